What follows belongs to an exercise in optimizing a design on an open flow for small area; a production flow would make more cautious choices.
At most, simulation tests tie the RTL to the original design; equivalence was not proved.
The runs stand in the order in which they began. Some may have run side by side, so a run need not build on the results above it, and the first need not be the original design.
Some runs may be left out. An edit can pass the tests and still lose a function that they never use.
For runs 3 and 10, only the layout was checked, not whether the RTL still works.
Power is estimated from default activity; no workload was simulated.

==> design.v <==
`timescale 1ns/1ps
package pe_pkg;
    localparam int DATA_W = 32;
endpackage
`timescale 1ns/1ps
`timescale 1ns/1ps
`timescale 1ns/1ps
`timescale 1ns/1ps
`timescale 1ns/1ps
`timescale 1ns/1ps
module pe_top
(
    input  logic         clk,
    input  logic         rst_n,            
    input  logic [65:0]  instr_i,          
    input  logic         instr_valid_i,
    output logic         instr_ready_o,
    input  logic [33:0]  fwd1_i,           
    input  logic [33:0]  fwd2_i,
    output logic         wb_cyc_o,
    output logic         wb_stb_o,
    output logic         wb_we_o,
    output logic [31:0]  wb_adr_o,
    output logic [31:0]  wb_dat_o,
    output logic [3:0]   wb_sel_o,
    input  logic         wb_ack_i,
    input  logic [31:0]  wb_dat_i,
    output logic [31:0]  result_o,
    output logic [8:0]   tgt1_o,           
    output logic [8:0]   tgt2_o,
    output logic         branch_o,
    output logic         term_o,
    output logic         done_o,
    output logic [5:0]   icount_o
);
    localparam logic [1:0] S_IDLE  = 2'd0;    
    localparam logic [1:0] S_SETUP = 2'd1;    
    localparam logic [1:0] S_EXEC  = 2'd2;    
    localparam logic [1:0] S_POST  = 2'd3;    
    logic [2:0]   i_op;
    logic [3:0]   i_fn;
    logic         i_immab;
    logic [5:0]   i_immlo;
    logic [25:0]  i_immhi;
    logic [9:0]   i_off;
    assign i_op    = instr_i[65:63];
    assign i_fn    = instr_i[62:59];
    assign i_immab = instr_i[58];
    assign i_immlo = instr_i[57:52];
    assign i_immhi = instr_i[51:26];
    assign i_off   = instr_i[25:16];
    logic [31:0]  r1, r2;
    logic [2:0]   op_q;
    logic [3:0]   fn_q;
    logic [15:0]  tg_q;        
    logic [9:0]   off_q;       
    logic [5:0]   icnt;
    logic [4:0]   cnt;         
    logic         c;           
    logic [1:0]   st;
    logic         cyc_q;
    logic         done_q;
    logic         prefix_q;
    logic  idle, accept, i_pre, i_alu, i_sh, i_sll, i_run;
    assign idle   = (st == S_IDLE);
    assign accept = idle && instr_valid_i;
    assign i_pre  = (i_op == 3'b100);
    assign i_alu  = (i_op == 3'b000);
    assign i_sh   = i_alu && (i_fn == 4'd7 || i_fn == 4'd8 || i_fn == 4'd9);
    assign i_sll  = i_alu && (i_fn == 4'd7);
    assign i_run  = (i_alu && !i_sh) || i_op == 3'b001 || i_op == 3'b010;
    logic  f1a, f1b, f2a, f2b;
    logic  aF1, aF2, aIm, bF1, bF2, bIm;
    logic  s1f1, s1f2, s1im, s2f1, s2f2, s2im, s2pre;
    logic [31:0] imm;
    assign f1a = (fwd1_i[33:32] == 2'b10);
    assign f1b = (fwd1_i[33:32] == 2'b11);
    assign f2a = (fwd2_i[33:32] == 2'b10);
    assign f2b = (fwd2_i[33:32] == 2'b11);
    assign aF1 = f1a;
    assign aF2 = !f1a && f2a;
    assign aIm = !f1a && !f2a && !i_immab;
    assign bF1 = f1b;
    assign bF2 = !f1b && f2b;
    assign bIm = !f1b && !f2b && i_immab;
    assign s1f1  = idle && (i_sll ? bF1 : aF1);
    assign s1f2  = idle && (i_sll ? bF2 : aF2);
    assign s1im  = idle && (i_sll ? bIm : aIm);
    assign s2f1  = !i_pre && (i_sll ? aF1 : bF1);
    assign s2f2  = !i_pre && (i_sll ? aF2 : bF2);
    assign s2im  = !i_pre && (i_sll ? aIm : bIm);
    assign s2pre = i_pre;
    assign imm = {(prefix_q ? r2[31:6] : 26'd0), i_immlo};
    logic  q_alu, q_ld, q_st, q_mem, q_term, q_shr, q_sll, q_inv, q_slt;
    assign q_alu  = (op_q == 3'b000);
    assign q_ld   = (op_q == 3'b001);
    assign q_st   = (op_q == 3'b010);
    assign q_mem  = q_ld || q_st;
    assign q_term = (op_q == 3'b101) && (fn_q == 4'd4);
    assign q_sll  = q_alu && (fn_q == 4'd7);
    assign q_shr  = q_alu && (fn_q == 4'd8 || fn_q == 4'd9);
    assign q_inv  = q_alu && (fn_q == 4'd4 || fn_q == 4'd5 || fn_q == 4'd6);
    assign q_slt  = q_alu && (fn_q == 4'd5 || fn_q == 4'd6);
    logic  last, step, a, b, bx, sum, cout, lt, w;
    assign last = (cnt == 5'd31);
    assign step = (st == S_EXEC) && !(q_shr && last);
    assign a    = r1[0];
    assign b    = q_st ? off_q[0] : r2[0];
    assign bx   = b ^ q_inv;
    assign sum  = a ^ bx ^ c;
    assign cout = (a & bx) | (a & c) | (bx & c);
    assign lt   = fn_q[0] ? ((a ^ b) ? a : !c) : !cout;
    always_comb
    begin
        w = 1'b0;
        if (q_mem)
            w = sum;
        else
            case (fn_q)
                4'd0:        w = a | b;
                4'd1:        w = a & b;
                4'd2:        w = a ^ b;
                4'd3, 4'd4:  w = sum;
                4'd7:        w = r2[0];    
                4'd9:        w = r1[31];   
                default:     w = 1'b0;
            endcase
    end
    logic [31:0]  ext;
    logic         sx;
    always_comb
    begin
        sx  = (fn_q == 4'd1) ? wb_dat_i[7] : (fn_q == 4'd2) ? wb_dat_i[15] : 1'b0;
        ext = wb_dat_i;
        case (fn_q)
            4'd1, 4'd4:  ext[31:8]  = {24{sx}};
            4'd2, 4'd5:  ext[31:16] = {16{sx}};
            default:     ;
        endcase
    end
    logic  ld1, post, fin;
    assign post = (st == S_POST);
    assign fin  = post && !cyc_q;
    assign ld1  = accept || (st == S_SETUP && q_sll) || (fin && !(q_alu || q_ld));
    always_ff @(posedge clk)
    begin
        if (ld1)
            r1 <= ({32{s1f1}} & fwd1_i[31:0]) | ({32{s1f2}} & fwd2_i[31:0]) | ({32{s1im}} & imm);
        else if (cyc_q && wb_ack_i)
            r1 <= ext;
        else if (step)
        begin
            r1 <= {w, r1[31:1]};
            if (last && q_slt)
                r1[0] <= lt;
        end
    end
    always_ff @(posedge clk)
    begin
        if (accept)
        begin
            r2 <= ({32{s2f1}} & fwd1_i[31:0]) | ({32{s2f2}} & fwd2_i[31:0]) | ({32{s2im}} & imm);
            if (s2pre)
                r2[31:6] <= i_immhi;
        end
        else if (step)
            r2 <= {r2[0], r2[31:1]};
    end
    always_ff @(posedge clk)
    begin
        if (accept)
        begin
            op_q <= i_op;
            fn_q <= i_fn;
            tg_q <= instr_i[15:0];
        end
    end
    always_ff @(posedge clk)
    begin
        if (accept)
            off_q <= i_off;
        else
            off_q <= {1'b0, off_q[9:1]};
    end
    always_ff @(posedge clk)
    begin
        if (accept)
            c <= i_alu && (i_fn == 4'd4 || i_fn == 4'd5 || i_fn == 4'd6);
        else if (step)
            c <= cout;
    end
    always_ff @(posedge clk)
    begin
        if (accept)
            cnt <= 5'd0;
        else if (st == S_SETUP)
            cnt <= q_sll ? r1[4:0] : ~r2[4:0];
        else
            cnt <= cnt + 5'd1;
    end
    logic  zero, take;
    assign zero = (r1 == 32'd0);
    assign take = q_alu && !tg_q[9] && (tg_q[8] ^ zero);
    always_ff @(posedge clk)
    begin
        if (!rst_n)
        begin
            st       <= S_IDLE;
            cyc_q    <= 1'b0;
            done_q   <= 1'b0;
            prefix_q <= 1'b0;
            icnt     <= 6'd0;
        end
        else
        begin
            done_q <= fin;
            if (accept)
                prefix_q <= i_pre;
            case (st)
                S_IDLE:
                    if (accept)
                    begin
                        if (i_pre)
                            icnt <= icnt + 6'd1;
                        else if (i_sh)
                            st <= S_SETUP;
                        else if (i_run)
                            st <= S_EXEC;
                        else
                            st <= S_POST;
                    end
                S_SETUP: st <= S_EXEC;
                S_EXEC:
                    if (last)
                    begin
                        st    <= S_POST;
                        cyc_q <= q_mem;
                    end
                default:
                    if (cyc_q)
                    begin
                        if (wb_ack_i)
                            cyc_q <= 1'b0;
                    end
                    else
                    begin
                        st <= S_IDLE;
                        if (take)
                            icnt <= tg_q[15:10];
                        else if (!q_term)
                            icnt <= icnt + 6'd1;
                    end
            endcase
        end
    end
    assign instr_ready_o = idle;
    assign wb_cyc_o      = cyc_q;
    assign wb_stb_o      = cyc_q;
    assign wb_we_o       = q_st;
    assign wb_adr_o      = r1;
    assign wb_dat_o      = r2;
    assign wb_sel_o      = (fn_q == 4'd1 || fn_q == 4'd4) ? 4'b0001 :
                           (fn_q == 4'd2 || fn_q == 4'd5) ? 4'b0011 : 4'b1111;
    assign result_o      = r1;
    assign tgt1_o        = {(q_alu || q_ld) && tg_q[9], tg_q[15:8]};
    assign tgt2_o        = {(q_alu || q_ld) && tg_q[1], tg_q[7:0]};
    assign branch_o      = take;
    assign term_o        = q_term;
    assign done_o        = done_q;
    assign icount_o      = icnt;
endmodule
==> run.sh <==
#!/bin/bash
# synth_recipe.tcl (not shown) runs the flow's synth.tcl, then flattens the netlist and writes it again
# the make line also repeats each setting of config.mk as NAME=value (left out here)
make -C /OpenROAD-flow-scripts/flow DESIGN_CONFIG=/design/flow/config.mk WORK_HOME=/design/flow/orfs CLKGATE_MAP_FILE= SYNTH_SCRIPT=/design/flow/synth_recipe.tcl finish
==> config.mk <==
export PLATFORM = sky130hd
export DESIGN_NAME = pe_top
export DESIGN_NICKNAME = pe_top
export VERILOG_FILES = /design/flow/design.v
export SDC_FILE = /design/flow/constraint.sdc
export NUM_CORES = 4
export LEC_CHECK = 0
export CAP_MARGIN = 20
export CORE_MARGIN = 2
export CORE_UTILIZATION = 40
export SLEW_MARGIN = 20
==> constraint.sdc <==
create_clock -name core_clock -period 7.0 [get_ports {clk}]
set_input_delay 1.4000 -clock core_clock [delete_from_list [all_inputs] [get_ports {clk}]]
set_output_delay 1.4000 -clock core_clock [all_outputs]
set_load 0.01 [all_outputs]
==> reports/metrics.yaml, run 1 <==
cts:
  cts_buffer_depth: 2
  cts_resized: 0
  numCtsBuffers: 17
  cts_tree: "done"
  clock_latency_ns: 0.42
  cts_root_buf: "clkbuf_16"
  post-cts-setup-buffer-count: 0
  h-tree-depth: 4
  cts_sinks: 114
  ctsHoldBuffers: 0
  clk_pin_slew_ns: 0.05
synth:
  netlist_instances: 794
  avgSynthCellArea_um2: 9.044
  ys_types: 62
  yosysTopAreaCellShare: 0.3680
  syn_area_um2: 7181
  yosys-top-cells-count: "a21oi_1 (128), nand2_1 (100), edfxtp_1 (88), nor2_1 (76), buf_4 (48)"
  synth.area.top_cells: "edfxtp_1 (37%), a21oi_1 (8.9%), dfxtp_1 (7.2%), nand2_1 (5.2%), buf_4 (5.0%)"
  synthMuxAreaShare: 0.01429
  synth_comb_area_leader: "compound AO/OA/AOI/OAI gates"
  ys_async_sr_fraction: 0
  synth_fp_nets: 974
  yosys_most_used_dff: "edfxtp_1"
  synthAdderAreaFrac: 0.01847
  synth-compound-area-share: 0.2384
  ys_seq_area_frac: 0.4405
  yosys.area.top_type: "edfxtp_1"
  ys_ff_latch: 114
  yosys_warnings: 1
  synthXorXnorAreaFrac: 0.007318
  yosys.area_share.simple: 0.1894
  synth_most_common_cell: "a21oi_1"
  synth-edff-count: 88
hold_path:
  worstHoldPathType: "reg2reg"
  min_path_cells: 2
  worstHoldStart: "off_q[6]$_DFF_P_"
critical_path:
  cp-startpoint: "instr_valid_i"
  ff2ff_path_depth: 8
  path_buf_inv: 3
  worstPathArrival_ns: 4.35
  cp.depth: 7
  cp-start-kind: "input pin"
  path_class: "in2reg"
  slowest_stage: "nand2_1"
  reg2reg_slack_ns: 3.25
  slowest_delay_ns: 0.85
  cp_cell_sequence: "clkdlybuf4s50_1, nand2_1, buf_4, inv_2, nand2_1, a21oi_1, a21oi_1"
  worstPathMaxFanout: 47
  critical_path.endpoint_type: "flop"
  path_delay_family: "buffers and inverters"
  critPathRequiredTime_ns: 7.15
  reg2reg_from: "st[1]$_SDFFE_PN0P_"
floorplan:
  die_w_um: 138.0
  coreArea_um2: 17420
  die_y_um: 138.0
  die_area_um2: 19040
  initial_core_util: 0.4123
  num_rows: 48
  ios: 301
route:
  drt_iter0_markers: 1003
  final_antenna_net_count: 0
  avgViaCountPerCell: 5.785
  dr_total_vias: 7301
  drc: 0
  drt-wirelength-per-cell_um: 21.15
  dr.pass1.iters: 8
  postRouteWirelength_mm: 26.69
timing:
  slew_headroom: 0.2834
  skew_ns: 0.01529
  min_period_ns: 4.197
  finalSetupViolCount: 0
  rsz0062_at_grt: "no"
  fmax_ghz: 0.2382
  worst_pin_slew_ns: 1.075
  fin_tns_setup_ns: 0
  hold_slack_ns: 0.4272
  fin_ws_ns: 2.803
  fin_crit_sh: 0.5996
  slew_violations: 0
  hold_viol: 0
layout:
  fillers: 1553
  final_nets: 1204
  seqCellArea_um2: 3163
  multiInputGateArea_um2: 3374
  n_antenna_cell: 0
  drive_gt1_frac: 0.05111
  fin_cells: 1262
  syn_to_final_growth_pct: 46.19
  final_cell_area_um2: 10500
power:
  peakVddDrop_mv: 0.2058
  p_leak_nw: 3.831
  powerDensity_nw_per_um2: 415.7
global_route:
  grt_pass1_wl_mm: 38.98
  antenna_found_initial: 1
  grt_pass1_vias: 6826
  track_usage: 0.2767
  grt_overflow: 0
  grt_max_degree: 50
run_status:
  status: "finished clean"
placement:
  place.gp.congestion: 0.9687
  dp_hpwl_mm: 19.84
  port_buffers: 299
  dpl_cell_area_um2: 9917
  dp_cells: 1230
  pre_cts_ws_ns: 2.428
job:
  drv_cap: 0
[worst paths after layout]
check                endpoint
max          r2[14]$_DFFE_PP_
min          off_q[5]$_DFF_P_
max reg2reg  r2[14]$_DFFE_PP_
min reg2reg  off_q[5]$_DFF_P_
[placed cells by master (no fill, tap or decap), types with 8 or more instances in the layout]
cell,n
o21ai_0,34
nand2_1,100
buf_4,9
clkbuf_16,21
clkdlybuf4s50_1,299
mux2i_1,8
and3_1,12
a22oi_1,33
a21oi_1,128
nor4_1,11
a222oi_1,26
ha_1,9
dfxtp_1,26
inv_1,9
or3_1,28
nor2b_1,10
edfxtp_1,88
nor2_1,75
nand3_1,8
[flip-flops by register name (all words and copies together), names as in the netlist]
signal    cells
cnt           5
off_q        10
prefix_q      1
cyc_q         1
st            2
fn_q          4
c             1
done_q        1
tg_q         16
icnt          6
op_q          3
r2           32
r1           32
[metal layers]
layer,track usage,part of all wire,wire (um),up-vias
li1,-,-,-,3397
met1,0.3774,0.41,10830,3425
met2,0.4296,0.47,12490,430
met3,0.05885,0.096,2553,47
met4,0.1100,0.030,808,2
met5,0,0.00049,13,-
[area by class of cell]
class | instances | area share
multi-input combinational | 573 | 0.3215
sequential | 114 | 0.3013
timing repair buffer | 308 | 0.2915
clock buffer | 29 | 0.05387
tap | 225 | 0.02682
inverter | 10 | 0.003576
clock inverter | 3 | 0.001430
[through the flow]
step	power (W)	util
4_1_cts	0.004369	0.6027
3_5_place_dp	0.003521	0.5694
2_1_floorplan	0.002580	-
5_1_grt	0.004632	0.6027
3_3_place_gp	0.003485	0.5693
6_report	0.004364	0.6027
[worst register-to-register path: stages (launching register included)]
cell and delay [ns]:
dfxtp_1 0.34, inv_1 0.12, ha_1 0.56, nand2_1 0.10
buf_4 0.30, inv_2 0.75, nand2_1 0.85, a21oi_1 0.36
a21oi_1 0.11
[power breakdown]
group | switching (W) | internal (W)
logic | 0.00103 | 0.000995
clock network | 0.000292 | 0.000545
registers | 0.000325 | 0.00117
total | 0.00165 | 0.00271
[logic make-up after synthesis]
logic type	count (synthesis)
flip-flops	114
adder cells (fa/ha/maj)	10
buffers and inverters	107
AO/OA/AOI/OAI	266
XOR/XNOR	6
multiplexers	10
other	1
AND/OR/NAND/NOR	280
==> run 2, diff against run 1 <==
==> flow/run.sh (new file) <==
#!/bin/bash
# Standard layout, with the port buffers made of the smallest buffer cell.
cp standard.sh standard_sh.log
export BUFFER_PORTS_ARGS="-buffer_cell sky130_fd_sc_hd__buf_1"
bash standard.sh > standard.log 2>&1
status=$?
tail -20 standard.log
exit $status
==> standard.sh (new file) <==
#!/bin/bash
# synth_recipe.tcl (not shown) runs the flow's synth.tcl, then flattens the netlist and writes it again
# the make line also repeats each setting of config.mk as NAME=value (left out here)
make -C /OpenROAD-flow-scripts/flow DESIGN_CONFIG=/design/flow/config.mk WORK_HOME=/design/flow/orfs CLKGATE_MAP_FILE= SYNTH_SCRIPT=/design/flow/synth_recipe.tcl "${@:-finish}"
removed: run.sh
==> run 2 against run 1 <==
  * Via count rose by 0.34%
  * Critical path depth rose by 2
  * Synthesized cell count did not move
  * Power fell by 9.2%
  * Cell count barely moved
  * Clock skew fell by 0.0097 ns
  * Clock power rose by 5.9%
  * Critical endpoint is now icnt[0]$_SDFFE_PN0P_
  * Utilization fell by 11 points
  * Worst hold slack got worse by 0.0066 ns
==> reports/metrics.yaml, run 2 <==
cts:
  cts_resized: 0  # unchanged
  cts_tree: "done"  # unchanged
  h-tree-depth: 4  # unchanged
  cts_sinks: 114  # unchanged
  post-cts-setup-buffer-count: 0  # unchanged
  clock_latency_ns: 0.42  # about the same
  clk_pin_slew_ns: 0.05  # about the same
  cts_buffer_depth: 2  # unchanged
  numCtsBuffers: 17  # unchanged
  ctsHoldBuffers: 0  # unchanged
  cts_root_buf: "clkbuf_16"  # unchanged
timing:
  worst_pin_slew_ns: 1.077  # was 1.075 ns
  rsz0062_at_grt: "no"  # unchanged
  skew_ns: 0.005603  # was 0.01529 ns
  finalSetupViolCount: 0  # unchanged
  slew_violations: 0  # unchanged
  fin_crit_sh: 0.5668  # was 0.5996
  hold_viol: 0  # unchanged
  min_period_ns: 3.968  # was 4.197 ns
  fmax_ghz: 0.2520  # was 0.2382 GHz
  fin_tns_setup_ns: 0  # unchanged
  slew_headroom: 0.2822  # was 0.2834
route:
  avgViaCountPerCell: 5.800  # was 5.785
  final_antenna_net_count: 0  # unchanged
  drt_iter0_markers: 914  # was 1003
  dr.pass1.iters: 6  # was 8
  drt-wirelength-per-cell_um: 20.81  # was 21.15 um
  postRouteWirelength_mm: 26.29  # was 26.69 mm
  dr_total_vias: 7326  # was 7301
  drc: 0  # unchanged
job:
  drv_cap: 0  # unchanged
critical_path:
  worstPathMaxFanout: 47  # unchanged
  path_class: "in2reg"  # unchanged
  slowest_stage: "inv_2"  # was nand2_1
  worstPathArrival_ns: 4.27  # was 4.35 ns
  cp_cell_sequence: "buf_1, nand2_1, buf_4, inv_2, buf_4, nand2_1, a21oi_2, and2b_1, o31a_1"  # was clkdlybuf4s50_1, nand2_1, buf_4, inv_2, nand2_1, a21oi_1, a21oi_1
  path_delay_family: "buffers and inverters"  # unchanged
  critical_path.endpoint_type: "flop"  # unchanged
  critPathRequiredTime_ns: 7.31  # was 7.15 ns
  cp-start-kind: "input pin"  # unchanged
  slowest_delay_ns: 0.66  # was 0.85 ns
  path_buf_inv: 4  # was 3
synth:
  yosys_warnings: 1  # unchanged
  yosysTopAreaCellShare: 0.3680  # unchanged
  avgSynthCellArea_um2: 9.044  # unchanged
  yosys.area.top_type: "edfxtp_1"  # unchanged
  ys_ff_latch: 114  # unchanged
  ys_seq_area_frac: 0.4405  # unchanged
  yosys_most_used_dff: "edfxtp_1"  # unchanged
  synth_most_common_cell: "a21oi_1"  # unchanged
  yosys-top-cells-count: "a21oi_1 (128), nand2_1 (100), edfxtp_1 (88), nor2_1 (76), buf_4 (48)"  # unchanged
  netlist_instances: 794  # unchanged
  synth_fp_nets: 974  # unchanged
  syn_area_um2: 7181  # unchanged
  ys_types: 62  # unchanged
  synth-edff-count: 88  # unchanged
  synth.area.top_cells: "edfxtp_1 (37%), a21oi_1 (8.9%), dfxtp_1 (7.2%), nand2_1 (5.2%), buf_4 (5.0%)"  # unchanged
  ys_async_sr_fraction: 0  # unchanged
floorplan:
  die_y_um: 138.0  # unchanged
  initial_core_util: 0.4123  # unchanged
  coreArea_um2: 17420  # unchanged
  ios: 301  # unchanged
  die_area_um2: 19040  # unchanged
  num_rows: 48  # unchanged
  die_w_um: 138.0  # unchanged
power:
  powerDensity_nw_per_um2: 458.0  # was 415.7 nW/um^2
  peakVddDrop_mv: 0.2410  # was 0.2058 mV
  power_w: 0.003962  # was 0.004364 W
  p_leak_nw: 3.032  # was 3.831 nW
run_status:
  status: "finished clean"  # unchanged
layout:
  final_cell_mix: "buf_1 (299), a21oi_1 (128), nand2_1 (100)"  # was clkdlybuf4s50_1 (299), a21oi_1 (128), nand2_1 (100)
  fin_cells: 1263  # was 1262
  top_regs: "r1 (32), r2 (32), tg_q (16)"  # unchanged
  drive_gt1_frac: 0.05684  # was 0.05111
  final_nets: 1205  # was 1204
  final_common_cell: "buf_1"  # was clkdlybuf4s50_1
  post-route-util: 0.4966  # was 0.6027
  n_antenna_cell: 0  # unchanged
  syn_to_final_growth_pct: 20.46  # was 46.19%
global_route:
  antenna_found_initial: 1  # unchanged
  grt_overflow: 0  # unchanged
  grt_pass1_wl_mm: 37.93  # was 38.98 mm
  grt_max_degree: 50  # unchanged
  grt_pass1_vias: 6477  # was 6826
  track_usage: 0.2692  # was 0.2767
placement:
  dp_hpwl_mm: 19.05  # was 19.84 mm
  place.gp.congestion: 0.9472  # was 0.9687
  port_buffers: 299  # unchanged
  dp_cells: 1231  # was 1230
hold_path:
  worstHoldPathType: "reg2reg"  # unchanged
-- run 2: metrics by stage --
step	setup WS [ns]	hold slack (ns)	instance area (um^2)
after floorplan	3.466	0.3988	7181
after global placement	2.665	0.4055	8053
after detailed placement	2.561	0.4151	8053
after CTS	2.999	0.4268	8648
after global routing	2.754	0.4439	8650
final	3.032	0.4206	8650
-- run 2: where the power goes --
group          internal, W  switching, W
registers          0.00117      0.000327
logic             0.000538       0.00104
clock network     0.000574      0.000312
total              0.00228       0.00168
-- run 2: kinds of logic after synthesis --
family	synth area share
simple gates	0.1894
compound gates	0.2384
flops	0.4405
buf+inv	0.09113
fa+ha+maj	0.01847
mux	0.01429
xor+xnor	0.007318
other cells	0.0005222
-- run 2: final cells by class --
class	instances	area, um^2
multi-input cells	573	3374
clock buffers	21	460.4
inverters	10	37.54
clock inverters	11	135.1
flip-flops and latches	114	3163
well taps	225	281.5
repair buffers	309	1197
fillers	1737	8767
-- run 2: worst paths after layout --
kind | endpoint | slack [ns] | from | depth (start not counted)
worst max-delay path | icnt[0]$_SDFFE_PN0P_ | 3.03 | instr_valid_i | 9
worst min register to register | off_q[3]$_DFF_P_ | 0.42 | off_q[4]$_DFF_P_ | 2
worst min-delay path | off_q[3]$_DFF_P_ | 0.42 | off_q[4]$_DFF_P_ | 2
worst max register to register | icnt[0]$_SDFFE_PN0P_ | 3.12 | st[1]$_SDFFE_PN0P_ | 10
-- run 2: metal layers --
| layer | vias to the layer above | global-route usage | part of all wire |
|---|---|---|---|
| met1 | 3461 | 0.3843 | 0.43 |
| met2 | 432 | 0.4024 | 0.45 |
| li1 | 3397 | - | - |
| met3 | 34 | 0.06908 | 0.10 |
| met5 | - | 0 | 0.00049 |
| met4 | 2 | 0.07823 | 0.017 |
-- run 2: tightest hold or removal path, cell delays in order, from the launching register on --
cell and delay (ns):
dfxtp_1 0.30, nand2_1 0.04, nand2_1 0.05
==> run 3, diff against run 2 <==
--- a/design.v
+++ b/design.v
@@ -74,3 +74,2 @@
     logic  s1f1, s1f2, s1im, s2f1, s2f2, s2im, s2pre;
-    logic [31:0] imm;
     assign f1a = (fwd1_i[33:32] == 2'b10);
@@ -88,7 +87,6 @@
     assign s1im  = idle && (i_sll ? bIm : aIm);
-    assign s2f1  = !i_pre && (i_sll ? aF1 : bF1);
-    assign s2f2  = !i_pre && (i_sll ? aF2 : bF2);
-    assign s2im  = !i_pre && (i_sll ? aIm : bIm);
-    assign s2pre = i_pre;
-    assign imm = {(prefix_q ? r2[31:6] : 26'd0), i_immlo};
+    assign s2f1  = idle && !i_pre && (i_sll ? aF1 : bF1);
+    assign s2f2  = idle && !i_pre && (i_sll ? aF2 : bF2);
+    assign s2im  = idle && !i_pre && (i_sll ? aIm : bIm);
+    assign s2pre = idle && i_pre;
     logic  q_alu, q_ld, q_st, q_mem, q_term, q_shr, q_sll, q_inv, q_slt;
@@ -144,25 +142,28 @@
     assign ld1  = accept || (st == S_SETUP && q_sll) || (fin && !(q_alu || q_ld));
-    always_ff @(posedge clk)
-    begin
-        if (ld1)
-            r1 <= ({32{s1f1}} & fwd1_i[31:0]) | ({32{s1f2}} & fwd2_i[31:0]) | ({32{s1im}} & imm);
-        else if (cyc_q && wb_ack_i)
-            r1 <= ext;
-        else if (step)
-        begin
-            r1 <= {w, r1[31:1]};
-            if (last && q_slt)
-                r1[0] <= lt;
-        end
-    end
-    always_ff @(posedge clk)
-    begin
-        if (accept)
-        begin
-            r2 <= ({32{s2f1}} & fwd1_i[31:0]) | ({32{s2f2}} & fwd2_i[31:0]) | ({32{s2im}} & imm);
-            if (s2pre)
-                r2[31:6] <= i_immhi;
-        end
-        else if (step)
-            r2 <= {r2[0], r2[31:1]};
+    logic         cap, h1, h2, h2hi, s1imh, s2imh;
+    logic [31:0]  sh1, sh2;
+    assign cap   = cyc_q && wb_ack_i;
+    assign h1    = !(ld1 || cap || step);
+    assign h2    = !(accept || step);
+    assign s1imh = s1im && prefix_q;
+    assign s2imh = s2im && prefix_q;
+    assign h2hi  = h2 || s2imh;    
+    assign sh1   = {w, r1[31:2], (last && q_slt) ? lt : r1[1]};
+    assign sh2   = {r2[0], r2[31:1]};
+    always_ff @(posedge clk)
+    begin
+        r1[5:0]  <= ({6{s1f1}} & fwd1_i[5:0]) | ({6{s1f2}} & fwd2_i[5:0]) |
+                    ({6{s1im}} & i_immlo) | ({6{cap}} & ext[5:0]) | ({6{step}} & sh1[5:0]) |
+                    ({6{h1}} & r1[5:0]);
+        r1[31:6] <= ({26{s1f1}} & fwd1_i[31:6]) | ({26{s1f2}} & fwd2_i[31:6]) |
+                    ({26{s1imh}} & r2[31:6]) | ({26{cap}} & ext[31:6]) |
+                    ({26{step}} & sh1[31:6]) | ({26{h1}} & r1[31:6]);
+    end
+    always_ff @(posedge clk)
+    begin
+        r2[5:0]  <= ({6{s2f1}} & fwd1_i[5:0]) | ({6{s2f2}} & fwd2_i[5:0]) |
+                    ({6{s2im}} & i_immlo) | ({6{step}} & sh2[5:0]) | ({6{h2}} & r2[5:0]);
+        r2[31:6] <= ({26{s2f1}} & fwd1_i[31:6]) | ({26{s2f2}} & fwd2_i[31:6]) |
+                    ({26{s2pre}} & i_immhi) | ({26{step}} & sh2[31:6]) |
+                    ({26{h2hi}} & r2[31:6]);
     end
==> flow/run.sh (replaced) <==
#!/bin/bash
# The standard layout (standard.sh) with two changes:
#  - synthesis maps the logic with an area-oriented ABC script (flow/area.abc) in place of
#    ORFS's speed script; everything else in synth_recipe.tcl is kept as it is
#  - the port buffers are the smallest buffer cell, sky130_fd_sc_hd__buf_1
# Each ORFS step keeps its own log under orfs/logs; the make output goes to standard.log.
set -o pipefail
W=$(pwd)
{
  echo 'proc abc {args} {'
  echo '  set i [lsearch -exact $args -script]'
  echo '  if { $i >= 0 } { set args [lreplace $args [expr {$i + 1}] [expr {$i + 1}] $::env(MY_ABC_SCRIPT)] }'
  echo '  yosys abc {*}$args'
  echo '}'
  cat synth_recipe.tcl
} > my_synth.tcl
sed "s#SYNTH_SCRIPT=[^ ]*#SYNTH_SCRIPT=$W/my_synth.tcl#" standard.sh > my_standard.sh
export MY_ABC_SCRIPT=$W/flow/area.abc
export BUFFER_PORTS_ARGS="-buffer_cell sky130_fd_sc_hd__buf_1"
bash my_standard.sh > standard.log 2>&1
status=$?
tail -20 standard.log
exit $status
==> flow/area.abc (new file) <==
&get -n
&st
&dch
&nf -R 1000
&put
--- a/config.mk
+++ b/config.mk
@@ -9,3 +9,5 @@
 export CORE_MARGIN = 2
-export CORE_UTILIZATION = 40
+export CORE_UTILIZATION = 65
+export CTS_BUF_LIST = sky130_fd_sc_hd__clkbuf_4 sky130_fd_sc_hd__clkbuf_8
+export PLACE_DENSITY = 0.75
 export SLEW_MARGIN = 20
==> run 3 against run 2 <==
  * Largest cell class unchanged
  * Register-to-register slack better by 0.12 ns
  * Sequential share of layout area is 1.5 points lower
  * Critical path type is now reg2out
  * Global-route usage increased by 14 points
  * Synthesized area decreased by 20%
  * Clock skew increased by 0.010 ns
  * Clock power fell by 31%
==> reports/metrics.yaml, run 3 <==
run_status:
  status: "finished clean"  # unchanged
route:
  postRouteWirelength_mm: 20.88  # was 26.29 mm
  dr.pass1.iters: 9  # was 6
  dr_total_vias: 7072  # was 7326
  drt-wirelength-per-cell_um: 19.89  # was 20.81 um
  drt_iter0_markers: 1145  # was 914
  final_antenna_net_count: 0  # unchanged
  avgViaCountPerCell: 6.735  # was 5.800
  drc: 0  # unchanged
global_route:
  grt_overflow: 0  # unchanged
  antenna_found_initial: 0  # was 1
  grt_pass1_vias: 6717  # was 6477
  track_usage: 0.4114  # was 0.2692
  grt_pass1_wl_mm: 32.34  # was 37.93 mm
  grt_max_degree: 65  # was 50
power:
  powerDensity_nw_per_um2: 465.1  # was 458.0 nW/um^2
  power_switching_w: 0.001528  # was 0.001679 W
  p_leak_nw: 2.609  # was 3.032 nW
  p_int_w: 0.001819  # was 0.002283 W
  clkPwrFrac: 0.184  # was 0.224
  peakVddDrop_mv: 0.3210  # was 0.2410 mV
  netSwitchingFraction: 0.4565  # was 0.4237
  p_comb_frac: 0.428  # was 0.398
  seqPwrFrac: 0.388  # was 0.378
cts:
  cts_tree: "done"  # unchanged
  post-cts-setup-buffer-count: 0  # unchanged
  clock_latency_ns: 0.43  # was 0.42 ns
  cts_resized: 0  # unchanged
  clk_pin_slew_ns: 0.08  # was 0.05 ns
  cts_root_buf: "clkbuf_8"  # was clkbuf_16
  cts_sinks: 114  # unchanged
  cts_buffer_depth: 2  # unchanged
  ctsHoldBuffers: 0  # unchanged
  h-tree-depth: 4  # unchanged
  numCtsBuffers: 17  # unchanged
floorplan:
  die_area_um2: 9585  # was 19040 um^2
  coreArea_um2: 8636  # was 17420 um^2
  ios: 301  # unchanged
  die_w_um: 97.91  # was 138.0 um
  die_y_um: 97.91  # was 138.0 um
  initial_core_util: 0.6637  # was 0.4123
  num_rows: 34  # was 48
critical_path:
  critical_path.endpoint_type: "output pin"  # was flop
  cp-start-kind: "flop"  # was input pin
  critPathRequiredTime_ns: 5.60  # was 7.31 ns
  worstPathMaxFanout: 18  # was 47
  path_class: "reg2out"  # was in2reg
  worstPathArrival_ns: 3.16  # was 4.27 ns
  cp-startpoint: "fn_q[0]$_DFFE_PP_"  # was instr_valid_i
  reg2reg_from: "st[1]$_SDFFE_PN0P_"  # unchanged
  reg2reg_slack_ns: 3.24  # was 3.12 ns
synth:
  ys_types: 39  # was 62
  synth.area.top_cells: "dfxtp_1 (31%), edfxtp_1 (13%), a222oi_1 (12%), nand2_1 (9.3%), o21ai_0 (4.9%)"  # was edfxtp_1 (37%), a21oi_1 (8.9%), dfxtp_1 (7.2%), nand2_1 (5.2%), buf_4 (5.0%)
  yosysTopAreaCellShare: 0.3143  # was 0.3680
  netlist_instances: 640  # was 794
  yosys.area.top_type: "dfxtp_1"  # was edfxtp_1
  ys_async_sr_fraction: 0  # unchanged
  synth_fp_nets: 820  # was 974
  yosys-top-cells-count: "nand2_1 (142), dfxtp_1 (90), a222oi_1 (69), o21ai_0 (56), buf_4 (36)"  # was a21oi_1 (128), nand2_1 (100), edfxtp_1 (88), nor2_1 (76), buf_4 (48)
  avgSynthCellArea_um2: 8.956  # was 9.044 um^2
  yosys_most_used_dff: "dfxtp_1"  # was edfxtp_1
  syn_area_um2: 5732  # was 7181 um^2
  synth-edff-count: 24  # was 88
  synth_most_common_cell: "nand2_1"  # was a21oi_1
  ys_seq_area_frac: 0.4401  # was 0.4405
  ys_ff_latch: 114  # unchanged
  yosys_warnings: 1  # unchanged
layout:
  syn_to_final_growth_pct: 25.56  # was 20.46%
  final_cell_area_um2: 7197  # was 8650 um^2
  n_antenna_cell: 0  # unchanged
  post-route-util: 0.8334  # was 0.4966
  final_cell_mix: "buf_1 (299), nand2_1 (142), dfxtp_1 (90)"  # was buf_1 (299), a21oi_1 (128), nand2_1 (100)
  drive_gt1_frac: 0.04989  # was 0.05684
  final_nets: 1109  # was 1205
  final_common_cell: "buf_1"  # unchanged
  fillers: 588  # was 1737
  top_regs: "r1 (32), r2 (32), tg_q (16)"  # unchanged
  fin_cells: 1050  # was 1263
timing:
  hold_slack_ns: 0.4267  # was 0.4206 ns
  slew_headroom: 0.2433  # was 0.2822
  worst_pin_slew_ns: 1.133  # was 1.077 ns
  finalSetupViolCount: 0  # unchanged
  fmax_ghz: 0.2192  # was 0.2520 GHz
  slew_violations: 0  # unchanged
  min_period_ns: 4.563  # was 3.968 ns
  fin_tns_setup_ns: 0  # unchanged
  hold_viol: 0  # unchanged
  fin_crit_sh: 0.6518  # was 0.5668
  rsz0062_at_grt: "no"  # unchanged
  skew_ns: 0.01597  # was 0.005603 ns
hold_path:
  worstHoldStart: "off_q[6]$_DFF_P_"  # was off_q[4]$_DFF_P_
  worstHoldPathType: "reg2reg"  # unchanged
placement:
  dp_hpwl_mm: 14.73  # was 19.05 mm
  port_buffers: 299  # unchanged
  place.gp.congestion: 0.9874  # was 0.9472
  dp_cells: 1018  # was 1231
  dpl_cell_area_um2: 6799  # was 8053 um^2
job:
  drv_cap: 0  # unchanged
==> run 3: cell count changes in the layout (fill, tap and decap cells not counted), moves of 9 or more <==
cell / change
a21oi_1: -101
a222oi_1: +43
clkbuf_16: -17
clkbuf_8: +15
clkinv_1: +13
dfxtp_1: +64
edfxtp_1: -64
inv_1: -9
nand2_1: +42
nand4_1: +18
nor2_1: -55
o21ai_0: +22
or3_1: -26
==> run 3: routing by layer <==
metal,share of wire,global-route usage,vias up
met2,0.49,0.6839,655
met1,0.34,0.4938,3239
met3,0.13,0.09735,112
li1,-,-,3066
met5,0,0,-
met4,0.046,0.2233,0
==> run 3: power by group through the flow <==
stage / Clock, W / Combinational (W) / Sequential, W
floorplan: 0 / 0.000917 / 0.00131
global placement: 0 / 0.00135 / 0.00127
detailed placement: 0 / 0.00139 / 0.00129
CTS: 0.000612 / 0.00141 / 0.00128
global route: 0.000642 / 0.00156 / 0.00133
finish: 0.000614 / 0.00143 / 0.00130
==> run 3: cell type report <==
| class | count | area (um^2) | area share |
|---|---|---|---|
| Tap cell | 108 | 135.1 | 0.01878 |
| Sequential cell | 114 | 2522 | 0.3505 |
| Multi-Input combinational cell | 477 | 2922 | 0.4059 |
| Inverter | 13 | 48.80 | 0.006780 |
| Timing Repair Buffer | 306 | 1175 | 0.1632 |
| Clock buffer | 17 | 234.0 | 0.03251 |
| Clock inverter | 15 | 160.2 | 0.02225 |
==> run 3: critical path: stages (launching register included) <==
cell	delay, ns
edfxtp_1	0.52
or2_0	0.35
nor2b_1	0.29
or2_0	0.52
clkinv_1	0.19
nand2_1	0.50
clkinv_1	0.19
buf_1	0.17
==> run 3: final timing paths <==
kind                            cells past startpoint          endpoint
worst max-delay path                                7       wb_sel_o[2]
worst min-delay path                                2  off_q[5]$_DFF_P_
worst max register to register                     10     r2[6]$_DFF_P_
worst min register to register                      2  off_q[5]$_DFF_P_
==> run 3: logic make-up after synthesis <==
kind of cell,Yosys count,synth area share
mux,2,0.003493
xor+xnor,7,0.01070
compound gates,211,0.2694
simple gates,246,0.1969
other cells,1,0.0006543
fa+ha+maj,10,0.02314
buf+inv,49,0.05567
flops,114,0.4401
==> run 3: through the flow <==
step           total power (W)  worst slack [ns]
2_1_floorplan         0.002225             2.221
3_3_place_gp          0.002624             2.553
3_5_place_dp          0.002685             2.293
4_1_cts               0.003299             2.548
5_1_grt               0.003527             2.203
6_report              0.003347             2.437
==> run 4, diff against run 3 <==
--- a/design.v
+++ b/design.v
@@ -126,14 +126,6 @@
     end
-    logic [31:0]  ext;
-    logic         sx;
-    always_comb
-    begin
-        sx  = (fn_q == 4'd1) ? wb_dat_i[7] : (fn_q == 4'd2) ? wb_dat_i[15] : 1'b0;
-        ext = wb_dat_i;
-        case (fn_q)
-            4'd1, 4'd4:  ext[31:8]  = {24{sx}};
-            4'd2, 4'd5:  ext[31:16] = {16{sx}};
-            default:     ;
-        endcase
-    end
+    logic  sx, k1, k2;    
+    assign sx = (fn_q == 4'd1) ? wb_dat_i[7] : (fn_q == 4'd2) ? wb_dat_i[15] : 1'b0;
+    assign k1 = !(fn_q == 4'd1 || fn_q == 4'd4);
+    assign k2 = k1 && !(fn_q == 4'd2 || fn_q == 4'd5);
     logic  ld1, post, fin;
@@ -142,5 +134,9 @@
     assign ld1  = accept || (st == S_SETUP && q_sll) || (fin && !(q_alu || q_ld));
-    logic         cap, h1, h2, h2hi, s1imh, s2imh;
+    logic         cap, ck1, ck2, cf1, cf2, h1, h2, h2hi, s1imh, s2imh;
     logic [31:0]  sh1, sh2;
     assign cap   = cyc_q && wb_ack_i;
+    assign ck1   = cap && k1;
+    assign ck2   = cap && k2;
+    assign cf1   = cap && !k1 && sx;
+    assign cf2   = cap && !k2 && sx;
     assign h1    = !(ld1 || cap || step);
@@ -154,8 +150,14 @@
     begin
-        r1[5:0]  <= ({6{s1f1}} & fwd1_i[5:0]) | ({6{s1f2}} & fwd2_i[5:0]) |
-                    ({6{s1im}} & i_immlo) | ({6{cap}} & ext[5:0]) | ({6{step}} & sh1[5:0]) |
-                    ({6{h1}} & r1[5:0]);
-        r1[31:6] <= ({26{s1f1}} & fwd1_i[31:6]) | ({26{s1f2}} & fwd2_i[31:6]) |
-                    ({26{s1imh}} & r2[31:6]) | ({26{cap}} & ext[31:6]) |
-                    ({26{step}} & sh1[31:6]) | ({26{h1}} & r1[31:6]);
+        r1[5:0]   <= ({6{s1f1}} & fwd1_i[5:0]) | ({6{s1f2}} & fwd2_i[5:0]) |
+                     ({6{s1im}} & i_immlo) | ({6{cap}} & wb_dat_i[5:0]) |
+                     ({6{step}} & sh1[5:0]) | ({6{h1}} & r1[5:0]);
+        r1[7:6]   <= ({2{s1f1}} & fwd1_i[7:6]) | ({2{s1f2}} & fwd2_i[7:6]) |
+                     ({2{s1imh}} & r2[7:6]) | ({2{cap}} & wb_dat_i[7:6]) |
+                     ({2{step}} & sh1[7:6]) | ({2{h1}} & r1[7:6]);
+        r1[15:8]  <= ({8{s1f1}} & fwd1_i[15:8]) | ({8{s1f2}} & fwd2_i[15:8]) |
+                     ({8{s1imh}} & r2[15:8]) | ({8{ck1}} & wb_dat_i[15:8]) | {8{cf1}} |
+                     ({8{step}} & sh1[15:8]) | ({8{h1}} & r1[15:8]);
+        r1[31:16] <= ({16{s1f1}} & fwd1_i[31:16]) | ({16{s1f2}} & fwd2_i[31:16]) |
+                     ({16{s1imh}} & r2[31:16]) | ({16{ck2}} & wb_dat_i[31:16]) | {16{cf2}} |
+                     ({16{step}} & sh1[31:16]) | ({16{h1}} & r1[31:16]);
     end
@@ -212,3 +214,2 @@
             prefix_q <= 1'b0;
-            icnt     <= 6'd0;
         end
@@ -224,3 +225,3 @@
                         if (i_pre)
-                            icnt <= icnt + 6'd1;
+                            st <= S_IDLE;    
                         else if (i_sh)
@@ -248,6 +249,2 @@
                         st <= S_IDLE;
-                        if (take)
-                            icnt <= tg_q[15:10];
-                        else if (!q_term)
-                            icnt <= icnt + 6'd1;
                     end
@@ -256,2 +253,8 @@
     end
+    logic  ic_ld, ic_inc, ic_hold;
+    assign ic_ld   = rst_n && fin && take;
+    assign ic_inc  = rst_n && ((accept && i_pre) || (fin && !take && !q_term));
+    assign ic_hold = rst_n && !ic_ld && !ic_inc;
+    always_ff @(posedge clk)
+        icnt <= ({6{ic_ld}} & tg_q[15:10]) | ({6{ic_inc}} & (icnt + 6'd1)) | ({6{ic_hold}} & icnt);
     assign instr_ready_o = idle;
--- a/config.mk
+++ b/config.mk
@@ -9,5 +9,5 @@
 export CORE_MARGIN = 2
-export CORE_UTILIZATION = 65
+export CORE_UTILIZATION = 55
 export CTS_BUF_LIST = sky130_fd_sc_hd__clkbuf_4 sky130_fd_sc_hd__clkbuf_8
-export PLACE_DENSITY = 0.75
+export PLACE_DENSITY = 0.7
 export SLEW_MARGIN = 20
==> run 4 against run 3 <==
  * First-iteration DRC count increased by 6.6%
  * Worst hold slack better by 0.0032 ns
  * Register-to-register slack worse by 0.30 ns
  * Critical endpoint is now r1[14]$_DFF_P_
  * Largest cell class unchanged
  * Largest power group unchanged
==> reports/metrics.yaml, run 4 <==
cts:
  cts_resized: 0  # unchanged
  cts_tree: "done"  # unchanged
  numCtsBuffers: 17  # unchanged
  cts_buffer_depth: 2  # unchanged
  ctsHoldBuffers: 0  # unchanged
  cts_root_buf: "clkbuf_8"  # unchanged
  cts_sinks: 114  # unchanged
  h-tree-depth: 4  # unchanged
  post-cts-setup-buffer-count: 0  # unchanged
  clock_latency_ns: 0.43  # about the same
  clk_pin_slew_ns: 0.07  # was 0.08 ns
synth:
  synth_most_common_cell: "nand2_1"  # unchanged
  synth_fp_nets: 779  # was 820
  ys_seq_area_frac: 0.4484  # was 0.4401
  yosys_warnings: 1  # unchanged
  syn_area_um2: 5625  # was 5732 um^2
  avgSynthCellArea_um2: 9.407  # was 8.956 um^2
  ys_ff_latch: 114  # unchanged
  netlist_instances: 598  # was 640
  synth-edff-count: 24  # unchanged
  ys_types: 42  # was 39
  yosys-top-cells-count: "nand2_1 (118), dfxtp_1 (90), a222oi_1 (72), a22oi_1 (46), buf_4 (37)"  # was nand2_1 (142), dfxtp_1 (90), a222oi_1 (69), o21ai_0 (56), buf_4 (36)
  yosys.area.top_type: "dfxtp_1"  # unchanged
  ys_async_sr_fraction: 0  # unchanged
  synth.area.top_cells: "dfxtp_1 (32%), a222oi_1 (13%), edfxtp_1 (13%), nand2_1 (7.9%), a22oi_1 (6.1%)"  # was dfxtp_1 (31%), edfxtp_1 (13%), a222oi_1 (12%), nand2_1 (9.3%), o21ai_0 (4.9%)
  yosysTopAreaCellShare: 0.3203  # was 0.3143
  yosys_most_used_dff: "dfxtp_1"  # unchanged
route:
  final_antenna_net_count: 0  # unchanged
  dr_total_vias: 6627  # was 7072
  avgViaCountPerCell: 6.422  # was 6.735
  drt_iter0_markers: 1221  # was 1145
  drc: 0  # unchanged
  dr.pass1.iters: 14  # was 9
  drt-wirelength-per-cell_um: 20.44  # was 19.89 um
  postRouteWirelength_mm: 21.09  # was 20.88 mm
critical_path:
  cp_cell_sequence: "ha_1, and3_1, ha_1, clkinv_1, o41a_2, buf_4, nor2_1, nand3_1, a21oi_4, a222oi_1, nand4_1"  # was or2_0, nor2b_1, or2_0, clkinv_1, nand2_1, clkinv_1, buf_1
  reg2reg_from: "cnt[0]$_SDFF_PP0_"  # was st[1]$_SDFFE_PN0P_
  worstPathArrival_ns: 4.41  # was 3.16 ns
  path_delay_family: "compound AO/OA/AOI/OAI gates"  # was simple AND/OR/NAND/NOR gates
  critPathRequiredTime_ns: 7.35  # was 5.60 ns
  slowest_stage: "a21oi_4"  # was edfxtp_1
  crit_path_frequent_cell: "ha_1"
  slowest_delay_ns: 0.85  # was 0.52 ns
  worstPathMaxFanout: 65  # was 18
  critical_path.endpoint_type: "flop"  # was output pin
  cp-startpoint: "cnt[0]$_SDFF_PP0_"  # was fn_q[0]$_DFFE_PP_
  path_class: "reg2reg"  # was reg2out
  path_buf_inv: 2  # was 3
  cp-start-kind: "flop"  # unchanged
layout:
  syn_to_final_growth_pct: 27.60  # was 25.56%
  final_common_cell: "buf_1"  # unchanged
  fin_cells: 1032  # was 1050
  n_antenna_cell: 0  # unchanged
  final_nets: 1067  # was 1109
  final_cell_mix: "buf_1 (299), nand2_1 (117), dfxtp_1 (90)"  # was buf_1 (299), nand2_1 (142), dfxtp_1 (90)
  top_regs: "r1 (32), r2 (32), tg_q (16)"  # unchanged
  drive_gt1_frac: 0.05117  # was 0.04989
floorplan:
  die_area_um2: 11050  # was 9585 um^2
  die_w_um: 105.1  # was 97.91 um
  initial_core_util: 0.5703  # was 0.6637
  ios: 301  # unchanged
  num_rows: 36  # was 34
  die_y_um: 105.1  # was 97.91 um
  coreArea_um2: 9864  # was 8636 um^2
global_route:
  track_usage: 0.3677  # was 0.4114
  grt_max_degree: 66  # was 65
  grt_overflow: 0  # unchanged
  antenna_found_initial: 0  # unchanged
  grt_pass1_wl_mm: 32.07  # was 32.34 mm
  grt_pass1_vias: 6296  # was 6717
timing:
  min_period_ns: 4.059  # was 4.563 ns
  finalSetupViolCount: 0  # unchanged
  skew_ns: 0.01186  # was 0.01597 ns
  hold_viol: 0  # unchanged
  fin_tns_setup_ns: 0  # unchanged
  fin_ws_ns: 2.941  # was 2.437 ns
  worst_pin_slew_ns: 1.111  # was 1.133 ns
  rsz0062_at_grt: "no"  # unchanged
  hold_slack_ns: 0.4299  # was 0.4267 ns
  fin_crit_sh: 0.5798  # was 0.6518
  fmax_ghz: 0.2464  # was 0.2192 GHz
  slew_violations: 0  # unchanged
  slew_headroom: 0.2576  # was 0.2433
placement:
  dp_hpwl_mm: 14.59  # was 14.73 mm
  pre_cts_ws_ns: 2.435  # was 2.293 ns
  dp_cells: 1000  # was 1018
  place.gp.congestion: 0.9190  # was 0.9874
  port_buffers: 299  # unchanged
power:
  peakVddDrop_mv: 0.2489  # was 0.3210 mV
  powerDensity_nw_per_um2: 457.6  # was 465.1 nW/um^2
  p_leak_nw: 2.608  # was 2.609 nW
run_status:
  status: "finished clean"  # unchanged
hold_path:
  worstHoldStart: "off_q[5]$_DFF_P_"  # was off_q[6]$_DFF_P_
  worstHoldPathType: "reg2reg"  # unchanged
job:
  drv_cap: 0  # unchanged
==> run 4: path summary, 6_finish.rpt <==
kind / to / slack (ns) / depth (start not counted)
max reg2reg: r1[14]$_DFF_P_ / 2.94 / 11
min reg2reg: off_q[4]$_DFF_P_ / 0.43 / 2
min: off_q[4]$_DFF_P_ / 0.43 / 2
max: r1[14]$_DFF_P_ / 2.94 / 11
==> run 4: cell type report <==
| class | instances | area (um^2) |
|---|---|---|
| clock buffers | 19 | 249.0 |
| flip-flops and latches | 114 | 2522 |
| well taps | 133 | 166.4 |
| inverters | 11 | 41.29 |
| repair buffers | 306 | 1175 |
| multi-input cells | 436 | 2840 |
| fillers | 820 | 2686 |
| clock inverters | 13 | 183.9 |
==> run 4: through the flow <==
step	total power (W)	instance area (um^2)	util
2_1_floorplan	0.002133	5625	-
3_3_place_gp	0.002539	6743	0.6835
3_5_place_dp	0.002579	6743	0.6835
4_1_cts	0.003253	7176	0.7274
5_1_grt	0.003464	7178	0.7277
6_report	0.003285	7178	0.7277
==> run 4: worst min-delay path: stages, from the launching register on <==
cell     delay (ns)
dfxtp_1        0.31
nand2_1        0.04
nand2_1        0.05
==> run 4: cell families (layout without fill, tap and decap cells) <==
family          count (synthesis)  after routing  share of synthesized area
fa+ha+maj                      11             11                    0.02580
other cells                     1              1                  0.0006666
mux                             2              2                   0.003559
buf+inv                        48            349                    0.05672
flops                         114            114                     0.4484
xor+xnor                        5              5                   0.007786
simple gates                  227            227                     0.1833
compound gates                190            190                     0.2738
==> run 4: power by group <==
| part | total, W | internal, W | switching (W) |
|---|---|---|---|
| logic | 0.00133 | 0.000502 | 0.000826 |
| registers | 0.00128 | 0.000961 | 0.000321 |
| clock network | 0.000675 | 0.000396 | 0.000279 |
==> run 4: layer usage <==
metal / vias up / track usage / share of wire
met5: - / 0 / 0
met4: 0 / 0.1514 / 0.035
met3: 76 / 0.09669 / 0.11
met2: 523 / 0.5988 / 0.47
met1: 3043 / 0.4625 / 0.38
li1: 2985 / - / -
==> run 5, diff against run 4 <==
--- a/config.mk
+++ b/config.mk
@@ -10,3 +10,3 @@
 export CORE_UTILIZATION = 55
-export CTS_BUF_LIST = sky130_fd_sc_hd__clkbuf_4 sky130_fd_sc_hd__clkbuf_8
+export CTS_BUF_LIST = sky130_fd_sc_hd__clkbuf_4
 export PLACE_DENSITY = 0.7
==> run 5 against run 4 <==
  * Sequential share of layout area up 0.53 points
  * Combinational power about the same
  * Sequential power about the same
  * Synthesized area unchanged
  * Critical path depth is the same
  * Cell count is the same
  * Die area is the same
  * Synthesized cell count did not move
  * Critical path type unchanged
  * Critical endpoint unchanged
  * Highest routed layer unchanged
==> reports/metrics.yaml, run 5 <==
timing:
  slew_headroom: 0.2962  # was 0.2576
  fin_tns_setup_ns: 0  # unchanged
  min_period_ns: 4.070  # was 4.059 ns
  finalSetupViolCount: 0  # unchanged
  slew_violations: 0  # unchanged
  fmax_ghz: 0.2457  # was 0.2464 GHz
  skew_ns: 0.02494  # was 0.01186 ns
  fin_crit_sh: 0.5815  # was 0.5798
  worst_pin_slew_ns: 1.053  # was 1.111 ns
  rsz0062_at_grt: "no"  # unchanged
  hold_viol: 0  # unchanged
  hold_slack_ns: 0.4341  # was 0.4299 ns
cts:
  cts_tree: "done"  # unchanged
  clk_pin_slew_ns: 0.11  # was 0.07 ns
  numCtsBuffers: 17  # unchanged
  cts_resized: 0  # unchanged
  cts_buffer_depth: 2  # unchanged
  cts_sinks: 114  # unchanged
  h-tree-depth: 4  # unchanged
  cts_root_buf: "clkbuf_4"  # was clkbuf_8
  clock_latency_ns: 0.52  # was 0.43 ns
  post-cts-setup-buffer-count: 0  # unchanged
  ctsHoldBuffers: 0  # unchanged
synth:
  yosys-top-cells-count: "nand2_1 (118), dfxtp_1 (90), a222oi_1 (72), a22oi_1 (46), buf_4 (37)"  # unchanged
  synth_most_common_cell: "nand2_1"  # unchanged
  yosys_most_used_dff: "dfxtp_1"  # unchanged
  ys_async_sr_fraction: 0  # unchanged
  yosys.area.top_type: "dfxtp_1"  # unchanged
  yosysTopAreaCellShare: 0.3203  # unchanged
  synth_fp_nets: 779  # unchanged
  syn_area_um2: 5625  # unchanged
  avgSynthCellArea_um2: 9.407  # unchanged
  synth.area.top_cells: "dfxtp_1 (32%), a222oi_1 (13%), edfxtp_1 (13%), nand2_1 (7.9%), a22oi_1 (6.1%)"  # unchanged
  ys_types: 42  # unchanged
  yosys_warnings: 1  # unchanged
  netlist_instances: 598  # unchanged
  synth-edff-count: 24  # unchanged
  ys_seq_area_frac: 0.4484  # unchanged
  ys_ff_latch: 114  # unchanged
layout:
  drive_gt1_frac: 0.05117  # unchanged
  final_common_cell: "buf_1"  # unchanged
  final_cell_mix: "buf_1 (299), nand2_1 (117), dfxtp_1 (90)"  # unchanged
  n_antenna_cell: 0  # unchanged
  top_regs: "r1 (32), r2 (32), tg_q (16)"  # unchanged
  final_nets: 1067  # unchanged
  syn_to_final_growth_pct: 25.71  # was 27.60%
  final_cell_area_um2: 7072  # was 7178 um^2
floorplan:
  die_y_um: 105.1  # unchanged
  coreArea_um2: 9864  # unchanged
  die_w_um: 105.1  # unchanged
  die_area_um2: 11050  # unchanged
  initial_core_util: 0.5703  # unchanged
  num_rows: 36  # unchanged
  ios: 301  # unchanged
placement:
  port_buffers: 299  # unchanged
  place.gp.congestion: 0.9190  # unchanged
  dpl_cell_area_um2: 6743  # unchanged
  dp_hpwl_mm: 14.59  # unchanged
critical_path:
  worstPathArrival_ns: 4.51  # was 4.41 ns
  worstPathMaxFanout: 65  # unchanged
  path_class: "reg2reg"  # unchanged
  critical_path.endpoint_type: "flop"  # unchanged
  critPathRequiredTime_ns: 7.44  # was 7.35 ns
  cp-start-kind: "flop"  # unchanged
power:
  powerDensity_nw_per_um2: 446.0  # was 457.6 nW/um^2
  p_leak_nw: 2.564  # was 2.608 nW
  power_w: 0.003154  # was 0.003285 W
  peakVddDrop_mv: 0.2552  # was 0.2489 mV
route:
  avgViaCountPerCell: 6.480  # was 6.422
  drt-wirelength-per-cell_um: 20.20  # was 20.44 um
  drc: 0  # unchanged
  drt_iter0_markers: 1395  # was 1221
  final_antenna_net_count: 0  # unchanged
  dr.pass1.iters: 10  # was 14
  postRouteWirelength_mm: 20.85  # was 21.09 mm
  dr_total_vias: 6687  # was 6627
global_route:
  grt_pass1_vias: 6231  # was 6296
  track_usage: 0.3648  # was 0.3677
  grt_pass1_wl_mm: 31.93  # was 32.07 mm
  grt_overflow: 0  # unchanged
  grt_max_degree: 66  # unchanged
  antenna_found_initial: 0  # unchanged
job:
  drv_cap: 0  # unchanged
hold_path:
  worstHoldPathType: "reg2reg"  # unchanged
run_status:
  status: "finished clean"  # unchanged
## run 5: cell types whose count changed in the layout (fill, tap and decap cells not counted)
cell      delta
clkbuf_4    +17
clkbuf_8    -17
## run 5: stage by stage
stage                       util  setup slack [ns]  std cells
after global routing      0.7169             2.676       1032
after global placement    0.6835             2.675       1000
final                     0.7169             2.930       1032
after floorplan                -             2.321        598
after CTS                 0.7166             2.998       1032
after detailed placement  0.6835             2.435       1000
## run 5: routing by layer
| metal | vias up | GRT usage | share of wire |
|---|---|---|---|
| li1 | 2986 | - | - |
| met2 | 536 | 0.5988 | 0.47 |
| met5 | - | 0 | 0 |
| met4 | 0 | 0.1371 | 0.034 |
| met1 | 3092 | 0.4607 | 0.38 |
| met3 | 73 | 0.09545 | 0.11 |
## run 5: area by class of cell
cell class / instances / area, um^2
well taps: 133 / 166.4
multi-input cells: 436 / 2840
clock buffers: 19 / 142.6
inverters: 11 / 41.29
repair buffers: 306 / 1175
fillers: 835 / 2793
flip-flops and latches: 114 / 2522
clock inverters: 13 / 183.9
## run 5: cells by family (layout without fill, tap and decap cells)
logic type	count (synthesis)	after routing	synth area share
compound gates	190	190	0.2738
xor+xnor	5	5	0.007786
fa+ha+maj	11	11	0.02580
buf+inv	48	349	0.05672
flops	114	114	0.4484
mux	2	2	0.003559
other cells	1	1	0.0006666
simple gates	227	227	0.1833
## run 5: critical path, cell delays in order, from the launching register on
cell and delay, ns:
dfxtp_1 0.38, ha_1 0.19, and3_1 0.18, ha_1 0.20, clkinv_1 0.12, o41a_2 0.47, buf_4 0.35, nor2_1 0.63
nand3_1 0.25, a21oi_4 0.84, a222oi_1 0.21, nand4_1 0.16
## run 5: power breakdown
group | switching (W) | leakage (nW) | internal [W] | total [W]
logic | 0.000824 | 1.42 | 0.000501 | 0.00133
clock network | 0.000260 | 0.165 | 0.000292 | 0.000552
registers | 0.000318 | 0.980 | 0.000959 | 0.00128
## run 5: path summary, 6_finish.rpt
path	slack (ns)	end	cells past startpoint	startpoint
hold / removal	0.43	off_q[4]$_DFF_P_	2	off_q[5]$_DFF_P_
setup reg to reg	2.93	r1[14]$_DFF_P_	11	cnt[0]$_SDFF_PP0_
setup / recovery	2.93	r1[14]$_DFF_P_	11	cnt[0]$_SDFF_PP0_
hold reg to reg	0.43	off_q[4]$_DFF_P_	2	off_q[5]$_DFF_P_
==> run 6, diff against run 5 <==
--- a/flow/run.sh
+++ b/flow/run.sh
@@ -1,3 +1,3 @@
 #!/bin/bash
-# The standard layout (standard.sh) with two changes:
+# The standard layout (standard.sh) with these changes:
 #  - synthesis maps the logic with an area-oriented ABC script (flow/area.abc) in place of
@@ -5,2 +5,3 @@
 #  - the port buffers are the smallest buffer cell, sky130_fd_sc_hd__buf_1
+#  - clock tree synthesis gets its arguments from CTS_ARGS: small clock buffers, no dummy loads
 # Each ORFS step keeps its own log under orfs/logs; the make output goes to standard.log.
@@ -19,2 +20,3 @@
 export BUFFER_PORTS_ARGS="-buffer_cell sky130_fd_sc_hd__buf_1"
+export CTS_ARGS="-sink_clustering_enable -repair_clock_nets -buf_list {sky130_fd_sc_hd__clkbuf_4 sky130_fd_sc_hd__clkbuf_8} -dont_use_dummy_load"
 bash my_standard.sh > standard.log 2>&1
--- a/config.mk
+++ b/config.mk
@@ -9,5 +9,3 @@
 export CORE_MARGIN = 2
-export CORE_UTILIZATION = 55
-export CTS_BUF_LIST = sky130_fd_sc_hd__clkbuf_4
-export PLACE_DENSITY = 0.7
+export CORE_UTILIZATION = 50
 export SLEW_MARGIN = 20
==> run 6 against run 5 <==
  * Global-route usage fell by 2.0 points
  * Critical path depth did not move
  * Wire length rose by 3.8%
  * Die area rose by 9.6%
  * Sequential power barely moved
  * Synthesized area did not move
  * Worst hold slack got worse by 0.017 ns
  * Still clean
  * Synthesized cell count did not move
  * First-iteration DRC count fell by 16%
  * Combinational power barely moved
  * Setup slack improved by 0.023 ns
  * Register-to-register slack improved by 0.02 ns
==> reports/metrics.yaml, run 6 <==
run_status:
  status: "finished clean"  # unchanged
global_route:
  grt_pass1_wl_mm: 31.88  # was 31.93 mm
  antenna_found_initial: 0  # unchanged
  grt_pass1_vias: 6104  # was 6231
  track_usage: 0.3451  # was 0.3648
  grt_overflow: 0  # unchanged
  grt_max_degree: 66  # unchanged
layout:
  drive_gt1_frac: 0.03503  # was 0.05117
  final_nets: 1068  # was 1067
  final_common_cell: "buf_1"  # unchanged
  fillers: 1063  # was 835
  top_regs: "r1 (32), r2 (32), tg_q (16)"  # unchanged
  final_cell_mix: "buf_1 (299), nand2_1 (118), dfxtp_1 (90)"  # was buf_1 (299), nand2_1 (117), dfxtp_1 (90)
  final_cell_area_um2: 7000  # was 7072 um^2
  syn_to_final_growth_pct: 24.44  # was 25.71%
  n_antenna_cell: 0  # unchanged
timing:
  skew_ns: 0.02591  # was 0.02494 ns
  finalSetupViolCount: 0  # unchanged
  fmax_ghz: 0.2471  # was 0.2457 GHz
  slew_headroom: 0.2473  # was 0.2962
  min_period_ns: 4.048  # was 4.070 ns
  fin_tns_setup_ns: 0  # unchanged
  fin_crit_sh: 0.5782  # was 0.5815
  fin_ws_ns: 2.952  # was 2.930 ns
  worst_pin_slew_ns: 1.126  # was 1.053 ns
  slew_violations: 0  # unchanged
  rsz0062_at_grt: "no"  # unchanged
  hold_viol: 0  # unchanged
synth:
  ys_async_sr_fraction: 0  # unchanged
  yosys-top-cells-count: "nand2_1 (118), dfxtp_1 (90), a222oi_1 (72), a22oi_1 (46), buf_4 (37)"  # unchanged
  synth.area.top_cells: "dfxtp_1 (32%), a222oi_1 (13%), edfxtp_1 (13%), nand2_1 (7.9%), a22oi_1 (6.1%)"  # unchanged
  ys_seq_area_frac: 0.4484  # unchanged
  synth_most_common_cell: "nand2_1"  # unchanged
  yosys.area.top_type: "dfxtp_1"  # unchanged
  yosysTopAreaCellShare: 0.3203  # unchanged
  yosys_most_used_dff: "dfxtp_1"  # unchanged
  syn_area_um2: 5625  # unchanged
  synth_fp_nets: 779  # unchanged
  avgSynthCellArea_um2: 9.407  # unchanged
  netlist_instances: 598  # unchanged
  ys_ff_latch: 114  # unchanged
  ys_types: 42  # unchanged
  synth-edff-count: 24  # unchanged
  yosys_warnings: 1  # unchanged
critical_path:
  r2r_end: "r1[10]$_DFF_P_"  # was r1[14]$_DFF_P_
  worstPathMaxFanout: 65  # unchanged
  path_class: "reg2reg"  # unchanged
  critPathRequiredTime_ns: 7.34  # was 7.44 ns
  critical_path.endpoint_type: "flop"  # unchanged
  reg2reg_from: "cnt[0]$_SDFF_PP0_"  # unchanged
  cp-start-kind: "flop"  # unchanged
  worstPathArrival_ns: 4.39  # was 4.51 ns
  reg2reg_slack_ns: 2.95  # was 2.93 ns
  ff2ff_path_depth: 11  # unchanged
route:
  dr.pass1.iters: 9  # was 10
  avgViaCountPerCell: 6.385  # was 6.480
  drc: 0  # unchanged
  final_antenna_net_count: 0  # unchanged
  postRouteWirelength_mm: 21.65  # was 20.85 mm
  dr_total_vias: 6545  # was 6687
  drt-wirelength-per-cell_um: 21.12  # was 20.20 um
  drt_iter0_markers: 1178  # was 1395
cts:
  ctsHoldBuffers: 0  # unchanged
  cts_tree: "done"  # unchanged
  numCtsBuffers: 17  # unchanged
  cts_resized: 0  # unchanged
  post-cts-setup-buffer-count: 0  # unchanged
  clock_latency_ns: 0.43  # was 0.52 ns
  h-tree-depth: 4  # unchanged
  cts_buffer_depth: 2  # unchanged
  cts_sinks: 114  # unchanged
  clk_pin_slew_ns: 0.06  # was 0.11 ns
  cts_root_buf: "clkbuf_8"  # was clkbuf_4
floorplan:
  die_w_um: 110.1  # was 105.1 um
  coreArea_um2: 10890  # was 9864 um^2
  die_area_um2: 12120  # was 11050 um^2
  ios: 301  # unchanged
  num_rows: 38  # was 36
  initial_core_util: 0.5167  # was 0.5703
  die_y_um: 110.1  # was 105.1 um
power:
  power_w: 0.003048  # was 0.003154 W
  p_leak_nw: 2.527  # was 2.564 nW
  powerDensity_nw_per_um2: 435.5  # was 446.0 nW/um^2
  peakVddDrop_mv: 0.2342  # was 0.2552 mV
hold_path:
  min_path_cells: 2  # unchanged
  worstHoldStart: "off_q[2]$_DFF_P_"  # was off_q[5]$_DFF_P_
  holdPathEnd: "off_q[1]$_DFF_P_"  # was off_q[4]$_DFF_P_
  worstHoldPathType: "reg2reg"  # unchanged
placement:
  dpl_cell_area_um2: 6751  # was 6743 um^2
  place.gp.congestion: 0.9307  # was 0.9190
  dp_hpwl_mm: 15.20  # was 14.59 mm
  port_buffers: 299  # unchanged
  pre_cts_ws_ns: 2.526  # was 2.435 ns
job:
  drv_cap: 0  # unchanged
==> run 6: final cells by class <==
type,instances,area [um^2],share of cell area
clock buffers,17,234.0,0.03342
inverters,11,41.29,0.005898
repair buffers,307,1190,0.1700
flip-flops and latches,114,2522,0.3603
multi-input cells,436,2838,0.4054
well taps,140,175.2,0.02502
==> run 6: power by group <==
part	switching [W]	leakage (nW)	internal, W	total [W]
combinational	0.000818	1.42	0.000510	0.00133
clock	0.000221	0.122	0.000213	0.000433
sequential	0.000325	0.980	0.000962	0.00129
==> run 6: logic make-up (layout without fill, tap and decap cells) <==
| kind of cell | after synthesis | after routing | synth area share |
|---|---|---|---|
| other | 1 | 1 | 0.0006666 |
| adder cells (fa/ha/maj) | 11 | 11 | 0.02580 |
| AND/OR/NAND/NOR | 227 | 227 | 0.1833 |
| multiplexers | 2 | 2 | 0.003559 |
| buffers and inverters | 48 | 335 | 0.05672 |
| XOR/XNOR | 5 | 5 | 0.007786 |
| flip-flops | 114 | 114 | 0.4484 |
| AO/OA/AOI/OAI | 190 | 190 | 0.2738 |
==> run 6: worst max-delay path, cell delays in order, from the launching register on <==
cell and delay, ns:
dfxtp_1 0.36, ha_1 0.20, and3_1 0.17, ha_1 0.20, clkinv_1 0.12, o41a_2 0.47
buf_4 0.35, nor2_1 0.60, nand3_1 0.24, a21oi_4 0.82, a222oi_1 0.24, nand4_1 0.17
==> run 6: how the worst max path moves through the flow <==
| stage | cells after the start | slack (ns) | start | endpoint |
|---|---|---|---|---|
| detailed placement | 8 | 2.53 | instr_i[65] | r2[19]$_DFF_P_ |
| floorplan | 7 | 2.32 | instr_valid_i | r1[10]$_DFF_P_ |
| CTS | 8 | 2.94 | instr_i[65] | r2[8]$_DFF_P_ |
| global route | 11 | 2.72 | cnt[0]$_SDFF_PP0_ | r1[8]$_DFF_P_ |
| finish | 11 | 2.95 | cnt[0]$_SDFF_PP0_ | r1[10]$_DFF_P_ |
| global placement | 8 | 2.61 | instr_i[65] | r2[7]$_DFF_P_ |
==> run 6: stage by stage <==
stage	cells	hold WS [ns]	utilization
2_1_floorplan	598	0.3988	-
6_report	1025	0.4169	0.6430
4_1_cts	1024	0.4188	0.6416
3_5_place_dp	1007	0.4133	0.6201
3_3_place_gp	1007	0.4061	0.6201
5_1_grt	1025	0.4421	0.6430
==> run 6: per-layer routing <==
layer	GRT usage	wire length (um)	up-vias	part of all wire
met4	0.1637	719	0	0.033
met5	0	0	-	0
met2	0.5592	10360	462	0.48
met1	0.4194	8010	3065	0.37
li1	-	-	2960	-
met3	0.1035	2555	58	0.12
==> run 7, diff against run 6 <==
--- a/flow/run.sh
+++ b/flow/run.sh
@@ -20,3 +20,3 @@
 export BUFFER_PORTS_ARGS="-buffer_cell sky130_fd_sc_hd__buf_1"
-export CTS_ARGS="-sink_clustering_enable -repair_clock_nets -buf_list {sky130_fd_sc_hd__clkbuf_4 sky130_fd_sc_hd__clkbuf_8} -dont_use_dummy_load"
+export CTS_ARGS="-sink_clustering_enable -repair_clock_nets -buf_list sky130_fd_sc_hd__clkbuf_4 -root_buf sky130_fd_sc_hd__clkbuf_8 -dont_use_dummy_load"
 bash my_standard.sh > standard.log 2>&1
==> run 7 against run 6 <==
  * Clock power decreased by 25%
  * Critical path type unchanged
  * Worst hold slack improved by 0.0030 ns
  * Highest routed layer unchanged
  * Flip-flop and latch count unchanged
  * Synthesized cell count unchanged
  * Critical path depth unchanged
  * Power is 3.5% lower
  * Wire length fell by 0.26%
  * Synthesized area unchanged
  * Largest cell class unchanged
  * Cell area decreased by 1.4%
  * Register-to-register slack about the same
==> reports/metrics.yaml, run 7 <==
run_status:
  status: "finished clean"  # unchanged
critical_path:
  reg2reg_slack_ns: 2.94  # was 2.95 ns
  crit_path_frequent_cell: "ha_1"  # unchanged
  path_buf_inv: 2  # unchanged
  cp-startpoint: "cnt[0]$_SDFF_PP0_"  # unchanged
  path_class: "reg2reg"  # unchanged
  slowest_stage: "a21oi_4"  # unchanged
  slowest_delay_ns: 0.83  # was 0.82 ns
  ff2ff_path_depth: 11  # unchanged
  worstPathMaxFanout: 65  # unchanged
  cp-start-kind: "flop"  # unchanged
  cp_cell_sequence: "ha_1, and3_1, ha_1, clkinv_1, o41a_2, buf_4, nor2_1, nand3_1, a21oi_4, a222oi_1, nand4_1"  # unchanged
  path_delay_family: "compound AO/OA/AOI/OAI gates"  # unchanged
  r2r_end: "r1[10]$_DFF_P_"  # unchanged
  critical_path.endpoint_type: "flop"  # unchanged
  reg2reg_from: "cnt[0]$_SDFF_PP0_"  # unchanged
  critPathRequiredTime_ns: 7.31  # was 7.34 ns
  worstPathArrival_ns: 4.37  # was 4.39 ns
global_route:
  grt_max_degree: 66  # unchanged
  grt_pass1_wl_mm: 31.79  # was 31.88 mm
  grt_overflow: 0  # unchanged
  antenna_found_initial: 0  # unchanged
  track_usage: 0.3433  # was 0.3451
  grt_pass1_vias: 6049  # was 6104
timing:
  slew_headroom: 0.2484  # was 0.2473
  finalSetupViolCount: 0  # unchanged
  fmax_ghz: 0.2465  # was 0.2471 GHz
  fin_crit_sh: 0.5795  # was 0.5782
  min_period_ns: 4.057  # was 4.048 ns
  fin_ws_ns: 2.943  # was 2.952 ns
  rsz0062_at_grt: "no"  # unchanged
  worst_pin_slew_ns: 1.125  # was 1.126 ns
  slew_violations: 0  # unchanged
  fin_tns_setup_ns: 0  # unchanged
  skew_ns: 0.03870  # was 0.02591 ns
  hold_viol: 0  # unchanged
floorplan:
  coreArea_um2: 10890  # unchanged
  ios: 301  # unchanged
  die_w_um: 110.1  # unchanged
  die_y_um: 110.1  # unchanged
  num_rows: 38  # unchanged
  die_area_um2: 12120  # unchanged
  initial_core_util: 0.5167  # unchanged
cts:
  cts_root_buf: "clkbuf_8"  # unchanged
  h-tree-depth: 4  # unchanged
  ctsHoldBuffers: 0  # unchanged
  clock_latency_ns: 0.40  # was 0.43 ns
  cts_resized: 0  # unchanged
  cts_tree: "done"  # unchanged
  clk_pin_slew_ns: 0.09  # was 0.06 ns
  cts_sinks: 114  # unchanged
  numCtsBuffers: 17  # unchanged
  cts_buffer_depth: 2  # unchanged
  post-cts-setup-buffer-count: 0  # unchanged
layout:
  final_cell_mix: "buf_1 (299), nand2_1 (118), dfxtp_1 (90)"  # unchanged
  n_antenna_cell: 0  # unchanged
  final_nets: 1068  # unchanged
  syn_to_final_growth_pct: 22.66  # was 24.44%
  fin_cells: 1025  # unchanged
  final_common_cell: "buf_1"  # unchanged
  post-route-util: 0.6338  # was 0.6430
  top_regs: "r1 (32), r2 (32), tg_q (16)"  # unchanged
  drive_gt1_frac: 0.03503  # unchanged
  fillers: 1070  # was 1063
synth:
  syn_area_um2: 5625  # unchanged
  yosys.area.top_type: "dfxtp_1"  # unchanged
  yosys_warnings: 1  # unchanged
  ys_ff_latch: 114  # unchanged
  synth_fp_nets: 779  # unchanged
  ys_seq_area_frac: 0.4484  # unchanged
  yosys_most_used_dff: "dfxtp_1"  # unchanged
  yosys-top-cells-count: "nand2_1 (118), dfxtp_1 (90), a222oi_1 (72), a22oi_1 (46), buf_4 (37)"  # unchanged
  netlist_instances: 598  # unchanged
  synth.area.top_cells: "dfxtp_1 (32%), a222oi_1 (13%), edfxtp_1 (13%), nand2_1 (7.9%), a22oi_1 (6.1%)"  # unchanged
  synth_most_common_cell: "nand2_1"  # unchanged
  synth-edff-count: 24  # unchanged
  ys_async_sr_fraction: 0  # unchanged
  ys_types: 42  # unchanged
  avgSynthCellArea_um2: 9.407  # unchanged
  yosysTopAreaCellShare: 0.3203  # unchanged
placement:
  pre_cts_ws_ns: 2.526  # unchanged
  dp_hpwl_mm: 15.20  # unchanged
  dp_cells: 1007  # unchanged
  port_buffers: 299  # unchanged
  place.gp.congestion: 0.9307  # unchanged
power:
  seqPwrFrac: 0.438  # was 0.422
  power_w: 0.002942  # was 0.003048 W
  p_int_w: 0.001589  # was 0.001684 W
  p_leak_nw: 2.486  # was 2.527 nW
  power_switching_w: 0.001353  # was 0.001364 W
  netSwitchingFraction: 0.4599  # was 0.4474
  clkPwrFrac: 0.110  # was 0.142
  p_comb_frac: 0.452  # was 0.436
  peakVddDrop_mv: 0.2359  # was 0.2342 mV
  powerDensity_nw_per_um2: 426.3  # was 435.5 nW/um^2
route:
  avgViaCountPerCell: 6.370  # was 6.385
  dr_total_vias: 6529  # was 6545
  drt-wirelength-per-cell_um: 21.06  # was 21.12 um
  postRouteWirelength_mm: 21.59  # was 21.65 mm
  drt_iter0_markers: 1236  # was 1178
  dr.pass1.iters: 10  # was 9
  final_antenna_net_count: 0  # unchanged
  drc: 0  # unchanged
hold_path:
  worstHoldPathType: "reg2reg"  # unchanged
  worstHoldStart: "off_q[2]$_DFF_P_"  # unchanged
  min_path_cells: 2  # unchanged
  holdPathEnd: "off_q[1]$_DFF_P_"  # unchanged
job:
  drv_cap: 0  # unchanged
## run 7: cell counts after synthesis
No cell type changed its count.
## run 7: through the flow
step / instance area [um^2] / hold WS, ns
after global placement: 6751 / 0.4061
after detailed placement: 6751 / 0.4133
after global routing: 6900 / 0.4467
final: 6900 / 0.4199
after CTS: 6885 / 0.4220
after floorplan: 5625 / 0.3988
## run 7: worst max-delay path by stage
stage / cells after the start / end / slack (ns)
floorplan: 7 / r1[10]$_DFF_P_ / 2.32
global placement: 8 / r2[7]$_DFF_P_ / 2.61
detailed placement: 8 / r2[19]$_DFF_P_ / 2.53
CTS: 8 / r2[8]$_DFF_P_ / 2.92
global route: 11 / r1[8]$_DFF_P_ / 2.71
finish: 11 / r1[10]$_DFF_P_ / 2.94
## run 7: logic make-up after synthesis
logic type | after synthesis | synth area share
other cells | 1 | 0.0006666
simple gates | 227 | 0.1833
fa+ha+maj | 11 | 0.02580
buf+inv | 48 | 0.05672
xor+xnor | 5 | 0.007786
flops | 114 | 0.4484
compound gates | 190 | 0.2738
mux | 2 | 0.003559
## run 7: cell type report
type | instances | area [um^2] | share of cell area
clock buffer | 17 | 133.9 | 0.01940
timing repair buffer | 307 | 1190 | 0.1724
inverter | 11 | 41.29 | 0.005984
multi-input combinational | 436 | 2838 | 0.4112
sequential | 114 | 2522 | 0.3655
tap | 140 | 175.2 | 0.02539
## run 7: routing by layer
layer,wire [um],part of all wire,GRT usage
met5,0,0,0
met3,2333,0.11,0.09935
met2,10350,0.48,0.5548
met4,687,0.032,0.1555
met1,8222,0.38,0.4234
## run 7: power groups by stage
stage	registers, W	logic (W)	clock network [W]
after floorplan	0.00128	0.000848	0
after global placement	0.00127	0.00128	0
after detailed placement	0.00129	0.00130	0
after CTS	0.00127	0.00131	0.000329
after global routing	0.00131	0.00147	0.000358
final	0.00129	0.00133	0.000325
## run 7: worst register-to-register path: stages (launching register included)
cell and delay (ns):
dfxtp_1 0.37, ha_1 0.20, and3_1 0.17, ha_1 0.20, clkinv_1 0.12, o41a_2 0.47, buf_4 0.35, nor2_1 0.63
nand3_1 0.24, a21oi_4 0.83, a222oi_1 0.25, nand4_1 0.17
==> run 8, diff against run 7 <==
==> flow/area.abc (replaced) <==
&get -n
&st
&dc2
&dch -f
&nf -R 1000 -p
&put
--- a/config.mk
+++ b/config.mk
@@ -9,3 +9,3 @@
 export CORE_MARGIN = 2
-export CORE_UTILIZATION = 50
+export CORE_UTILIZATION = 40
 export SLEW_MARGIN = 20
==> run 8 against run 7 <==
  * Power is 0.49% higher
  * Critical path depth is 5 lower
  * Sequential power about the same
  * Synthesized cell count shrank 0.84%
  * Maximum frequency fell by 2.0%
  * Synthesized area up 1.3%
  * Sequential share of layout area is 0.57 points lower
  * Clock power rose by 2%
  * Clock-buffer cell count unchanged
  * Cell area grew 1.6%
  * Setup slack got worse by 0.083 ns
  * Largest power group unchanged
  * Combinational power about the same
==> reports/metrics.yaml, run 8 <==
layout:
  final_cell_area_um2: 7009  # was 6900 um^2
  final_nets: 1062  # was 1068
  drive_gt1_frac: 0.03527  # was 0.03503
  fillers: 1423  # was 1070
  syn_to_final_growth_pct: 23.01  # was 22.66%
  post-route-util: 0.5050  # was 0.6338
  final_cell_mix: "buf_1 (299), nand2_1 (111), dfxtp_1 (90)"  # was buf_1 (299), nand2_1 (118), dfxtp_1 (90)
  n_antenna_cell: 0  # unchanged
  top_regs: "r1 (32), r2 (32), tg_q (16)"  # unchanged
  final_common_cell: "buf_1"  # unchanged
critical_path:
  worstPathArrival_ns: 2.74  # was 4.37 ns
  path_class: "reg2out"  # was reg2reg
  worstSetupEndpoint: "branch_o"  # was r1[10]$_DFF_P_
  reg2reg_from: "st[1]$_SDFFE_PN0P_"  # was cnt[0]$_SDFF_PP0_
  slowest_stage: "a2111oi_0"  # was a21oi_4
  slowest_delay_ns: 0.77  # was 0.83 ns
  cp-start-kind: "flop"  # unchanged
  worstPathMaxFanout: 6  # was 65
  critPathRequiredTime_ns: 5.60  # was 7.31 ns
  cp-startpoint: "r1[3]$_DFF_P_"  # was cnt[0]$_SDFF_PP0_
  crit_path_frequent_cell: "nor2_1"  # was ha_1
  reg2reg_slack_ns: 3.17  # was 2.94 ns
  cp_cell_sequence: "nor4_1, nand4_1, nor2_1, nor2_1, a2111oi_0, buf_1"  # was ha_1, and3_1, ha_1, clkinv_1, o41a_2, buf_4, nor2_1, nand3_1, a21oi_4, a222oi_1, nand4_1
  r2r_end: "r1[31]$_DFF_P_"  # was r1[10]$_DFF_P_
  critical_path.endpoint_type: "output pin"  # was flop
  ff2ff_path_depth: 11  # unchanged
synth:
  synth_fp_nets: 774  # was 779
  avgSynthCellArea_um2: 9.609  # was 9.407 um^2
  synth.area.top_cells: "dfxtp_1 (32%), edfxtp_1 (13%), a222oi_1 (9.0%), a221o_1 (7.9%), nand2_1 (7.4%)"  # was dfxtp_1 (32%), a222oi_1 (13%), edfxtp_1 (13%), nand2_1 (7.9%), a22oi_1 (6.1%)
  ys_types: 46  # was 42
  yosysTopAreaCellShare: 0.3162  # was 0.3203
  syn_area_um2: 5698  # was 5625 um^2
  ys_ff_latch: 114  # unchanged
  netlist_instances: 593  # was 598
  synth_comb_area_leader: "compound AO/OA/AOI/OAI gates"  # unchanged
  ys_seq_area_frac: 0.4427  # was 0.4484
  ys_async_sr_fraction: 0  # unchanged
  yosys.area.top_type: "dfxtp_1"  # unchanged
  yosys-top-cells-count: "nand2_1 (112), dfxtp_1 (90), a222oi_1 (51), a22oi_1 (50), a221o_1 (45)"  # was nand2_1 (118), dfxtp_1 (90), a222oi_1 (72), a22oi_1 (46), buf_4 (37)
  yosys_warnings: 1  # unchanged
  yosys.area_share.simple: 0.1548  # was 0.1833
  synthMuxAreaShare: 0.001757  # was 0.003559
  synthAdderAreaFrac: 0.02547  # was 0.02580
  synth-edff-count: 24  # unchanged
  synth-compound-area-share: 0.3090  # was 0.2738
  synth_most_common_cell: "nand2_1"  # unchanged
  yosys_most_used_dff: "dfxtp_1"  # unchanged
  synthXorXnorAreaFrac: 0.007686  # was 0.007785
route:
  drc: 0  # unchanged
  final_antenna_net_count: 0  # unchanged
  drt_iter0_markers: 790  # was 1236
  dr.pass1.iters: 6  # was 10
  dr_total_vias: 6395  # was 6529
  drt-wirelength-per-cell_um: 20.22  # was 21.06 um
  postRouteWirelength_mm: 21.41  # was 21.59 mm
  avgViaCountPerCell: 6.039  # was 6.370
cts:
  numCtsBuffers: 17  # unchanged
  h-tree-depth: 4  # unchanged
  clock_latency_ns: 0.42  # was 0.40 ns
  cts_tree: "done"  # unchanged
  ctsHoldBuffers: 0  # unchanged
  cts_resized: 0  # unchanged
  cts_root_buf: "clkbuf_8"  # unchanged
  clk_pin_slew_ns: 0.10  # was 0.09 ns
  cts_buffer_depth: 2  # unchanged
  post-cts-setup-buffer-count: 0  # unchanged
  cts_sinks: 114  # unchanged
placement:
  place.gp.congestion: 0.9351  # was 0.9307
  dpl_cell_area_um2: 6873  # was 6751 um^2
  port_buffers: 299  # unchanged
  dp_hpwl_mm: 14.88  # was 15.20 mm
power:
  netSwitchingFraction: 0.4514  # was 0.4599
  power_switching_w: 0.001335  # was 0.001353 W
  clkPwrFrac: 0.113  # was 0.110
  p_int_w: 0.001622  # was 0.001589 W
  peakVddDrop_mv: 0.1750  # was 0.2359 mV
  seqPwrFrac: 0.432  # was 0.438
  p_leak_nw: 2.582  # was 2.486 nW
  powerDensity_nw_per_um2: 421.8  # was 426.3 nW/um^2
  p_comb_frac: 0.456  # was 0.452
timing:
  worst_pin_slew_ns: 1.171  # was 1.125 ns
  fin_tns_setup_ns: 0  # unchanged
  slew_headroom: 0.2175  # was 0.2484
  fin_crit_sh: 0.5914  # was 0.5795
  fmax_ghz: 0.2416  # was 0.2465 GHz
  skew_ns: 0.02474  # was 0.03870 ns
  hold_viol: 0  # unchanged
  rsz0062_at_grt: "no"  # unchanged
  min_period_ns: 4.140  # was 4.057 ns
  finalSetupViolCount: 0  # unchanged
  slew_violations: 0  # unchanged
global_route:
  grt_pass1_vias: 5872  # was 6049
  grt_max_degree: 65  # was 66
  grt_pass1_wl_mm: 31.37  # was 31.79 mm
  grt_overflow: 0  # unchanged
  track_usage: 0.2706  # was 0.3433
  antenna_found_initial: 0  # unchanged
floorplan:
  initial_core_util: 0.4105  # was 0.5167
  die_w_um: 123.4  # was 110.1 um
  num_rows: 43  # was 38
  ios: 301  # unchanged
  die_y_um: 123.4  # was 110.1 um
  coreArea_um2: 13880  # was 10890 um^2
  die_area_um2: 15220  # was 12120 um^2
run_status:
  status: "finished clean"  # unchanged
hold_path:
  worstHoldPathType: "reg2reg"  # unchanged
  worstHoldStart: "off_q[3]$_DFF_P_"  # was off_q[2]$_DFF_P_
job:
  drv_cap: 0  # unchanged
-- run 8: metal layers --
layer  track usage  wire length (um)  vias up
met5             0                 0        -
met3       0.06319              2142       35
met2        0.4389             10390      393
met4       0.09801               348        0
met1        0.3514              8528     3008
li1              -                 -     2959
-- run 8: how the worst min path moves through the flow --
stage                                  end  slack [ns]  depth (start not counted)
final                     off_q[2]$_DFF_P_        0.42                          2
after global routing      off_q[2]$_DFF_P_        0.45                          2
after CTS                 off_q[2]$_DFF_P_        0.42                          2
after detailed placement  off_q[7]$_DFF_P_        0.41                          2
after global placement    off_q[3]$_DFF_P_        0.40                          2
after floorplan           off_q[0]$_DFF_P_        0.40                          2
-- run 8: critical path, delay by kind of cell (launching register included) --
kind	cells	cell delay, ns
compound gates	1	0.77
buf+inv	1	0.23
flops	1	0.38
simple gates	4	0.93
-- run 8: power groups by stage --
stage	sequential (W)	clock, W	combinational (W)
floorplan	0.00128	0	0.000897
global placement	0.00127	0	0.00133
detailed placement	0.00128	0	0.00134
CTS	0.00127	0.000346	0.00135
global route	0.00132	0.000369	0.00150
finish	0.00128	0.000333	0.00135
-- run 8: logic make-up (layout without fill, tap and decap cells) --
kind of cell    Yosys count  in the layout
simple gates            195            195
buf+inv                  51            337
other cells               1              1
fa+ha+maj                11             11
mux                       1              1
flops                   114            114
xor+xnor                  5              5
compound gates          215            215
-- run 8: through the flow --
step           setup WS [ns]  std cells  hold slack (ns)  power [W]
3_5_place_dp           2.566       1042           0.4126   0.002625
6_report               2.860       1059           0.4238   0.002956
5_1_grt                2.662       1059           0.4480   0.003190
4_1_cts                2.742       1059           0.4210   0.002961
3_3_place_gp           2.639       1042           0.4045   0.002600
2_1_floorplan          2.226        593           0.3988   0.002174
-- run 8: layout make-up --
type                            count  area [um^2]  area share
Multi-Input combinational cell    428         2900      0.4138
Sequential cell                   114         2522      0.3599
Timing Repair Buffer              306         1175      0.1676
Tap cell                          180        225.2     0.03213
Clock buffer                       17        133.9     0.01910
Inverter                           14        52.55    0.007497
==> run 9, diff against run 8 <==
--- a/flow/run.sh
+++ b/flow/run.sh
@@ -20,3 +20,3 @@
 export BUFFER_PORTS_ARGS="-buffer_cell sky130_fd_sc_hd__buf_1"
-export CTS_ARGS="-sink_clustering_enable -repair_clock_nets -buf_list sky130_fd_sc_hd__clkbuf_4 -root_buf sky130_fd_sc_hd__clkbuf_8 -dont_use_dummy_load"
+export CTS_ARGS="-sink_clustering_enable -repair_clock_nets -buf_list sky130_fd_sc_hd__clkbuf_4 -root_buf sky130_fd_sc_hd__clkbuf_8 -sink_clustering_size 30 -sink_clustering_max_diameter 80 -dont_use_dummy_load"
 bash my_standard.sh > standard.log 2>&1
==> flow/area.abc (replaced) <==
&get -n
&st
&dch
&nf -R 1000
&put
==> run 9 against run 8 <==
  * Power is 0.57% lower
  * Flip-flop and latch count stayed put
  * Cell area is 1.0% lower
  * Critical path depth is 2 higher
  * Global-route usage is 1.7 points higher
  * Maximum frequency is 7.6% higher
  * Synthesized cell count is 0.84% higher
  * Synthesized area is 1.3% lower
==> reports/metrics.yaml, run 9 <==
power:
  peakVddDrop_mv: 0.2040  # was 0.1750 mV
  powerDensity_nw_per_um2: 423.7  # was 421.8 nW/um^2
  p_leak_nw: 2.479  # was 2.582 nW
timing:
  skew_ns: 0.05114  # was 0.02474 ns
  worst_pin_slew_ns: 1.144  # was 1.171 ns
  finalSetupViolCount: 0  # unchanged
  slew_violations: 0  # unchanged
  fin_crit_sh: 0.5497  # was 0.5914
  hold_viol: 0  # unchanged
  slew_headroom: 0.2357  # was 0.2175
  fin_tns_setup_ns: 0  # unchanged
  min_period_ns: 3.848  # was 4.140 ns
  fmax_ghz: 0.2599  # was 0.2416 GHz
  rsz0062_at_grt: "no"  # unchanged
synth:
  yosys_most_used_dff: "dfxtp_1"  # unchanged
  ys_async_sr_fraction: 0  # unchanged
  ys_types: 42  # was 46
  syn_area_um2: 5625  # was 5698 um^2
  synth-edff-count: 24  # unchanged
  yosys.area.top_type: "dfxtp_1"  # unchanged
  yosys-top-cells-count: "nand2_1 (118), dfxtp_1 (90), a222oi_1 (72), a22oi_1 (46), buf_4 (37)"  # was nand2_1 (112), dfxtp_1 (90), a222oi_1 (51), a22oi_1 (50), a221o_1 (45)
  yosysTopAreaCellShare: 0.3203  # was 0.3162
  ys_seq_area_frac: 0.4484  # was 0.4427
  synth_fp_nets: 779  # was 774
  ys_ff_latch: 114  # unchanged
  synth_most_common_cell: "nand2_1"  # unchanged
  yosys_warnings: 1  # unchanged
  synth.area.top_cells: "dfxtp_1 (32%), a222oi_1 (13%), edfxtp_1 (13%), nand2_1 (7.9%), a22oi_1 (6.1%)"  # was dfxtp_1 (32%), edfxtp_1 (13%), a222oi_1 (9.0%), a221o_1 (7.9%), nand2_1 (7.4%)
  netlist_instances: 598  # was 593
  avgSynthCellArea_um2: 9.407  # was 9.609 um^2
critical_path:
  path_class: "in2reg"  # was reg2out
  cp-start-kind: "input pin"  # was flop
  slowest_stage: "a211oi_1"  # was a2111oi_0
  worstPathMaxFanout: 26  # was 6
  crit_path_frequent_cell: "nand2_1"  # was nor2_1
  critPathRequiredTime_ns: 7.33  # was 5.60 ns
  slowest_delay_ns: 0.81  # was 0.77 ns
  cp_cell_sequence: "buf_1, nor3_1, nand4_1, a211oi_1, nand2_1, nand2_2, a222oi_1, nand2_1"  # was nor4_1, nand4_1, nor2_1, nor2_1, a2111oi_0, buf_1
  worstPathArrival_ns: 4.18  # was 2.74 ns
  critical_path.endpoint_type: "flop"  # was output pin
  reg2reg_slack_ns: 3.32  # was 3.17 ns
global_route:
  antenna_found_initial: 0  # unchanged
  grt_max_degree: 65  # unchanged
  grt_overflow: 0  # unchanged
  grt_pass1_vias: 6313  # was 5872
  grt_pass1_wl_mm: 33.11  # was 31.37 mm
  track_usage: 0.2875  # was 0.2706
cts:
  post-cts-setup-buffer-count: 0  # unchanged
  cts_root_buf: "clkbuf_8"  # unchanged
  h-tree-depth: 4  # unchanged
  numCtsBuffers: 17  # unchanged
  cts_resized: 0  # unchanged
  clk_pin_slew_ns: 0.09  # was 0.10 ns
  cts_buffer_depth: 2  # unchanged
  cts_sinks: 114  # unchanged
  ctsHoldBuffers: 0  # unchanged
  cts_tree: "done"  # unchanged
  clock_latency_ns: 0.42  # about the same
route:
  avgViaCountPerCell: 6.175  # was 6.039
  dr_total_vias: 6570  # was 6395
  postRouteWirelength_mm: 22.18  # was 21.41 mm
  drt_iter0_markers: 953  # was 790
  final_antenna_net_count: 0  # unchanged
  dr.pass1.iters: 8  # was 6
  drt-wirelength-per-cell_um: 20.85  # was 20.22 um
  drc: 0  # unchanged
placement:
  port_buffers: 299  # unchanged
  place.gp.congestion: 0.9081  # was 0.9351
  dp_hpwl_mm: 15.69  # was 14.88 mm
layout:
  final_cell_mix: "buf_1 (299), nand2_1 (117), dfxtp_1 (90)"  # was buf_1 (299), nand2_1 (111), dfxtp_1 (90)
  final_common_cell: "buf_1"  # unchanged
  top_regs: "r1 (32), r2 (32), tg_q (16)"  # unchanged
  final_nets: 1067  # was 1062
  syn_to_final_growth_pct: 23.33  # was 23.01%
  n_antenna_cell: 0  # unchanged
  post-route-util: 0.5018  # was 0.5050
  drive_gt1_frac: 0.03507  # was 0.03527
floorplan:
  ios: 301  # unchanged
  die_w_um: 122.6  # was 123.4 um
  initial_core_util: 0.4068  # was 0.4105
  num_rows: 43  # unchanged
  die_y_um: 122.6  # was 123.4 um
  die_area_um2: 15030  # was 15220 um^2
  coreArea_um2: 13830  # was 13880 um^2
hold_path:
  worstHoldPathType: "reg2reg"  # unchanged
run_status:
  status: "finished clean"  # unchanged
job:
  drv_cap: 0  # unchanged
[run 9: cell types whose count changed after synthesis, sizes merged, moves of 7 or more]
| cell | before | now |
|---|---|---|
| a222oi | 51 | 72 |
| a21oi | 23 | 16 |
| nand4 | 3 | 12 |
| a221o | 45 | 2 |
| a221oi | 6 | 16 |
| nand3 | 14 | 26 |
[run 9: cell families after synthesis]
kind of cell               synth area share
adders and majority gates           0.02580
other                             0.0006666
muxes                              0.003559
DFF                                  0.4484
AOI/OAI and AO/OA                    0.2738
and+or+nand+nor                      0.1833
buffers and inverters               0.05672
xor gates and xnor gates           0.007786
[run 9: layout make-up]
class | count | area [um^2]
multi-input cells | 436 | 2840
fillers | 1396 | 6889
flip-flops and latches | 114 | 2522
clock buffers | 17 | 133.9
well taps | 180 | 225.2
repair buffers | 306 | 1175
inverters | 11 | 41.29
[run 9: report_power, final]
part	switching [W]	total, W	leakage [nW]	internal, W
clock	0.000212	0.000330	0.0808	0.000119
sequential	0.000334	0.00129	0.980	0.000960
combinational	0.000813	0.00132	1.42	0.000503
total	0.00136	0.00294	2.48	0.00158
[run 9: stage by stage]
stage	power, W	hold slack [ns]	worst slack, ns	std cells	cell area, um^2
2_1_floorplan	0.002133	0.3988	2.321	598	5625
3_5_place_dp	0.002603	0.4144	2.421	1047	6802
3_3_place_gp	0.002578	0.4127	2.485	1047	6802
4_1_cts	0.002938	0.4374	2.858	1064	6935
5_1_grt	0.003155	0.4520	2.914	1064	6938
6_report	0.002940	0.4319	3.152	1064	6938
[run 9: worst paths after layout]
check | to | cells after the start | startpoint
hold / removal | off_q[5]$_DFF_P_ | 2 | off_q[6]$_DFF_P_
setup reg to reg | r1[8]$_DFF_P_ | 9 | st[1]$_SDFFE_PN0P_
setup / recovery | r2[23]$_DFF_P_ | 8 | instr_i[65]
hold reg to reg | off_q[5]$_DFF_P_ | 2 | off_q[6]$_DFF_P_
[run 9: critical path, delay by kind of cell]
| family | cells | cell delay, ns |
|---|---|---|
| simple gates | 5 | 1.62 |
| compound gates | 2 | 1.02 |
| buf+inv | 1 | 0.12 |
[run 9: routing by layer]
metal	track usage	vias to the layer above	part of all wire	wire [um]
li1	-	2963	-	-
met1	0.3728	3123	0.40	8859
met2	0.4649	429	0.48	10640
met3	0.05994	55	0.094	2074
met4	0.1214	0	0.027	609
met5	0	-	0	0
==> run 10, diff against run 9 <==
--- a/design.v
+++ b/design.v
@@ -61,5 +61,4 @@
     logic         cyc_q;
-    logic         done_q;
     logic         prefix_q;
-    logic  idle, accept, i_pre, i_alu, i_sh, i_sll, i_run;
+    logic  idle, accept, i_pre, i_alu, i_sh, i_sll, i_run, i_res;
     assign idle   = (st == S_IDLE);
@@ -70,3 +69,4 @@
     assign i_sll  = i_alu && (i_fn == 4'd7);
-    assign i_run  = (i_alu && !i_sh) || i_op == 3'b001 || i_op == 3'b010;
+    assign i_res  = i_alu || i_op == 3'b001 || i_op == 3'b010;
+    assign i_run  = i_res && !i_sh;
     logic  f1a, f1b, f2a, f2b;
@@ -84,5 +84,5 @@
     assign bIm = !f1b && !f2b && i_immab;
-    assign s1f1  = idle && (i_sll ? bF1 : aF1);
-    assign s1f2  = idle && (i_sll ? bF2 : aF2);
-    assign s1im  = idle && (i_sll ? bIm : aIm);
+    assign s1f1  = idle && i_res && (i_sll ? bF1 : aF1);
+    assign s1f2  = idle && i_res && (i_sll ? bF2 : aF2);
+    assign s1im  = idle && i_res && (i_sll ? bIm : aIm);
     assign s2f1  = idle && !i_pre && (i_sll ? aF1 : bF1);
@@ -133,10 +133,11 @@
     assign fin  = post && !cyc_q;
-    assign ld1  = accept || (st == S_SETUP && q_sll) || (fin && !(q_alu || q_ld));
-    logic         cap, ck1, ck2, cf1, cf2, h1, h2, h2hi, s1imh, s2imh;
+    assign ld1  = accept || (st == S_SETUP && q_sll);
+    logic         cap, ck0, ck1, ck2, cf1, cf2, h1, h2, h2hi, s1imh, s2imh;
     logic [31:0]  sh1, sh2;
     assign cap   = cyc_q && wb_ack_i;
-    assign ck1   = cap && k1;
-    assign ck2   = cap && k2;
-    assign cf1   = cap && !k1 && sx;
-    assign cf2   = cap && !k2 && sx;
+    assign ck0   = cap && q_ld;
+    assign ck1   = cap && q_ld && k1;
+    assign ck2   = cap && q_ld && k2;
+    assign cf1   = cap && q_ld && !k1 && sx;
+    assign cf2   = cap && q_ld && !k2 && sx;
     assign h1    = !(ld1 || cap || step);
@@ -151,6 +152,6 @@
         r1[5:0]   <= ({6{s1f1}} & fwd1_i[5:0]) | ({6{s1f2}} & fwd2_i[5:0]) |
-                     ({6{s1im}} & i_immlo) | ({6{cap}} & wb_dat_i[5:0]) |
+                     ({6{s1im}} & i_immlo) | ({6{ck0}} & wb_dat_i[5:0]) |
                      ({6{step}} & sh1[5:0]) | ({6{h1}} & r1[5:0]);
         r1[7:6]   <= ({2{s1f1}} & fwd1_i[7:6]) | ({2{s1f2}} & fwd2_i[7:6]) |
-                     ({2{s1imh}} & r2[7:6]) | ({2{cap}} & wb_dat_i[7:6]) |
+                     ({2{s1imh}} & r2[7:6]) | ({2{ck0}} & wb_dat_i[7:6]) |
                      ({2{step}} & sh1[7:6]) | ({2{h1}} & r1[7:6]);
@@ -212,3 +213,2 @@
             cyc_q    <= 1'b0;
-            done_q   <= 1'b0;
             prefix_q <= 1'b0;
@@ -217,3 +217,2 @@
         begin
-            done_q <= fin;
             if (accept)
@@ -257,4 +256,6 @@
     assign ic_hold = rst_n && !ic_ld && !ic_inc;
-    always_ff @(posedge clk)
-        icnt <= ({6{ic_ld}} & tg_q[15:10]) | ({6{ic_inc}} & (icnt + 6'd1)) | ({6{ic_hold}} & icnt);
+    logic [5:0]  icnt_d;
+    assign icnt_d = ({6{ic_ld}} & tg_q[15:10]) | ({6{ic_inc}} & (icnt + 6'd1)) | ({6{ic_hold}} & icnt);
+    always_ff @(posedge clk)
+        icnt <= icnt_d;
     assign instr_ready_o = idle;
@@ -272,4 +273,4 @@
     assign term_o        = q_term;
-    assign done_o        = done_q;
-    assign icount_o      = icnt;
+    assign done_o        = fin;
+    assign icount_o      = icnt_d;    
 endmodule
--- a/flow/run.sh
+++ b/flow/run.sh
@@ -20,3 +20,3 @@
 export BUFFER_PORTS_ARGS="-buffer_cell sky130_fd_sc_hd__buf_1"
-export CTS_ARGS="-sink_clustering_enable -repair_clock_nets -buf_list sky130_fd_sc_hd__clkbuf_4 -root_buf sky130_fd_sc_hd__clkbuf_8 -sink_clustering_size 30 -sink_clustering_max_diameter 80 -dont_use_dummy_load"
+export CTS_ARGS="-sink_clustering_enable -repair_clock_nets -buf_list sky130_fd_sc_hd__clkbuf_4 -root_buf sky130_fd_sc_hd__clkbuf_8 -dont_use_dummy_load"
 bash my_standard.sh > standard.log 2>&1
==> run 10 against run 9 <==
  * Synthesized area shrank 0.22%
  * Critical endpoint is now icount_o[0]
  * Highest routed layer unchanged
  * Via count fell by 0.26%
  * Worst hold slack worse by 0.014 ns
  * Utilization rose by 0.18 points
  * Synthesized cell count is 0.17% lower
  * Power is 6.4% lower
  * Maximum frequency shrank 22%
  * Sequential power shrank 5%
  * Non-clock buffer count rose by 2
  * Global-route usage shrank 1.3 points
  * Combinational power down 9.8%
==> reports/metrics.yaml, run 10 <==
cts:
  clk_pin_slew_ns: 0.12  # was 0.09 ns
  cts_root_buf: "clkbuf_8"  # unchanged
  cts_tree: "done"  # unchanged
  ctsHoldBuffers: 0  # unchanged
  clock_latency_ns: 0.43  # was 0.42 ns
  numCtsBuffers: 17  # unchanged
  cts_sinks: 113  # was 114
  post-cts-setup-buffer-count: 0  # unchanged
  cts_buffer_depth: 2  # unchanged
  cts_resized: 0  # unchanged
  h-tree-depth: 4  # unchanged
timing:
  worst_pin_slew_ns: 1.059  # was 1.144 ns
  slew_violations: 0  # unchanged
  fin_crit_sh: 0.7038  # was 0.5497
  fin_tns_setup_ns: 0  # unchanged
  finalSetupViolCount: 0  # unchanged
  slew_headroom: 0.2913  # was 0.2357
  rsz0062_at_grt: "no"  # unchanged
  min_period_ns: 4.927  # was 3.848 ns
  hold_viol: 0  # unchanged
  skew_ns: 0.04439  # was 0.05114 ns
  fin_ws_ns: 2.073  # was 3.152 ns
  fmax_ghz: 0.2030  # was 0.2599 GHz
power:
  p_comb_frac: 0.433  # was 0.448
  p_leak_nw: 2.521  # was 2.479 nW
  power_switching_w: 0.001244  # was 0.001358 W
  peakVddDrop_mv: 0.1917  # was 0.2040 mV
  powerDensity_nw_per_um2: 396.8  # was 423.7 nW/um^2
  seqPwrFrac: 0.447  # was 0.440
  clkPwrFrac: 0.120  # was 0.112
  netSwitchingFraction: 0.4521  # was 0.4621
  p_int_w: 0.001508  # was 0.001581 W
run_status:
  status: "finished clean"  # unchanged
layout:
  final_cell_mix: "buf_1 (299), nand2_1 (118), dfxtp_1 (89)"  # was buf_1 (299), nand2_1 (117), dfxtp_1 (90)
  final_cell_area_um2: 6935  # was 6938 um^2
  final_common_cell: "buf_1"  # unchanged
  n_antenna_cell: 0  # unchanged
  drive_gt1_frac: 0.03842  # was 0.03507
  syn_to_final_growth_pct: 23.56  # was 23.33%
  seqCellArea_um2: 2502  # was 2522 um^2
  final_nets: 1068  # was 1067
  fillers: 1400  # was 1396
  multiInputGateArea_um2: 2843  # was 2840 um^2
  top_regs: "r1 (32), r2 (32), tg_q (16)"  # unchanged
global_route:
  antenna_found_initial: 0  # unchanged
  grt_max_degree: 66  # was 65
  grt_pass1_wl_mm: 31.53  # was 33.11 mm
  grt_overflow: 0  # unchanged
  track_usage: 0.2749  # was 0.2875
  grt_pass1_vias: 5980  # was 6313
hold_path:
  worstHoldPathType: "reg2reg"  # unchanged
critical_path:
  cp-start-kind: "input pin"  # unchanged
  path_class: "in2out"  # was in2reg
  slowest_delay_ns: 0.62  # was 0.81 ns
  crit_path_frequent_cell: "buf_1"  # was nand2_1
  cp_cell_sequence: "buf_1, nor2_1, and3_2, nand2_1, o41ai_1, nor3b_1, a22oi_1, o21ai_0, buf_1"  # was buf_1, nor3_1, nand4_1, a211oi_1, nand2_1, nand2_2, a222oi_1, nand2_1
  critical_path.endpoint_type: "output pin"  # was flop
  worstPathMaxFanout: 27  # was 26
  slowest_stage: "nor3b_1"  # was a211oi_1
  critPathRequiredTime_ns: 5.60  # was 7.33 ns
  worstPathArrival_ns: 3.53  # was 4.18 ns
floorplan:
  die_w_um: 122.5  # was 122.6 um
  num_rows: 43  # unchanged
  ios: 301  # unchanged
  initial_core_util: 0.4075  # was 0.4068
  coreArea_um2: 13770  # was 13830 um^2
  die_y_um: 122.5  # was 122.6 um
  die_area_um2: 15000  # was 15030 um^2
synth:
  ys_ff_latch: 113  # was 114
  ys_types: 46  # was 42
  yosys_most_used_dff: "dfxtp_1"  # unchanged
  synthAdderAreaFrac: 0.02586  # was 0.02580
  netlist_instances: 597  # was 598
  synth_comb_area_leader: "compound AO/OA/AOI/OAI gates"  # unchanged
  syn_area_um2: 5613  # was 5625 um^2
  synthMuxAreaShare: 0.003567  # was 0.003559
  yosys_warnings: 1  # unchanged
  yosys-top-cells-count: "nand2_1 (119), dfxtp_1 (89), a222oi_1 (69), a22oi_1 (42), buf_4 (37)"  # was nand2_1 (118), dfxtp_1 (90), a222oi_1 (72), a22oi_1 (46), buf_4 (37)
  yosys.area_share.simple: 0.1870  # was 0.1833
  synthXorXnorAreaFrac: 0.007802  # was 0.007785
  ys_seq_area_frac: 0.4458  # was 0.4484
  synth-edff-count: 24  # unchanged
  synth-compound-area-share: 0.2724  # was 0.2738
  synth.area.top_cells: "dfxtp_1 (32%), edfxtp_1 (13%), a222oi_1 (12%), nand2_1 (8.0%), a22oi_1 (5.6%)"  # was dfxtp_1 (32%), a222oi_1 (13%), edfxtp_1 (13%), nand2_1 (7.9%), a22oi_1 (6.1%)
  synth_fp_nets: 778  # was 779
  yosys.area.top_type: "dfxtp_1"  # unchanged
  avgSynthCellArea_um2: 9.402  # was 9.407 um^2
  ys_async_sr_fraction: 0  # unchanged
  synth_most_common_cell: "nand2_1"  # unchanged
  yosysTopAreaCellShare: 0.3174  # was 0.3203
placement:
  port_buffers: 299  # unchanged
  pre_cts_ws_ns: 2.078  # was 2.421 ns
  dpl_cell_area_um2: 6799  # was 6802 um^2
  dp_hpwl_mm: 15.24  # was 15.69 mm
  place.gp.congestion: 0.8660  # was 0.9081
route:
  drt-wirelength-per-cell_um: 20.14  # was 20.85 um
  postRouteWirelength_mm: 21.45  # was 22.18 mm
  drt_iter0_markers: 928  # was 953
  drc: 0  # unchanged
  dr.pass1.iters: 10  # was 8
  avgViaCountPerCell: 6.153  # was 6.175
  dr_total_vias: 6553  # was 6570
  final_antenna_net_count: 0  # unchanged
job:
  drv_cap: 0  # unchanged
[run 10: changes by cell type after synthesis, moves of 3 or more]
| cell | before | now |
|---|---|---|
| a31oi_1 | 5 | 8 |
| a22oi_1 | 46 | 42 |
| a221o_1 | 2 | 13 |
| a222oi_1 | 72 | 69 |
| nand3_1 | 26 | 23 |
| o21ai_0 | 21 | 16 |
| nor2_1 | 27 | 33 |
| a221oi_1 | 16 | 9 |
| and3_1 | 3 | 6 |
[run 10: kinds of logic (layout without fill, tap and decap cells)]
kind of cell,after synthesis,in the layout
flip-flops,113,113
AND/OR/NAND/NOR,232,232
multiplexers,2,2
other,1,1
AO/OA/AOI/OAI,185,185
buffers and inverters,48,336
adder cells (fa/ha/maj),11,11
XOR/XNOR,5,5
[run 10: power groups by stage]
stage	Combinational (W)	Clock (W)	Sequential, W
5_1_grt	0.00132	0.000365	0.00126
3_3_place_gp	0.00117	0	0.00122
4_1_cts	0.00119	0.000340	0.00122
6_report	0.00119	0.000331	0.00123
3_5_place_dp	0.00119	0	0.00123
2_1_floorplan	0.000752	0	0.00123
[run 10: final cells by class]
type                    count  area share
multi-input cells         436      0.4099
well taps                 180     0.03247
flip-flops and latches    113      0.3608
repair buffers            308      0.1716
inverters                  11    0.005953
clock buffers              17     0.01930
[run 10: worst paths after layout]
check	start	to	slack, ns	cells past startpoint
worst max register to register	cnt[0]$_SDFF_PP0_	r1[17]$_DFF_P_	3.06	11
worst min register to register	off_q[3]$_DFF_P_	off_q[2]$_DFF_P_	0.42	2
worst min-delay path	off_q[3]$_DFF_P_	off_q[2]$_DFF_P_	0.42	2
worst max-delay path	instr_i[64]	icount_o[0]	2.07	9
[run 10: per-stage QoR]
| stage | hold WS [ns] | total power (W) | cells | util |
|---|---|---|---|---|
| detailed placement | 0.4131 | 0.002421 | 1048 | 0.4936 |
| finish | 0.4181 | 0.002752 | 1065 | 0.5035 |
| global placement | 0.4020 | 0.002392 | 1048 | 0.4936 |
| floorplan | 0.3988 | 0.001984 | 597 | - |
| CTS | 0.4320 | 0.002751 | 1065 | 0.5034 |
| global route | 0.4323 | 0.002942 | 1065 | 0.5035 |
[run 10: worst max-delay path, delay by kind of cell]
family,cells,cell delay (ns)
and+or+nand+nor,4,1.36
AOI/OAI and AO/OA,3,0.43
buffers and inverters,2,0.33
[run 10: layer usage]
layer	vias up	GRT usage	wire length, um
met1	3068	0.3516	8478
met4	0	0.1164	616
met3	51	0.05809	2202
met2	476	0.4493	10150
met5	-	0	0
li1	2958	-	-
==> run 11, diff against run 10 <==
==> design.v: back to that of run 4 <==
==> run 11 against run 10 <==
  * Utilization fell by 0.18 points
  * Cell count barely moved
  * Register-to-register slack improved by 0.26 ns
  * Critical path depth fell by 1
  * Synthesized area rose by 0.22%
  * Setup slack improved by 1.1 ns
  * Clock skew rose by 0.0068 ns
  * Sequential power rose by 5%
  * Non-clock buffer count fell by 2
  * Wire length rose by 3.4%
  * Still clean on timing, DRC and antenna
  * Power rose by 6.8%
==> reports/metrics.yaml, run 11 <==
layout:
  final_nets: 1067  # was 1068
  multiInputGateArea_um2: 2840  # was 2843 um^2
  drive_gt1_frac: 0.03507  # was 0.03842
  seqCellArea_um2: 2522  # was 2502 um^2
  n_antenna_cell: 0  # unchanged
  top_regs: "r1 (32), r2 (32), tg_q (16)"  # unchanged
  fillers: 1396  # was 1400
  syn_to_final_growth_pct: 23.33  # was 23.56%
  final_cell_area_um2: 6938  # was 6935 um^2
  final_cell_mix: "buf_1 (299), nand2_1 (117), dfxtp_1 (90)"  # was buf_1 (299), nand2_1 (118), dfxtp_1 (89)
  final_common_cell: "buf_1"  # unchanged
synth:
  synth_fp_nets: 779  # was 778
  synthXorXnorAreaFrac: 0.007785  # was 0.007802
  yosys.area.top_type: "dfxtp_1"  # unchanged
  yosys_most_used_dff: "dfxtp_1"  # unchanged
  ys_types: 42  # was 46
  synthAdderAreaFrac: 0.02580  # was 0.02586
  yosys-top-cells-count: "nand2_1 (118), dfxtp_1 (90), a222oi_1 (72), a22oi_1 (46), buf_4 (37)"  # was nand2_1 (119), dfxtp_1 (89), a222oi_1 (69), a22oi_1 (42), buf_4 (37)
  synth_comb_area_leader: "compound AO/OA/AOI/OAI gates"  # unchanged
  syn_area_um2: 5625  # was 5613 um^2
  synth-edff-count: 24  # unchanged
  synth.area.top_cells: "dfxtp_1 (32%), a222oi_1 (13%), edfxtp_1 (13%), nand2_1 (7.9%), a22oi_1 (6.1%)"  # was dfxtp_1 (32%), edfxtp_1 (13%), a222oi_1 (12%), nand2_1 (8.0%), a22oi_1 (5.6%)
  yosys.area_share.simple: 0.1833  # was 0.1870
  ys_async_sr_fraction: 0  # unchanged
  yosys_warnings: 1  # unchanged
  avgSynthCellArea_um2: 9.407  # was 9.402 um^2
  netlist_instances: 598  # was 597
  synthMuxAreaShare: 0.003559  # was 0.003567
  synth_most_common_cell: "nand2_1"  # unchanged
  ys_seq_area_frac: 0.4484  # was 0.4458
  yosysTopAreaCellShare: 0.3203  # was 0.3174
  synth-compound-area-share: 0.2738  # was 0.2724
  ys_ff_latch: 114  # was 113
power:
  p_leak_nw: 2.479  # was 2.521 nW
  peakVddDrop_mv: 0.2040  # was 0.1917 mV
  clkPwrFrac: 0.112  # was 0.120
  power_switching_w: 0.001358  # was 0.001244 W
  p_comb_frac: 0.448  # was 0.433
  powerDensity_nw_per_um2: 423.7  # was 396.8 nW/um^2
  netSwitchingFraction: 0.4621  # was 0.4521
  p_int_w: 0.001581  # was 0.001508 W
  seqPwrFrac: 0.440  # was 0.447
placement:
  port_buffers: 299  # unchanged
  dpl_cell_area_um2: 6802  # was 6799 um^2
  place.gp.congestion: 0.9081  # was 0.8660
  dp_hpwl_mm: 15.69  # was 15.24 mm
critical_path:
  slowest_delay_ns: 0.81  # was 0.62 ns
  path_class: "in2reg"  # was in2out
  cp_cell_sequence: "buf_1, nor3_1, nand4_1, a211oi_1, nand2_1, nand2_2, a222oi_1, nand2_1"  # was buf_1, nor2_1, and3_2, nand2_1, o41ai_1, nor3b_1, a22oi_1, o21ai_0, buf_1
  worstPathArrival_ns: 4.18  # was 3.53 ns
  critPathRequiredTime_ns: 7.33  # was 5.60 ns
  critical_path.endpoint_type: "flop"  # was output pin
  cp-start-kind: "input pin"  # unchanged
  crit_path_frequent_cell: "nand2_1"  # was buf_1
  worstPathMaxFanout: 26  # was 27
  slowest_stage: "a211oi_1"  # was nor3b_1
cts:
  cts_root_buf: "clkbuf_8"  # unchanged
  numCtsBuffers: 17  # unchanged
  cts_buffer_depth: 2  # unchanged
  cts_resized: 0  # unchanged
  cts_tree: "done"  # unchanged
  post-cts-setup-buffer-count: 0  # unchanged
  h-tree-depth: 4  # unchanged
  clk_pin_slew_ns: 0.09  # was 0.12 ns
  ctsHoldBuffers: 0  # unchanged
  cts_sinks: 114  # was 113
  clock_latency_ns: 0.42  # was 0.43 ns
timing:
  fmax_ghz: 0.2599  # was 0.2030 GHz
  min_period_ns: 3.848  # was 4.927 ns
  finalSetupViolCount: 0  # unchanged
  slew_violations: 0  # unchanged
  hold_viol: 0  # unchanged
  rsz0062_at_grt: "no"  # unchanged
  worst_pin_slew_ns: 1.144  # was 1.059 ns
  slew_headroom: 0.2357  # was 0.2913
  skew_ns: 0.05114  # was 0.04439 ns
  fin_tns_setup_ns: 0  # unchanged
  fin_crit_sh: 0.5497  # was 0.7038
floorplan:
  die_area_um2: 15030  # was 15000 um^2
  die_w_um: 122.6  # was 122.5 um
  num_rows: 43  # unchanged
  die_y_um: 122.6  # was 122.5 um
  ios: 301  # unchanged
  initial_core_util: 0.4068  # was 0.4075
  coreArea_um2: 13830  # was 13770 um^2
global_route:
  grt_max_degree: 65  # was 66
  grt_pass1_wl_mm: 33.11  # was 31.53 mm
  grt_overflow: 0  # unchanged
  track_usage: 0.2875  # was 0.2749
  grt_pass1_vias: 6313  # was 5980
  antenna_found_initial: 0  # unchanged
route:
  drt-wirelength-per-cell_um: 20.85  # was 20.14 um
  drc: 0  # unchanged
  drt_iter0_markers: 953  # was 928
  dr_total_vias: 6570  # was 6553
  final_antenna_net_count: 0  # unchanged
  postRouteWirelength_mm: 22.18  # was 21.45 mm
  dr.pass1.iters: 8  # was 10
  avgViaCountPerCell: 6.175  # was 6.153
job:
  drv_cap: 0  # unchanged
hold_path:
  worstHoldPathType: "reg2reg"  # unchanged
run_status:
  status: "finished clean"  # unchanged
==> run 11: path summary, 6_finish.rpt <==
kind,start,slack (ns),endpoint,cells after the start
setup / recovery,instr_i[65],3.15,r2[23]$_DFF_P_,8
hold / removal,off_q[6]$_DFF_P_,0.43,off_q[5]$_DFF_P_,2
setup reg to reg,st[1]$_SDFFE_PN0P_,3.32,r1[8]$_DFF_P_,9
hold reg to reg,off_q[6]$_DFF_P_,0.43,off_q[5]$_DFF_P_,2
==> run 11: per-stage QoR <==
stage | setup slack (ns) | std cells | total power, W | util | hold slack (ns)
after floorplan | 2.321 | 598 | 0.002133 | - | 0.3988
after global placement | 2.485 | 1047 | 0.002578 | 0.4919 | 0.4127
after detailed placement | 2.421 | 1047 | 0.002603 | 0.4919 | 0.4144
after CTS | 2.858 | 1064 | 0.002938 | 0.5016 | 0.4374
after global routing | 2.914 | 1064 | 0.003155 | 0.5018 | 0.4520
final | 3.152 | 1064 | 0.002940 | 0.5018 | 0.4319
==> run 11: area by class of cell <==
cell class	count	share of cell area
well taps	180	0.03246
clock buffers	17	0.01930
repair buffers	306	0.1693
multi-input cells	436	0.4094
flip-flops and latches	114	0.3636
inverters	11	0.005951
==> run 11: logic make-up (layout without fill, tap and decap cells) <==
| logic type | after synthesis | in the layout |
|---|---|---|
| AO/OA/AOI/OAI | 190 | 190 |
| AND/OR/NAND/NOR | 227 | 227 |
| XOR/XNOR | 5 | 5 |
| buffers and inverters | 48 | 334 |
| other | 1 | 1 |
| adder cells (fa/ha/maj) | 11 | 11 |
| multiplexers | 2 | 2 |
| flip-flops | 114 | 114 |
==> run 11: power by group through the flow <==
stage,clock network (W),registers [W],logic (W)
final,0.000330,0.00129,0.00132
after global routing,0.000369,0.00132,0.00146
after CTS,0.000343,0.00128,0.00131
after detailed placement,0,0.00130,0.00131
after global placement,0,0.00129,0.00129
after floorplan,0,0.00128,0.000848
==> run 11: worst max-delay path: cells and delay by family <==
family / cells / cell delay [ns]
AO/OA/AOI/OAI: 2 / 1.02
buffers and inverters: 1 / 0.12
AND/OR/NAND/NOR: 5 / 1.62
==> run 11: per-layer routing <==
layer | track usage | share of wire
met3 | 0.05994 | 0.094
met5 | 0 | 0
met4 | 0.1214 | 0.027
met1 | 0.3728 | 0.40
met2 | 0.4649 | 0.48

-- separate check: timing with driven ports --
In the flow no input, the clock included, has a driving cell. The finished layouts below were timed again as built, in two steps.
Step 1 sets driving cells, clkbuf_16 on the clock port and buf_2 on the other inputs (assumed; they add their load-dependent delay and slew).
Step 2, shift: input delay + t, output delay - t, t = (earliest + latest rising clock arrival at the registers) / 2. This alone moves slack from input paths to output paths.
Three values: ideal, step 1, step 2; two values: the first two.
run	shift t [ns]	setup slack, ns	worst hold slack (ns)	clock arrival spread, ns	worst data-port slew with drivers (ns)
run 1	0.451	2.803 / 2.762 / 2.366	0.427 / 0.427 / 0.427	0.015 / 0.015	0.09
run 2	0.464	3.032 / 3.056 / 2.592	0.421 / 0.421 / 0.421	0.006 / 0.006	0.10
run 3	0.451	2.437 / 2.407 / 2.035	0.427 / 0.427 / 0.427	0.017 / 0.016	0.07
run 4	0.459	2.941 / 2.941 / 2.709	0.430 / 0.430 / 0.430	0.012 / 0.012	0.06
run 5	0.538	2.930 / 2.930 / 2.687	0.434 / 0.434 / 0.434	0.025 / 0.025	0.06
run 6	0.448	2.952 / 2.952 / 2.603	0.417 / 0.417 / 0.417	0.026 / 0.026	0.10
run 7	0.417	2.943 / 2.943 / 2.662	0.420 / 0.420 / 0.420	0.039 / 0.038	0.10
run 8	0.445	2.860 / 2.821 / 2.685	0.424 / 0.424 / 0.424	0.025 / 0.025	0.07
run 9	0.435	3.152 / 3.169 / 2.734	0.432 / 0.432 / 0.432	0.051 / 0.051	0.07
run 10	0.450	2.073 / 2.047 / 2.047	0.418 / 0.418 / 0.418	0.045 / 0.045	0.06
run 11	0.435	3.152 / 3.169 / 2.734	0.432 / 0.432 / 0.432	0.051 / 0.051	0.07
After both steps setup and hold are still met in every run listed. For run 2, which loses most, drivers alone change the setup slack by +0.024 ns; drivers and shift together by -0.440 ns.
